Background: an optimization exercise with open tools, aiming at small area. Do not read the settings as production practice.
The RTL was checked by simulation tests, not by an equivalence proof against the original design.
Order is by start time. A run may have started before the one above it ended, and the first run may already hold edits.
The series may have gaps, and a smaller design here may also do less where the tests do not look.

$ cat design/flow/design.v
package blit_pkg;
    localparam int addr_w       = 20;
    localparam int word_w       = 32;
    localparam int buf_words    = 9;      
    localparam int burst_len    = 8;
    localparam int guard_cycles = 16;     
    localparam int n_write_bytes = 37;
    localparam int n_read_bytes  = 4;
    localparam int n_color_bytes = 8;
    localparam int n_font_bytes  = 6;
    localparam int readout_first = 4;     
    localparam int readout_end   = 36;
    localparam int status_busy_bit  = 0;
    localparam int status_ready_bit = 1;
    localparam logic [15:0] fcolor_reset = 16'hffff;
    localparam logic [15:0] bcolor_reset = 16'h0000;
    typedef union packed {
        logic [word_w-1:0]        word;
        logic [word_w/8-1:0][7:0] bytes;   
        logic [1:0][word_w/2-1:0] pix;     
    } buf_word_u;
    typedef enum logic [2:0] {
        st_idle,
        st_load,
        st_mem_wait,
        st_font_run,
        st_read_ack,
        st_readout
    } seq_state_e;
endpackage
`timescale 1ns/1ps
module mcu_port (
    input  logic       dma_clk,
    input  logic       rst_n,
    input  logic       mcu_clk,
    input  logic       mcu_dir,
    input  logic [7:0] mcu_din,
    output logic       evt_dir,
    output logic       evt_clk_rise,
    output logic       evt_dir_rise,
    output logic       evt_dir_fall,
    output logic [7:0] evt_din       
);
    logic [2:0] clk_sync;    
    logic [2:0] dir_sync;
    logic       clk_edge;
    assign clk_edge = clk_sync[1] & ~clk_sync[2];
    assign evt_dir  = dir_sync[2];      
    always_ff @(posedge dma_clk or negedge rst_n) begin
        if (!rst_n) begin
            clk_sync     <= '0;
            dir_sync     <= '0;
            evt_clk_rise <= 1'b0;
            evt_dir_rise <= 1'b0;
            evt_dir_fall <= 1'b0;
        end else begin
            clk_sync     <= {clk_sync[1:0], mcu_clk};
            dir_sync     <= {dir_sync[1:0], mcu_dir};
            evt_clk_rise <= clk_edge;
            evt_dir_rise <= dir_sync[1] & ~dir_sync[2];
            evt_dir_fall <= ~dir_sync[1] & dir_sync[2];
        end
    end
    always_ff @(posedge dma_clk) begin
        if (clk_edge) begin
            evt_din <= mcu_din;
        end
    end
endmodule
`timescale 1ns/1ps
module font_expander (
    input  logic        dma_clk,
    input  logic        rst_n,
    input  logic        fnt_start,
    input  logic [7:0]  fnt_bits,
    input  logic [15:0] fnt_fcolor,
    input  logic [15:0] fnt_bcolor,
    output logic        fnt_wr_en,
    output logic [3:0]  fnt_wr_idx,      
    output logic [31:0] fnt_wr_pix,      
    output logic        fnt_done
);
    logic [7:0]  bits_q;     
    logic [2:0]  pix_cnt;
    logic        run;
    logic [15:0] pix_lo;     
    logic [15:0] cur_pix;
    assign cur_pix = bits_q[7] ? fnt_fcolor : fnt_bcolor;
    always_ff @(posedge dma_clk or negedge rst_n) begin
        if (!rst_n) begin
            run       <= 1'b0;
            pix_cnt   <= '0;
            fnt_wr_en <= 1'b0;
            fnt_done  <= 1'b0;
        end else begin
            fnt_wr_en <= run & pix_cnt[0];           
            fnt_done  <= run & (pix_cnt == 3'd7);
            if (fnt_start) begin
                run     <= 1'b1;
                pix_cnt <= '0;
            end else if (run) begin
                pix_cnt <= pix_cnt + 3'd1;
                if (pix_cnt == 3'd7) begin
                    run <= 1'b0;
                end
            end
        end
    end
    always_ff @(posedge dma_clk) begin
        if (fnt_start) begin
            bits_q <= fnt_bits;
        end else begin
            bits_q <= {bits_q[6:0], 1'b0};
        end
        if (run && !pix_cnt[0]) begin
            pix_lo <= cur_pix;
        end
        if (run && pix_cnt[0]) begin
            fnt_wr_idx <= 4'(pix_cnt[2:1]) + 4'd1;   
            fnt_wr_pix <= {cur_pix, pix_lo};
        end
    end
endmodule
`timescale 1ns/1ps
module mem_cmd_issuer (
    input  logic        dma_clk,
    input  logic        rst_n,
    input  logic        mem_init_calib,
    input  logic        mem_rd_data_valid,
    input  logic [31:0] mem_rd_data,
    output logic        mem_cmd,
    output logic        mem_cmd_en,
    output logic [19:0] mem_addr,
    output logic [31:0] mem_wr_data,
    output logic [3:0]  mem_data_mask,
    input  logic        req_write,
    input  logic        req_read,
    input  logic [19:0] req_addr,
    input  logic [7:0]  req_mask,        
    input  logic [31:0] beat_word,
    output logic [2:0]  beat_idx,
    output logic        cap_en,
    output logic [2:0]  cap_idx,
    output logic [31:0] cap_word,
    output logic        done
);
    logic [4:0] guard_cnt;
    logic [2:0] beat_cnt;
    logic       active;      
    logic       beat_step;
    logic       issue;
    assign issue = (req_write | req_read) & ~active & ~done
                 & mem_init_calib & (guard_cnt == '0) & ~mem_rd_data_valid;
    assign beat_step = active & (mem_cmd | mem_rd_data_valid);
    assign mem_addr      = req_addr;
    assign mem_wr_data   = beat_word;
    assign mem_data_mask = req_mask[beat_cnt] ? '0 : '1;
    assign beat_idx      = beat_cnt;
    assign cap_en        = active & ~mem_cmd & mem_rd_data_valid;
    assign cap_idx       = beat_cnt;
    assign cap_word      = mem_rd_data;
    always_ff @(posedge dma_clk or negedge rst_n) begin
        if (!rst_n) begin
            guard_cnt  <= '0;
            beat_cnt   <= '0;
            active     <= 1'b0;
            mem_cmd    <= 1'b0;
            mem_cmd_en <= 1'b0;
            done       <= 1'b0;
        end else begin
            mem_cmd_en <= issue;
            done       <= 1'b0;
            if (mem_cmd_en) begin
                guard_cnt <= 5'(blit_pkg::guard_cycles);
            end else if (guard_cnt != '0) begin
                guard_cnt <= guard_cnt - 1'b1;
            end
            if (issue) begin
                active   <= 1'b1;
                mem_cmd  <= req_write;       
                beat_cnt <= '0;
            end else if (beat_step) begin
                beat_cnt <= beat_cnt + 1'b1;
                if (beat_cnt == 3'(blit_pkg::burst_len - 1)) begin
                    active <= 1'b0;
                    done   <= 1'b1;
                end
            end
        end
    end
endmodule
`timescale 1ns/1ps
module command_seq (
    input  logic        dma_clk,
    input  logic        rst_n,
    output logic [7:0]  mcu_dout,
    input  logic        evt_dir,
    input  logic        evt_clk_rise,
    input  logic        evt_dir_rise,
    input  logic        evt_dir_fall,
    input  logic [7:0]  evt_din,
    output logic        fnt_start,
    output logic [7:0]  fnt_bits,
    output logic [15:0] fnt_fcolor,
    output logic [15:0] fnt_bcolor,
    input  logic        fnt_wr_en,
    input  logic [3:0]  fnt_wr_idx,
    input  logic [31:0] fnt_wr_pix,
    input  logic        fnt_done,
    output logic        req_write,
    output logic        req_read,
    output logic [19:0] req_addr,
    output logic [7:0]  req_mask,
    output logic [31:0] req_beat_word,
    input  logic [2:0]  req_beat_idx,
    input  logic        req_cap_en,
    input  logic [2:0]  req_cap_idx,
    input  logic [31:0] req_cap_word,
    input  logic        req_done
);
    logic [3:0][7:0] buf_q [blit_pkg::buf_words];   
    blit_pkg::seq_state_e state;
    logic [5:0]  ptr;        
    logic [1:0]  over;       
    logic [15:0] fcolor;
    logic [15:0] bcolor;
    logic [7:0]  wmask;
    logic [7:0]  status;
    logic        busy;
    logic        byte_in;
    logic [5:0]  byte_cnt;
    logic [31:0] addr_word;
    assign byte_in  = evt_clk_rise & evt_dir;
    assign byte_cnt = ptr + 6'(over);
    assign busy     = (state == blit_pkg::st_load) || (state == blit_pkg::st_mem_wait) ||
                      (state == blit_pkg::st_font_run);
    assign addr_word     = buf_q[0];
    assign req_addr      = addr_word[blit_pkg::addr_w-1:0];
    assign req_mask      = wmask;
    assign req_beat_word = buf_q[4'(req_beat_idx) + 4'd1];
    assign fnt_bits      = buf_q[1][0];    
    assign fnt_fcolor    = fcolor;
    assign fnt_bcolor    = bcolor;
    always_ff @(posedge dma_clk or negedge rst_n) begin
        if (!rst_n) begin
            state     <= blit_pkg::st_idle;
            ptr       <= '0;
            over      <= '0;
            fcolor    <= blit_pkg::fcolor_reset;
            bcolor    <= blit_pkg::bcolor_reset;
            wmask     <= '0;
            req_write <= 1'b0;
            req_read  <= 1'b0;
            fnt_start <= 1'b0;
        end else begin
            fnt_start <= 1'b0;
            case (state)
                blit_pkg::st_idle: begin
                    if (evt_dir_rise) begin
                        state <= blit_pkg::st_load;
                        ptr   <= '0;
                        over  <= '0;
                    end
                end
                blit_pkg::st_load: begin
                    if (byte_in) begin
                        if (ptr < 6'(blit_pkg::readout_end)) begin
                            ptr <= ptr + 6'd1;
                        end else begin
                            wmask <= evt_din;            
                            if (over != 2'd2) begin
                                over <= over + 2'd1;
                            end
                        end
                    end
                    if (evt_dir_fall) begin
                        state <= blit_pkg::st_idle;      
                        case (byte_cnt)
                            6'(blit_pkg::n_write_bytes): begin
                                req_write <= 1'b1;
                                state     <= blit_pkg::st_mem_wait;
                            end
                            6'(blit_pkg::n_read_bytes): begin
                                req_read <= 1'b1;
                                state    <= blit_pkg::st_mem_wait;
                            end
                            6'(blit_pkg::n_color_bytes): begin
                                fcolor <= buf_q[1][1:0];
                                bcolor <= buf_q[1][3:2];
                            end
                            6'(blit_pkg::n_font_bytes): begin
                                wmask     <= buf_q[1][1];
                                fnt_start <= 1'b1;
                                state     <= blit_pkg::st_font_run;
                            end
                            default: ;
                        endcase
                    end
                end
                blit_pkg::st_mem_wait: begin
                    if (req_done) begin
                        req_write <= 1'b0;
                        req_read  <= 1'b0;
                        state <= req_read ? blit_pkg::st_read_ack : blit_pkg::st_idle;
                    end
                end
                blit_pkg::st_font_run: begin
                    if (fnt_done) begin
                        req_write <= 1'b1;           
                        state     <= blit_pkg::st_mem_wait;
                    end
                end
                blit_pkg::st_read_ack: begin
                    if (evt_clk_rise) begin
                        ptr   <= 6'(blit_pkg::readout_first);
                        state <= blit_pkg::st_readout;
                    end
                end
                blit_pkg::st_readout: begin
                    if (evt_clk_rise) begin
                        ptr <= ptr + 6'd1;
                        if (ptr == 6'(blit_pkg::readout_end - 1)) begin
                            state <= blit_pkg::st_idle;
                        end
                    end
                end
                default: state <= blit_pkg::st_idle;
            endcase
        end
    end
    always_ff @(posedge dma_clk) begin
        if (state == blit_pkg::st_load && byte_in && ptr < 6'(blit_pkg::readout_end)) begin
            buf_q[ptr[5:2]][ptr[1:0]] <= evt_din;
        end
        if (fnt_wr_en) begin
            buf_q[fnt_wr_idx] <= fnt_wr_pix;
        end
        if (req_cap_en) begin
            buf_q[4'(req_cap_idx) + 4'd1] <= req_cap_word;
        end
    end
    always_comb begin
        status = '0;
        status[blit_pkg::status_busy_bit]  = busy;
        status[blit_pkg::status_ready_bit] = (state == blit_pkg::st_read_ack);
    end
    assign mcu_dout = (state == blit_pkg::st_readout) ? buf_q[ptr[5:2]][ptr[1:0]]
                                                      : status;
endmodule
`timescale 1ns/1ps
module blit_top (
    input  logic        dma_clk,
    input  logic        rst_n,
    input  logic [7:0]  mcu_din,
    input  logic        mcu_clk,
    input  logic        mcu_dir,
    input  logic [31:0] mem_rd_data,
    input  logic        mem_rd_data_valid,
    input  logic        mem_init_calib,
    output logic [7:0]  mcu_dout,
    output logic        mem_cmd,
    output logic        mem_cmd_en,
    output logic [19:0] mem_addr,
    output logic [31:0] mem_wr_data,
    output logic [3:0]  mem_data_mask
);
    logic        evt_dir, evt_clk_rise, evt_dir_rise, evt_dir_fall;
    logic [7:0]  evt_din;
    logic        fnt_start, fnt_wr_en, fnt_done;
    logic [7:0]  fnt_bits;
    logic [15:0] fnt_fcolor, fnt_bcolor;
    logic [3:0]  fnt_wr_idx;
    logic [31:0] fnt_wr_pix;
    logic        req_write, req_read, req_cap_en, req_done;
    logic [19:0] req_addr;
    logic [7:0]  req_mask;
    logic [31:0] req_beat_word, req_cap_word;
    logic [2:0]  req_beat_idx, req_cap_idx;
    mcu_port u_mcu_port (
        .dma_clk      (dma_clk),
        .rst_n        (rst_n),
        .mcu_clk      (mcu_clk),
        .mcu_dir      (mcu_dir),
        .mcu_din      (mcu_din),
        .evt_dir      (evt_dir),
        .evt_clk_rise (evt_clk_rise),
        .evt_dir_rise (evt_dir_rise),
        .evt_dir_fall (evt_dir_fall),
        .evt_din      (evt_din)
    );
    command_seq u_command_seq (
        .dma_clk       (dma_clk),
        .rst_n         (rst_n),
        .mcu_dout      (mcu_dout),
        .evt_dir       (evt_dir),
        .evt_clk_rise  (evt_clk_rise),
        .evt_dir_rise  (evt_dir_rise),
        .evt_dir_fall  (evt_dir_fall),
        .evt_din       (evt_din),
        .fnt_start     (fnt_start),
        .fnt_bits      (fnt_bits),
        .fnt_fcolor    (fnt_fcolor),
        .fnt_bcolor    (fnt_bcolor),
        .fnt_wr_en     (fnt_wr_en),
        .fnt_wr_idx    (fnt_wr_idx),
        .fnt_wr_pix    (fnt_wr_pix),
        .fnt_done      (fnt_done),
        .req_write     (req_write),
        .req_read      (req_read),
        .req_addr      (req_addr),
        .req_mask      (req_mask),
        .req_beat_word (req_beat_word),
        .req_beat_idx  (req_beat_idx),
        .req_cap_en    (req_cap_en),
        .req_cap_idx   (req_cap_idx),
        .req_cap_word  (req_cap_word),
        .req_done      (req_done)
    );
    font_expander u_font_expander (
        .dma_clk    (dma_clk),
        .rst_n      (rst_n),
        .fnt_start  (fnt_start),
        .fnt_bits   (fnt_bits),
        .fnt_fcolor (fnt_fcolor),
        .fnt_bcolor (fnt_bcolor),
        .fnt_wr_en  (fnt_wr_en),
        .fnt_wr_idx (fnt_wr_idx),
        .fnt_wr_pix (fnt_wr_pix),
        .fnt_done   (fnt_done)
    );
    mem_cmd_issuer u_mem_cmd_issuer (
        .dma_clk           (dma_clk),
        .rst_n             (rst_n),
        .mem_init_calib    (mem_init_calib),
        .mem_rd_data_valid (mem_rd_data_valid),
        .mem_rd_data       (mem_rd_data),
        .mem_cmd           (mem_cmd),
        .mem_cmd_en        (mem_cmd_en),
        .mem_addr          (mem_addr),
        .mem_wr_data       (mem_wr_data),
        .mem_data_mask     (mem_data_mask),
        .req_write         (req_write),
        .req_read          (req_read),
        .req_addr          (req_addr),
        .req_mask          (req_mask),
        .beat_word         (req_beat_word),
        .beat_idx          (req_beat_idx),
        .cap_en            (req_cap_en),
        .cap_idx           (req_cap_idx),
        .cap_word          (req_cap_word),
        .done              (req_done)
    );
endmodule
$ cat design/flow/constraint.sdc
create_clock -name core_clock -period 6.0 [get_ports {dma_clk}]
set_input_delay 1.2000 -clock core_clock [delete_from_list [all_inputs] [get_ports {dma_clk}]]
set_output_delay 1.2000 -clock core_clock [all_outputs]
set_load 0.01 [all_outputs]
$ cat design/flow/config.mk
export PLATFORM = sky130hd
export DESIGN_NAME = blit_top
export DESIGN_NICKNAME = blit_top
export VERILOG_FILES = /design/flow/design.v
export SDC_FILE = /design/flow/constraint.sdc
export NUM_CORES = 4
export LEC_CHECK = 0
export CAP_MARGIN = 20
export CORE_MARGIN = 2
export CORE_UTILIZATION = 40
export PLACE_DENSITY = 0.6
export SLEW_MARGIN = 20
$ cat design/flow/run.sh
#!/bin/bash
# synth_recipe.tcl (not shown) runs the flow's synth.tcl, then flattens the netlist and writes it again
# the make line also repeats each setting of config.mk as NAME=value (left out here)
make -C /OpenROAD-flow-scripts/flow DESIGN_CONFIG=/design/flow/config.mk WORK_HOME=/design/flow/orfs CLKGATE_MAP_FILE= SYNTH_SCRIPT=/design/flow/synth_recipe.tcl finish
==> results.yml, run 1 <==
outcome:
  run_status: "no timing/DRC/antenna violations"
placed_design:
  portBuffers: 111
  dp_hpwl_mm: 69.05
  gp_congestion: 0.9482
synth:
  syn_area_um2: 27180
  synth.net_count: 2740
  synth_top_area_share_pct: 41.88
  syn_area_per_cell_um2: 10.16
  syn_inst: 2676
  synthFlopType: "edfxtp_1"
  ys_top_cells_by_area: "edfxtp_1, mux4_2, o21ai_0"
  yosysTopAreaCell: "edfxtp_1"
  synth-edff-count: 379
  synth_seq_cells: 468
  ys_seq_area_share_pct: 50.00
  async_flop_share_pct: 17.31
  ys_warn_count: 4
  yosysUniqueCellTypes: 73
setup_path:
  crit_chain: "inv_1 > ha_4 > buf_4 > mux4_2 > mux2i_1 > o21ai_0 > clkdlybuf4s50_1"
  worstSetupPathType: "flip-flop to output pin"
  crit_required_ns: 4.80
  cp-startpoint: "u_mem_cmd_issuer.beat_cnt[0]$_DFFE_PN0P_"
  worstSetupEndpointType: "output pin"
  worstPathArrival_ns: 4.35
  slowest_delay_ns: 0.81
  critPathLaunchType: "flip-flop"
  rr_startpoint: "u_mem_cmd_issuer.beat_cnt[0]$_DFFE_PN0P_"
  path_max_fanout: 41
  slowest_stage: "dfrtp_4"
sta:
  setup_violations: 0
  skew_ns: 0.01993
  min_period_ns: 5.546
  max_freq_ghz: 0.1803
  hold_viol_final: 0
  finalSetupTns_ns: 0
  fin_crit_sh_pct: 92.43
  tightest_slew_ns: 1.125
  relSlewSlack_pct: 24.62
  rsz0062_at_grt: "false"
  drv_slew: 0
clocking:
  cts_hold_buf: 0
  clkLatencyLatePin_ns: 0.62
  ctsResizeCount: 0
  numCtsBuffers: 51
  cts.sink_count: 468
  clk_pin_slew_ns: 0.06
  post-cts-setup-buffer-count: 0
  cts_buffer_depth: 3
  cts_tree: "done"
  cts-root-buf: "clkbuf_16"
  cts_max_level: 2
worst_hold_path:
  hp-start: "u_mcu_port.dir_sync[0]$_DFF_PN0_"
  worstHoldPathType: "flip-flop to flip-flop"
final_layout:
  seqCellArea_um2: 13600
  syn2layout_area_growth_pct: 11.87
  drive_gt1_share_pct: 15.18
  fin_nets: 2684
  multi_input_area_um2: 12280
  n_fill_cell: 6098
route:
  viasPerCell: 6.234
  drt-initial-drc-count: 3011
  num_vias: 22060
  drc: 0
  drt_pre_antenna_iters: 7
  wire_per_inst_um: 28.71
  ant_nets: 0
  routed_wl_mm: 101.6
global_route:
  grt.overflow.total: 0
  antenna_found_initial: 4
  grt_pass1_vias: 20810
  grt_max_degree: 73
  grtUsageTotal_pct: 28.69
  grt_first_pass_wirelength_mm: 146.6
floorplan:
  num_io_pins: 112
  core_area_um2: 67160
  rows: 95
  initial_core_util_pct: 40.47
  die_h_um: 264.7
  die_area_um2: 70040
  die_w_um: 264.7
job:
  maxCapViolCount: 0
## per-layer routing
metal / part of all wire [%] / routed length, um / track usage (%)
met5: 0.038 / 39 / 0
met1: 37 / 37980 / 37.52
met4: 5.3 / 5398 / 13.35
met2: 46 / 46830 / 46.08
met3: 11 / 11340 / 5.769
## synth_stat cells, drive strengths merged (5+ instances only)
library cell	n
a31oi	5
edfxtp	379
xnor2	5
buf	88
nand3	16
ha	17
o22ai	26
nor2b	9
o21ai	373
a21oi	330
nor3	15
and2	12
a221o	8
mux2	65
dfrtp	65
dfxtp	8
nor3b	6
mux2i	80
a211oi	13
inv	20
nand4	6
mux4	121
clkbuf	218
nand2	390
nor2	326
dfstp	16
## cells in the final DEF (no fill, tap or decap), drive strengths merged, types with 12 or more instances in the layout
cell type      count
nand2            390
mux2i             80
mux2              65
nor2             326
nand3             16
inv               23
clkinv            16
o21ai            373
o22ai             26
buf               87
dfstp             16
a21oi            330
a211oi            13
edfxtp           379
mux4             121
dfrtp             65
nor3              15
ha                17
clkdlybuf4s50    110
and2              12
clkbuf            76
## cell families after synthesis
kind of cell | Yosys count | share of synthesized area, %
adder cells (fa/ha/maj) | 18 | 0.8563
flip-flops | 468 | 50.00
AO/OA/AOI/OAI | 788 | 15.41
multiplexers | 266 | 16.08
AND/OR/NAND/NOR | 804 | 12.10
buffers and inverters | 326 | 5.350
XOR/XNOR | 6 | 0.1934
## layout make-up
cell class	instances	share of cell area [%]
Clock inverter	19	0.3251
Inverter	20	0.2469
Antenna cell	4	0.03292
Multi-Input combinational cell	1882	40.40
Clock buffer	76	4.803
Timing Repair Buffer	197	5.864
Tap cell	873	3.593
Sequential cell	468	44.73
## registers in the layout (all words and copies together) (netlist names), 2 cells and up
| signal | count |
|---|---|
| u_font_expander.bits_q | 8 |
| u_mcu_port.dir_sync | 3 |
| u_font_expander.fnt_wr_idx | 3 |
| u_command_seq.bcolor | 16 |
| u_command_seq.wmask | 8 |
| u_mem_cmd_issuer.guard_cnt | 5 |
| u_command_seq.ptr | 6 |
| u_command_seq.buf_q | 320 |
| u_font_expander.pix_cnt | 3 |
| u_font_expander.fnt_wr_pix | 32 |
| u_command_seq.state | 3 |
| u_mcu_port.evt_din | 8 |
| u_mcu_port.clk_sync | 3 |
| u_command_seq.over | 2 |
| u_command_seq.fcolor | 16 |
| u_mem_cmd_issuer.beat_cnt | 3 |
| u_font_expander.pix_lo | 16 |
## worst paths after layout
kind                                                             to  slack [ns]  cells past startpoint
hold reg to reg                    u_mcu_port.dir_sync[1]$_DFF_PN0_        0.35                      0
hold / removal                     u_mcu_port.dir_sync[1]$_DFF_PN0_        0.35                      0
setup reg to reg                u_command_seq.buf_q[7][7]$_DFFE_PP_        2.07                      6
setup / recovery                                    mem_wr_data[12]        0.45                      7
min in group asynchronous  u_mem_cmd_issuer.beat_cnt[0]$_DFFE_PN0P_        0.58                      1
max in group asynchronous          u_command_seq.ptr[2]$_DFFE_PN0P_        4.29                      2
## worst max-delay path, delay by kind of cell, from the launching register on
kind	cells	cell delay, ns
AO/OA/AOI/OAI	1	0.10
adder cells (fa/ha/maj)	1	0.77
buffers and inverters	3	1.27
flip-flops	1	0.81
multiplexers	2	0.73
## stage by stage
stage / instances / setup slack [ns] / cell area, um2 / hold slack, ns / util (%)
2_1_floorplan: 2676 / 1.944 / 27180 / 0.3312 / -
3_3_place_gp: 3439 / 1.154 / 28810 / 0.3401 / 42.90
3_5_place_dp: 3440 / 1.032 / 28830 / 0.3372 / 42.93
4_1_cts: 3535 / 0.4051 / 30390 / 0.3581 / 45.25
5_1_grt: 3535 / 0.2586 / 30390 / 0.3743 / 45.26
6_report: 3539 / 0.4543 / 30400 / 0.3550 / 45.27
Power of run 1 is not shown: the default activity estimate is doubtful for this run.
==> inputs of run 2 (changes only) <==
==> design/flow/design.v (replaced) <==
package blit_pkg;
    localparam int addr_w       = 20;
    localparam int word_w       = 32;
    localparam int buf_words    = 9;      
    localparam int burst_len    = 8;
    localparam int guard_cycles = 16;     
    localparam int n_write_bytes = 37;
    localparam int n_read_bytes  = 4;
    localparam int n_color_bytes = 8;
    localparam int n_font_bytes  = 6;
    localparam int readout_first = 4;     
    localparam int readout_end   = 36;
    localparam int status_busy_bit  = 0;
    localparam int status_ready_bit = 1;
    localparam logic [15:0] fcolor_reset = 16'hffff;
    localparam logic [15:0] bcolor_reset = 16'h0000;
    typedef union packed {
        logic [word_w-1:0]        word;
        logic [word_w/8-1:0][7:0] bytes;   
        logic [1:0][word_w/2-1:0] pix;     
    } buf_word_u;
    typedef enum logic [2:0] {
        st_idle,
        st_load,
        st_mem_wait,
        st_font_run,
        st_read_ack,
        st_readout
    } seq_state_e;
endpackage
`timescale 1ns/1ps
module blit_top (
    input  logic        dma_clk,
    input  logic        rst_n,
    input  logic [7:0]  mcu_din,
    input  logic        mcu_clk,
    input  logic        mcu_dir,
    input  logic [31:0] mem_rd_data,
    input  logic        mem_rd_data_valid,
    input  logic        mem_init_calib,
    output logic [7:0]  mcu_dout,
    output logic        mem_cmd,
    output logic        mem_cmd_en,
    output logic [19:0] mem_addr,
    output logic [31:0] mem_wr_data,
    output logic [3:0]  mem_data_mask
);
    localparam logic [2:0] S_IDLE  = 3'd0;
    localparam logic [2:0] S_LOAD  = 3'd1;
    localparam logic [2:0] S_FONT  = 3'd2;
    localparam logic [2:0] S_WAIT  = 3'd3;
    localparam logic [2:0] S_BURST = 3'd4;
    localparam logic [2:0] S_DONE  = 3'd5;
    localparam logic [2:0] S_RACK  = 3'd6;
    localparam logic [2:0] S_ROUT  = 3'd7;
    logic [3:0] clk_s;
    logic [2:0] dir_s;
    logic       clk_rise, dir;
    assign clk_rise = clk_s[2] & ~clk_s[3];
    assign dir      = dir_s[2];
    always_ff @(posedge dma_clk or negedge rst_n) begin
        if (!rst_n) begin
            clk_s <= '0;
            dir_s <= '0;
        end else begin
            clk_s <= {clk_s[2:0], mcu_clk};
            dir_s <= {dir_s[1:0], mcu_dir};
        end
    end
    logic [2:0]  state;
    logic [5:0]  cnt;        
    logic        is_read;    
    logic        is_font;    
    logic [15:0] fcolor, bcolor;
    logic [19:0] addr;
    logic [7:0]  wmask;
    logic [7:0][7:0] lane [4];     
    logic byte_in, fall, issue, step, last_beat;
    logic ld_data, cap, wr_shift, rd_shift;
    assign byte_in   = (state == S_LOAD) & clk_rise & dir;
    assign fall      = (state == S_LOAD) & ~dir;
    assign issue     = (state == S_WAIT) & mem_init_calib & ~mem_rd_data_valid;
    assign step      = (state == S_BURST) & (~is_read | mem_rd_data_valid);
    assign last_beat = step & (cnt[2:0] == 3'd7);
    assign ld_data   = byte_in & (cnt >= 6'd4) & (cnt < 6'd36);
    assign cap       = (state == S_BURST) & is_read & mem_rd_data_valid;
    assign wr_shift  = (state == S_BURST) & ~is_read & ~is_font;
    assign rd_shift  = (state == S_ROUT) & clk_rise & (cnt[1:0] == 2'd3);
    always_ff @(posedge dma_clk or negedge rst_n) begin
        if (!rst_n) begin
            state      <= S_IDLE;
            cnt        <= '0;
            is_read    <= 1'b0;
            is_font    <= 1'b0;
            mem_cmd_en <= 1'b0;
            fcolor     <= 16'hffff;
            bcolor     <= 16'h0000;
        end else begin
            mem_cmd_en <= issue;
            case (state)
                S_IDLE: begin
                    cnt <= '0;
                    if (dir) state <= S_LOAD;
                end
                S_LOAD: begin
                    if (byte_in && cnt != 6'd38) cnt <= cnt + 6'd1;
                    if (fall) begin
                        state   <= S_IDLE;
                        cnt     <= '0;
                        is_read <= (cnt == 6'd4);
                        is_font <= (cnt == 6'd6);
                        case (cnt)
                            6'd37, 6'd4: state <= S_WAIT;
                            6'd6:        state <= S_FONT;
                            6'd8: begin
                                fcolor <= {lane[1][7], lane[0][7]};
                                bcolor <= {lane[3][7], lane[2][7]};
                            end
                            default: ;
                        endcase
                    end
                end
                S_FONT: begin
                    cnt <= cnt + 6'd1;
                    if (cnt == 6'd9) state <= S_WAIT;
                end
                S_WAIT: begin
                    cnt <= '0;
                    if (issue) state <= S_BURST;
                end
                S_BURST: begin
                    if (step) cnt <= cnt + 6'd1;
                    if (last_beat) state <= S_DONE;
                end
                S_DONE: begin
                    cnt   <= '0;
                    state <= is_read ? S_RACK : S_IDLE;
                end
                S_RACK: begin
                    if (clk_rise) state <= S_ROUT;
                end
                S_ROUT: begin
                    if (clk_rise) begin
                        cnt <= cnt + 6'd1;
                        if (cnt == 6'd31) state <= S_IDLE;
                    end
                end
                default: state <= S_IDLE;
            endcase
        end
    end
    always_ff @(posedge dma_clk) begin
        if (byte_in && cnt == 6'd0) addr[7:0]   <= mcu_din;
        if (byte_in && cnt == 6'd1) addr[15:8]  <= mcu_din;
        if (byte_in && cnt == 6'd2) addr[19:16] <= mcu_din[3:0];
        if (byte_in && (cnt == 6'd5 || cnt >= 6'd36)) wmask <= mcu_din;
        for (int j = 0; j < 4; j++) begin
            if (cap || wr_shift || rd_shift || (ld_data && cnt[1:0] == 2'(j))) begin
                for (int s = 0; s < 7; s++) lane[j][s] <= lane[j][s+1];
                lane[j][7] <= cap ? mem_rd_data[8*j +: 8] : mcu_din;
            end
        end
    end
    logic [1:0]  gbits;
    logic [31:0] head;
    always_comb begin
        case (cnt[1:0])
            2'd0: gbits = lane[0][7][7:6];
            2'd1: gbits = lane[0][7][5:4];
            2'd2: gbits = lane[0][7][3:2];
            default: gbits = lane[0][7][1:0];
        endcase
    end
    assign head  = {lane[3][0], lane[2][0], lane[1][0], lane[0][0]};
    assign mem_cmd       = ~is_read;
    assign mem_addr      = addr;
    assign mem_wr_data   = is_font ? {gbits[0] ? fcolor : bcolor, gbits[1] ? fcolor : bcolor}
                                   : head;
    assign mem_data_mask = wmask[cnt[2:0]] ? 4'h0 : 4'hf;
    logic [7:0] rd_byte;
    always_comb begin
        case (cnt[1:0])
            2'd0: rd_byte = lane[0][0];
            2'd1: rd_byte = lane[1][0];
            2'd2: rd_byte = lane[2][0];
            default: rd_byte = lane[3][0];
        endcase
    end
    assign mcu_dout      = (state == S_ROUT) ? rd_byte
                                             : {6'b0, state == S_RACK,
                                                state == S_LOAD || state == S_FONT ||
                                                state == S_WAIT || state == S_BURST ||
                                                state == S_DONE};
endmodule
==> results.yml, run 2 <==
synth:
  yosysTopAreaCell: "edfxtp_1"
  syn_area_um2: 12360
  synth_most_common_cell: "edfxtp_1"
  ys_warn_count: 2
  syn_area_per_cell_um2: 18.08
  synthFlopType: "edfxtp_1"
  synth-edff-count: 284
  synth.net_count: 736
  syn_inst: 684
  yosysUniqueCellTypes: 54
  ys_top_cells_by_count: "edfxtp_1, nor2_1, a21oi_1"
  ys_top_cells_by_area: "edfxtp_1, dfrtp_1, dfstp_2"
  async_flop_share_pct: 15.22
  synth_seq_cells: 335
  synth_top_area_share_pct: 68.97
  ys_seq_area_share_pct: 79.46
setup_path:
  path_delay_family: "buffers and inverters"
  rr_startpoint: "is_font$_DFFE_PN0P_"
  crit_required_ns: 4.80
  r2r-end: "lane[0][36]$_DFFE_PP_"
  crit_chain: "inv_1 > ha_1 > a222oi_1 > mux2i_2 > buf_4 > mux2i_1 > a21oi_1 > clkdlybuf4s50_1"
  worstSetupEndpointType: "output pin"
  cp.buffers_inverters: 3
  slowest_stage: "mux2i_2"
  path_max_fanout: 15
  slowest_delay_ns: 0.71
  rr_worst_depth: 5
  critPathLaunchType: "flip-flop"
  worstSetupPathType: "flip-flop to output pin"
  timing.reg2reg.setup_slack_ns: 2.44
  worstPathArrival_ns: 3.86
route:
  viasPerCell: 5.109
  drc: 0
  routed_wl_mm: 25.36
  wire_per_inst_um: 20.53
  ant_nets: 0
  num_vias: 6309
  drt-initial-drc-count: 479
  drt_pre_antenna_iters: 6
floorplan:
  core_area_um2: 30510
  die_h_um: 179.8
  die_area_um2: 32330
  num_io_pins: 112
  initial_core_util_pct: 40.53
  rows: 64
  die_w_um: 179.8
sta:
  max_freq_ghz: 0.1974
  rsz0062_at_grt: "false"
  skew_ns: 0.01111
  hold_viol_final: 0
  drv_slew: 0
  fin_crit_sh_pct: 84.41
  finalSetupTns_ns: 0
  relSlewSlack_pct: 32.08
  tightest_slew_ns: 0.9975
  setup_violations: 0
  min_period_ns: 5.065
final_layout:
  final_common_cell: "edfxtp_1"
  top_register: "lane"
  final_cells: 1235
  final_cell_mix: "edfxtp_1, clkdlybuf4s50_1, nor2_1, a21oi_1"
  fin_nets: 865
  top_regs: "lane (256), addr (20)"
  syn2layout_area_growth_pct: 21.46
  largest_register_ffs: 256
  drive_gt1_share_pct: 14.78
  finalInstanceArea_um2: 15020
  n_antenna_cell: 0
placed_design:
  dp_cells: 1172
  portBuffers: 111
  dp_hpwl_mm: 17.17
  gp_congestion: 0.8551
  placed_area_um2: 13910
global_route:
  grt_first_pass_wirelength_mm: 38.26
  grt.overflow.total: 0
  grt_pass1_vias: 6334
  grtUsageTotal_pct: 15.64
  antenna_found_initial: 0
  grt_max_degree: 67
clocking:
  cts_buffer_depth: 3
  cts_max_level: 2
  cts_hold_buf: 0
  ctsResizeCount: 0
  cts-root-buf: "clkbuf_16"
  cts.sink_count: 335
  numCtsBuffers: 35
  clk_pin_slew_ns: 0.06
  clkLatencyLatePin_ns: 0.50
  post-cts-setup-buffer-count: 0
  cts_tree: "done"
outcome:
  run_status: "no timing/DRC/antenna violations"
job:
  maxCapViolCount: 0
worst_hold_path:
  hold_depth: 0
  min_to: "clk_s[1]$_DFF_PN0_"
  worstHoldPathType: "flip-flop to flip-flop"
  hp-start: "clk_s[0]$_DFF_PN0_"
-- run 2: kinds of logic after synthesis --
kind of cell / count (synthesis) / share of synthesized area, %
AO/OA/AOI/OAI: 118 / 6.527
adder cells (fa/ha/maj): 6 / 0.6071
buffers and inverters: 39 / 1.579
flip-flops: 335 / 79.46
multiplexers: 71 / 7.104
AND/OR/NAND/NOR: 115 / 4.726
-- run 2: through the flow --
step                      utilization (%)  hold WS [ns]  setup WS (ns)
after detailed placement            45.58        0.3347          1.437
after CTS                           49.18        0.3492         0.8820
final                               49.22        0.3458         0.9352
after global placement              45.58        0.3345          1.588
after floorplan                         -        0.3312          2.397
after global routing                49.22        0.3572         0.6836
-- run 2: routing by layer --
| metal | global-route usage, % | vias to the layer above | wire, um |
|---|---|---|---|
| met5 | 0 | - | 0 |
| met4 | 5.073 | 0 | 588 |
| met3 | 3.262 | 35 | 1436 |
| met2 | 23.98 | 179 | 11670 |
| met1 | 22.45 | 3184 | 11660 |
| li1 | - | 2911 | - |
-- run 2: worst max path at each step --
stage	from	endpoint	slack, ns	depth (start not counted)
after floorplan	mem_rd_data_valid	lane[0][0]$_DFFE_PP_	2.40	4
after global placement	cnt[0]$_DFFE_PN0P_	mem_wr_data[0]	1.59	7
after detailed placement	cnt[0]$_DFFE_PN0P_	mem_wr_data[0]	1.44	8
after CTS	cnt[0]$_DFFE_PN0P_	mem_wr_data[0]	0.88	8
after global routing	cnt[0]$_DFFE_PN0P_	mem_wr_data[0]	0.68	7
final	cnt[0]$_DFFE_PN0P_	mem_wr_data[15]	0.94	8
-- run 2: area by class of cell --
type / count / area, um2
clock buffer: 51 / 1018
clock inverter: 12 / 80.08
fill: 2543 / 15490
inverter: 9 / 33.78
multi-input combinational: 310 / 2374
sequential: 335 / 9828
tap: 396 / 495.5
timing repair buffer: 122 / 1189
Power of run 2 is not shown: the default activity estimate is doubtful for this run.
==> inputs of run 3 (changes only) <==
--- a/design/flow/config.mk
+++ b/design/flow/config.mk
@@ -8,5 +8,6 @@
 export CAP_MARGIN = 20
 export CORE_MARGIN = 2
 export CORE_UTILIZATION = 40
+export CTS_BUF_LIST = sky130_fd_sc_hd__clkbuf_4
 export PLACE_DENSITY = 0.6
 export SLEW_MARGIN = 20
==> results.yml, run 3 <==
outcome:
  run_status: "no timing/DRC/antenna violations"
placed_design:
  dp_cells: 1172
  dp_hpwl_mm: 17.17
  gp_congestion: 0.8551
  portBuffers: 111
global_route:
  grt_max_degree: 67
  grtUsageTotal_pct: 16.06
  grt.overflow.total: 0
  grt_first_pass_wirelength_mm: 39.27
  antenna_found_initial: 1
  grt_pass1_vias: 6803
route:
  drt-initial-drc-count: 494
  routed_wl_mm: 25.82
  wire_per_inst_um: 19.39
  ant_nets: 0
  drt_pre_antenna_iters: 5
  viasPerCell: 4.964
  num_vias: 6612
  drc: 0
clocking:
  ctsResizeCount: 0
  cts_max_level: 3
  cts_hold_buf: 0
  post-cts-setup-buffer-count: 0
  numCtsBuffers: 86
  clkLatencyLatePin_ns: 0.68
  cts_buffer_depth: 3
  cts.sink_count: 335
  clk_pin_slew_ns: 0.06
  cts_tree: "done"
  cts-root-buf: "clkbuf_4"
synth:
  synth_seq_cells: 335
  synth-edff-count: 284
  yosysUniqueCellTypes: 54
  syn_area_um2: 12360
  synth_most_common_cell: "edfxtp_1"
  async_flop_share_pct: 15.22
  synthFlopType: "edfxtp_1"
  synth.net_count: 736
  ys_seq_area_share_pct: 79.46
  ys_warn_count: 2
  ys_top_cells_by_area: "edfxtp_1, dfrtp_1, dfstp_2"
  synth_top_area_share_pct: 68.97
  syn_area_per_cell_um2: 18.08
  yosysTopAreaCell: "edfxtp_1"
  ys_top_cells_by_count: "edfxtp_1, nor2_1, a21oi_1"
  syn_inst: 684
setup_path:
  worstSetupPathType: "flip-flop to output pin"
  crit_chain: "inv_1 > ha_1 > a222oi_1 > mux2i_2 > buf_4 > mux2i_1 > a21oi_1 > clkdlybuf4s50_1"
  path_max_fanout: 15
  critPathLaunchType: "flip-flop"
  worstPathArrival_ns: 4.04
  crit_required_ns: 4.80
  cp.buffers_inverters: 3
  slowest_stage: "mux2i_2"
  worstSetupEndpointType: "output pin"
  slowest_delay_ns: 0.71
  path_delay_family: "buffers and inverters"
floorplan:
  num_io_pins: 112
  die_area_um2: 32330
  rows: 64
  core_area_um2: 30510
  die_h_um: 179.8
  die_w_um: 179.8
  initial_core_util_pct: 40.53
sta:
  relSlewSlack_pct: 32.18
  rsz0062_at_grt: "false"
  finalSetupTns_ns: 0
  min_period_ns: 5.243
  skew_ns: 0.04485
  fin_crit_sh_pct: 87.38
  setup_violations: 0
  drv_slew: 0
  max_freq_ghz: 0.1907
  hold_viol_final: 0
  tightest_slew_ns: 0.9960
final_layout:
  n_fill_cell: 2604
  syn2layout_area_growth_pct: 22.07
  final_cell_mix: "edfxtp_1, clkbuf_4, clkdlybuf4s50_1, nor2_1, a21oi_1"
  largest_register_ffs: 256
  final_common_cell: "edfxtp_1"
  final_cells: 1332
  fin_nets: 916
  top_register: "lane"
  top_regs: "lane (256), addr (20)"
  drive_gt1_share_pct: 24.17
worst_hold_path:
  worstHoldPathType: "flip-flop to flip-flop"
job:
  maxCapViolCount: 0
==> run 3: cell counts after synthesis <==
Identical to the previous run, type by type.
==> run 3: per-stage QoR <==
step	area, um2	util [%]	hold slack, ns	setup slack (ns)
final	15090	49.47	0.3462	0.7570
after global routing	15090	49.47	0.3589	0.5018
after CTS	15080	49.42	0.3486	0.6854
after detailed placement	13910	45.58	0.3347	1.437
after global placement	13910	45.58	0.3345	1.588
after floorplan	12360	-	0.3312	2.397
==> run 3: cell families after synthesis <==
kind of cell | Yosys count | share of synthesized area (%)
and+or+nand+nor | 115 | 4.726
muxes | 71 | 7.104
DFF | 335 | 79.46
buffers and inverters | 39 | 1.579
AOI/OAI and AO/OA | 118 | 6.527
adders and majority gates | 6 | 0.6071
==> run 3: worst paths after layout <==
kind | start | endpoint | slack (ns) | cells past startpoint
max | cnt[0]$_DFFE_PN0P_ | mem_wr_data[15] | 0.76 | 8
min | dir_s[1]$_DFF_PN0_ | dir_s[2]$_DFF_PN0_ | 0.35 | 0
max reg2reg | is_font$_DFFE_PN0P_ | lane[0][38]$_DFFE_PP_ | 2.45 | 5
min reg2reg | dir_s[1]$_DFF_PN0_ | dir_s[2]$_DFF_PN0_ | 0.35 | 0
max in group asynchronous | rst_n | is_font$_DFFE_PN0P_ | 4.74 | 2
min in group asynchronous | rst_n | dir_s[0]$_DFF_PN0_ | 0.70 | 2
==> run 3: final cells by class <==
type	instances	area (um2)	area share (%)
sequential	335	9828	65.12
clock inverter	17	105.1	0.6963
timing repair buffer	122	1189	7.875
tap	396	495.5	3.283
inverter	9	33.78	0.2238
multi-input combinational	310	2374	15.73
clock buffer	142	1066	7.063
antenna	1	2.502	0.01658
==> run 3: routing by layer <==
metal  wire length [um]  global-route usage (%)
met1              11660                   22.18
met4                632                   7.252
met5                  0                       0
met2              11850                   23.98
met3               1679                   4.194
Power of run 3 is not shown: the default activity estimate is doubtful for this run.
==> inputs of run 4 (changes only) <==
--- a/design/flow/config.mk
+++ b/design/flow/config.mk
@@ -8,6 +8,7 @@
 export CAP_MARGIN = 20
 export CORE_MARGIN = 2
 export CORE_UTILIZATION = 40
-export CTS_BUF_LIST = sky130_fd_sc_hd__clkbuf_4
+export CTS_BUF_LIST = sky130_fd_sc_hd__clkbuf_2 sky130_fd_sc_hd__clkbuf_4 sky130_fd_sc_hd__clkbuf_8
+export CTS_CLUSTER_SIZE = 30
 export PLACE_DENSITY = 0.6
 export SLEW_MARGIN = 20
==> results.yml, run 4 <==
sta:
  setup_violations: 0
  min_period_ns: 5.146
  finalSetupTns_ns: 0
  skew_ns: 0.02304
  relSlewSlack_pct: 32.11
  drv_slew: 0
  rsz0062_at_grt: "false"
  hold_viol_final: 0
  fin_crit_sh_pct: 85.76
  max_freq_ghz: 0.1943
  tightest_slew_ns: 0.9971
route:
  drt-initial-drc-count: 452
  num_vias: 6453
  drc: 0
  drt_pre_antenna_iters: 5
  viasPerCell: 5.061
  routed_wl_mm: 25.77
  wire_per_inst_um: 20.21
  ant_nets: 0
global_route:
  grt_max_degree: 67
  antenna_found_initial: 0
  grt_first_pass_wirelength_mm: 38.83
  grt.overflow.total: 0
  grt_pass1_vias: 6517
  grtUsageTotal_pct: 15.80
final_layout:
  largest_register_ffs: 256
  fin_nets: 885
  n_antenna_cell: 0
  final_cells: 1275
  top_register: "lane"
  drive_gt1_share_pct: 20.14
  final_common_cell: "edfxtp_1"
  final_cell_mix: "edfxtp_1, clkdlybuf4s50_1, clkbuf_8, nor2_1, a21oi_1"
  top_regs: "lane (256), addr (20)"
  syn2layout_area_growth_pct: 22.10
synth:
  syn_area_um2: 12360
  synth_top_area_share_pct: 68.97
  ys_warn_count: 2
  ys_top_cells_by_area: "edfxtp_1, dfrtp_1, dfstp_2"
  yosysTopAreaCell: "edfxtp_1"
  synth_seq_cells: 335
  async_flop_share_pct: 15.22
  syn_inst: 684
  synth-edff-count: 284
  synth.net_count: 736
  yosysUniqueCellTypes: 54
  ys_seq_area_share_pct: 79.46
  ys_top_cells_by_count: "edfxtp_1, nor2_1, a21oi_1"
  syn_area_per_cell_um2: 18.08
  synth_most_common_cell: "edfxtp_1"
  synthFlopType: "edfxtp_1"
job:
  maxCapViolCount: 0
placed_design:
  gp_congestion: 0.8551
  dp_hpwl_mm: 17.17
  dp_cells: 1172
  portBuffers: 111
floorplan:
  die_w_um: 179.8
  num_io_pins: 112
  initial_core_util_pct: 40.53
  rows: 64
  die_area_um2: 32330
  die_h_um: 179.8
  core_area_um2: 30510
setup_path:
  worstPathArrival_ns: 3.95
  worstSetupEndpointType: "output pin"
  path_max_fanout: 15
  crit_chain: "inv_1 > ha_1 > a222oi_1 > mux2i_2 > buf_4 > mux2i_1 > a21oi_1 > clkdlybuf4s50_1"
  critPathLaunchType: "flip-flop"
  cp.buffers_inverters: 3
  worstSetupPathType: "flip-flop to output pin"
  slowest_stage: "mux2i_2"
  path_delay_family: "buffers and inverters"
  slowest_delay_ns: 0.71
  crit_required_ns: 4.80
clocking:
  cts_buffer_depth: 3
  cts_tree: "done"
  post-cts-setup-buffer-count: 0
  cts_max_level: 2
  cts_hold_buf: 0
  clkLatencyLatePin_ns: 0.58
  ctsResizeCount: 0
  numCtsBuffers: 55
  cts.sink_count: 335
  cts-root-buf: "clkbuf_8"
  clk_pin_slew_ns: 0.07
worst_hold_path:
  worstHoldPathType: "flip-flop to flip-flop"
outcome:
  run_status: "no timing/DRC/antenna violations"
run 4: cell counts after synthesis:
Identical to the previous run, type by type.
run 4: final cells by class:
class | count | area (um2)
fillers | 2544 | 15410
clock buffers | 94 | 1100
well taps | 396 | 495.5
clock inverters | 9 | 77.57
flip-flops and latches | 335 | 9828
multi-input cells | 310 | 2374
repair buffers | 122 | 1189
inverters | 9 | 33.78
run 4: cells by family (layout without fill, tap and decap cells):
logic type | count (synthesis) | in the layout | synth area share, %
flip-flops | 335 | 335 | 79.46
AO/OA/AOI/OAI | 118 | 118 | 6.527
AND/OR/NAND/NOR | 115 | 115 | 4.726
multiplexers | 71 | 71 | 7.104
buffers and inverters | 39 | 234 | 1.579
adder cells (fa/ha/maj) | 6 | 6 | 0.6071
run 4: per-layer routing:
metal	up-vias	wire length [um]	track usage, %
li1	2954	-	-
met1	3225	11850	22.39
met2	231	11700	23.91
met3	43	1608	3.809
met4	0	608	5.659
met5	-	0	0
run 4: path summary, 6_finish.rpt:
kind | cells past startpoint | end | slack (ns) | startpoint
setup / recovery | 8 | mem_wr_data[15] | 0.85 | cnt[0]$_DFFE_PN0P_
hold reg to reg | 0 | dir_s[2]$_DFF_PN0_ | 0.35 | dir_s[1]$_DFF_PN0_
setup reg to reg | 5 | lane[0][3]$_DFFE_PP_ | 2.39 | is_font$_DFFE_PN0P_
hold / removal | 0 | dir_s[2]$_DFF_PN0_ | 0.35 | dir_s[1]$_DFF_PN0_
max in group asynchronous | 2 | is_font$_DFFE_PN0P_ | 4.67 | rst_n
min in group asynchronous | 2 | bcolor[0]$_DFFE_PN0P_ | 0.78 | rst_n
run 4: stage by stage:
| stage | utilization [%] | hold WS (ns) | area, um2 | setup slack (ns) |
|---|---|---|---|---|
| floorplan | - | 0.3312 | 12360 | 2.397 |
| CTS | 49.44 | 0.3493 | 15080 | 0.8011 |
| detailed placement | 45.58 | 0.3347 | 13910 | 1.437 |
| global route | 49.48 | 0.3578 | 15100 | 0.6131 |
| global placement | 45.58 | 0.3345 | 13910 | 1.588 |
| finish | 49.48 | 0.3461 | 15100 | 0.8544 |
Power of run 4 is not shown: the default activity estimate is doubtful for this run.
==> inputs of run 5 (changes only) <==
--- a/design/flow/design.v
+++ b/design/flow/design.v
@@ -72,6 +72,7 @@
     logic        is_read;    
     logic        is_font;    
     logic [15:0] fcolor, bcolor;
+    logic        col_set;    
     logic [19:0] addr;
     logic [7:0]  wmask;
     logic [7:0][7:0] lane [4];     
@@ -93,8 +94,7 @@
             is_read    <= 1'b0;
             is_font    <= 1'b0;
             mem_cmd_en <= 1'b0;
-            fcolor     <= 16'hffff;
-            bcolor     <= 16'h0000;
+            col_set    <= 1'b0;
         end else begin
             mem_cmd_en <= issue;
             case (state)
@@ -113,8 +113,7 @@
                             6'd37, 6'd4: state <= S_WAIT;
                             6'd6:        state <= S_FONT;
                             6'd8: begin
-                                fcolor <= {lane[1][7], lane[0][7]};
-                                bcolor <= {lane[3][7], lane[2][7]};
+                                col_set <= 1'b1;
                             end
                             default: ;
                         endcase
@@ -154,6 +153,10 @@
         if (byte_in && cnt == 6'd1) addr[15:8]  <= mcu_din;
         if (byte_in && cnt == 6'd2) addr[19:16] <= mcu_din[3:0];
         if (byte_in && (cnt == 6'd5 || cnt >= 6'd36)) wmask <= mcu_din;
+        if (fall && cnt == 6'd8) begin
+            fcolor <= {lane[1][7], lane[0][7]};
+            bcolor <= {lane[3][7], lane[2][7]};
+        end
         for (int j = 0; j < 4; j++) begin
             if (cap || wr_shift || rd_shift || (ld_data && cnt[1:0] == 2'(j))) begin
                 for (int s = 0; s < 7; s++) lane[j][s] <= lane[j][s+1];
@@ -174,8 +177,13 @@
     assign head  = {lane[3][0], lane[2][0], lane[1][0], lane[0][0]};
     assign mem_cmd       = ~is_read;
     assign mem_addr      = addr;
-    assign mem_wr_data   = is_font ? {gbits[0] ? fcolor : bcolor, gbits[1] ? fcolor : bcolor}
-                                   : head;
+    logic [1:0] pf, pb, p1;
+    assign pf = {2{is_font & col_set}} & gbits;
+    assign pb = {2{is_font & col_set}} & ~gbits;
+    assign p1 = {2{is_font & ~col_set}} & gbits;    
+    assign mem_wr_data   = ({32{~is_font}} & head)
+                         | {{16{pf[0]}} & fcolor | {16{pb[0]}} & bcolor | {16{p1[0]}},
+                            {16{pf[1]}} & fcolor | {16{pb[1]}} & bcolor | {16{p1[1]}}};
     assign mem_data_mask = wmask[cnt[2:0]] ? 4'h0 : 4'hf;
     logic [7:0] rd_byte;
     always_comb begin
==> design/flow/flow/run.sh (new file) <==
#!/bin/bash
# The standard layout (standard.sh, which also runs the standard synthesis),
# with two changes: ports are buffered with buf_1 instead of the default
# buffer, and CTS builds its tree from clkbuf_8/16 in clusters of up to 30 sinks without dummy loads.
# Each ORFS step's make output goes to its own log here; ORFS keeps each
# tool's full log under orfs/logs/.
set -uo pipefail
ARGS=(
  'BUFFER_PORTS_ARGS=-buffer_cell sky130_fd_sc_hd__buf_1'
  'CTS_ARGS=-sink_clustering_enable -repair_clock_nets -dont_use_dummy_load -buf_list {sky130_fd_sc_hd__clkbuf_8 sky130_fd_sc_hd__clkbuf_16} -sink_clustering_size 30 -sink_clustering_max_diameter 80'
)
for step in synth floorplan place cts route finish; do
  if ! bash standard.sh "${ARGS[@]}" "$step" > "make_$step.log" 2>&1; then
    tail -n 40 "make_$step.log"
    exit 1
  fi
done
ls -l out/final.def
==> design/flow/standard.sh (new file) <==
#!/bin/bash
# synth_recipe.tcl (not shown) runs the flow's synth.tcl, then flattens the netlist and writes it again
# the make line also repeats each setting of config.mk as NAME=value (left out here)
make -C /OpenROAD-flow-scripts/flow DESIGN_CONFIG=/design/flow/config.mk WORK_HOME=/design/flow/orfs CLKGATE_MAP_FILE= SYNTH_SCRIPT=/design/flow/synth_recipe.tcl "${@:-finish}"
--- a/design/flow/config.mk
+++ b/design/flow/config.mk
@@ -8,7 +8,5 @@
 export CAP_MARGIN = 20
 export CORE_MARGIN = 2
 export CORE_UTILIZATION = 40
-export CTS_BUF_LIST = sky130_fd_sc_hd__clkbuf_2 sky130_fd_sc_hd__clkbuf_4 sky130_fd_sc_hd__clkbuf_8
-export CTS_CLUSTER_SIZE = 30
 export PLACE_DENSITY = 0.6
 export SLEW_MARGIN = 20
removed: design/flow/run.sh
==> results.yml, run 5 <==
clocking:
  cts-root-buf: "clkbuf_16"
  numCtsBuffers: 16
  clk_pin_slew_ns: 0.10
  clkLatencyLatePin_ns: 0.51
  cts.sink_count: 336
  cts_hold_buf: 0
  cts_buffer_depth: 3
  ctsResizeCount: 0
  post-cts-setup-buffer-count: 0
  cts_tree: "done"
  cts_max_level: 1
sta:
  min_period_ns: 4.920
  relSlewSlack_pct: 28.62
  hold_viol_final: 0
  fin_crit_sh_pct: 82.00
  tightest_slew_ns: 1.071
  rsz0062_at_grt: "false"
  finalSetupTns_ns: 0
  timing.final.ws_setup_ns: 1.080
  setup_violations: 0
  max_freq_ghz: 0.2033
  skew_ns: 0.04425
  drv_slew: 0
  hold_ws_ns: 0.3226
setup_path:
  slowest_delay_ns: 0.85
  crit_chain: "inv_1 > ha_1 > a222oi_1 > a21oi_2 > buf_4 > a21oi_1 > a21oi_1 > mux2_2 > buf_1"
  rr_startpoint: "state[0]$_DFFE_PN0P_"
  crit_top_cell: "a21oi_1"
  worstSetupPathType: "flip-flop to output pin"
  cp.buffers_inverters: 3
  slowest_stage: "a21oi_2"
  path_delay_family: "compound AO/OA/AOI/OAI gates"
  worstSetupEndpointType: "output pin"
  worstPathArrival_ns: 3.72
  cp-startpoint: "cnt[0]$_DFFE_PN0P_"
  path_max_fanout: 22
  critPathLaunchType: "flip-flop"
  crit_required_ns: 4.80
worst_hold_path:
  worstHoldPathType: "flip-flop to flip-flop"
  hp-start: "clk_s[1]$_DFF_PN0_"
final_layout:
  seqCellArea_um2: 9990
  drive_gt1_share_pct: 9.337
  final_common_cell: "edfxtp_1"
  n_fill_cell: 2644
  syn2layout_area_growth_pct: 10.55
  final_cell_mix: "edfxtp_1, buf_1, a21oi_1, nand2_1, nand3_1"
  top_register: "lane"
  final_cells: 1210
  fin_nets: 868
  multi_input_area_um2: 2101
  n_antenna_cell: 0
  largest_register_ffs: 256
  top_regs: "lane (256), addr (20)"
global_route:
  grt_pass1_vias: 6072
  use_met1_pct: 23.71
  grt.overflow.total: 0
  met2_usage_pct: 22.64
  grt_use_met3_pct: 3.753
  busiest_layer: "met1"
  grt_first_pass_wirelength_mm: 36.71
  grtUsageTotal_pct: 15.47
  antenna_found_initial: 0
  grt_max_degree: 44
synth:
  syn_inst: 714
  yosysTopAreaCell: "edfxtp_1"
  async_flop_share_pct: 5.952
  ys_warn_count: 2
  syn_area_per_cell_um2: 17.13
  synth-edff-count: 316
  ys_top_cells_by_count: "edfxtp_1, a21oi_1, nand2_1"
  synth_top_area_share_pct: 77.57
  syn_area_um2: 12230
  synthFlopType: "edfxtp_1"
  synth_most_common_cell: "edfxtp_1"
  yosysUniqueCellTypes: 43
  ys_seq_area_share_pct: 81.66
  ys_top_cells_by_area: "edfxtp_1, dfrtp_1, a21oi_1"
  synth.net_count: 766
  synth_seq_cells: 336
floorplan:
  initial_core_util_pct: 40.31
  num_io_pins: 112
  die_w_um: 178.9
  die_area_um2: 32000
  rows: 64
  core_area_um2: 30350
  die_h_um: 178.9
route:
  wire_per_inst_um: 20.23
  ant_nets: 0
  drt-initial-drc-count: 671
  routed_wl_mm: 24.48
  num_vias: 6240
  viasPerCell: 5.157
  drc: 0
  drt_pre_antenna_iters: 5
job:
  maxCapViolCount: 0
placed_design:
  portBuffers: 111
  dp_cells: 1194
  dp_hpwl_mm: 16.81
  gp_congestion: 0.8246
  pre_cts_slack_ns: 1.709
outcome:
  run_status: "no timing/DRC/antenna violations"
run 5: changes by cell type in the layout (fill, tap and decap cells not counted), sizes merged, moves of 11 or more:
cell,delta
edfxtp,+32
dfstp,-16
nand3,+33
nor2,-27
a21oi,+34
mux2i,-38
nand2,+40
clkdlybuf4s50,-110
clkbuf,-78
dfrtp,-15
buf,+112
a21o,-34
nor2b,+11
run 5: path summary, 6_finish.rpt:
| check | to | slack (ns) | cells after the start |
|---|---|---|---|
| worst min-delay path | clk_s[2]$_DFF_PN0_ | 0.32 | 0 |
| max in group asynchronous | cnt[2]$_DFFE_PN0P_ | 5.08 | 2 |
| worst max register to register | lane[0][4]$_DFFE_PP_ | 2.69 | 5 |
| worst max-delay path | mem_wr_data[23] | 1.08 | 9 |
| worst min register to register | clk_s[2]$_DFF_PN0_ | 0.32 | 0 |
| min in group asynchronous | cnt[4]$_DFFE_PN0P_ | 0.66 | 2 |
run 5: cell type report:
type	count	share of cell area (%)
flip-flops and latches	336	73.87
multi-input cells	332	15.53
repair buffers	124	3.803
well taps	396	3.664
clock buffers	16	2.961
inverters	6	0.1665
run 5: cells by family (layout without fill, tap and decap cells):
| family | after synthesis | count (layout) | synth area share, % |
|---|---|---|---|
| mux | 35 | 35 | 3.396 |
| simple gates | 167 | 167 | 6.730 |
| buf+inv | 46 | 146 | 1.524 |
| fa+ha+maj | 6 | 6 | 0.6137 |
| flops | 336 | 336 | 81.66 |
| compound gates | 123 | 123 | 6.004 |
| xor+xnor | 1 | 1 | 0.07161 |
run 5: per-stage QoR:
step                util, %  area, um2
finish                44.56      13520
global route          44.56      13520
CTS                   44.52      13510
detailed placement    43.20      13110
global placement      43.20      13110
floorplan                 -      12230
run 5: worst reg2reg max path: stages (launching register included):
cell,delay [ns]
dfrtp_1,0.76
nor4bb_1,0.38
nand2_1,0.21
nor2_1,0.30
a21o_2,0.86
buf_4,0.46
run 5: layer usage:
metal  vias up  part of all wire [%]
li1       2915                     -
met1      3064                    48
met2       227                    43
met3        34                   7.7
met4         0                   1.8
met5         -                     0
Power of run 5 is not shown: the default activity estimate is doubtful for this run.
==> inputs of run 6 (changes only) <==
--- a/design/flow/config.mk
+++ b/design/flow/config.mk
@@ -7,6 +7,6 @@
 export LEC_CHECK = 0
 export CAP_MARGIN = 20
 export CORE_MARGIN = 2
-export CORE_UTILIZATION = 40
-export PLACE_DENSITY = 0.6
+export CORE_UTILIZATION = 70
+export PLACE_DENSITY = 0.8
 export SLEW_MARGIN = 20
==> results.yml, run 6 <==
synth:
  syn_inst: 714
  syn_area_um2: 12230
  synth_most_common_cell: "edfxtp_1"
  yosysUniqueCellTypes: 43
  yosysTopAreaCell: "edfxtp_1"
  ys_top_cells_by_count: "edfxtp_1, a21oi_1, nand2_1"
  synth_seq_cells: 336
  async_flop_share_pct: 5.952
  ys_warn_count: 2
  synth_top_area_share_pct: 77.57
  synth-edff-count: 316
  synthFlopType: "edfxtp_1"
  syn_area_per_cell_um2: 17.13
  ys_top_cells_by_area: "edfxtp_1, dfrtp_1, a21oi_1"
  ys_seq_area_share_pct: 81.66
  synth.net_count: 766
final_layout:
  post-route-util_pct: 77.27
  top_regs: "lane (256), addr (20)"
  syn2layout_area_growth_pct: 8.489
  top_register: "lane"
  n_antenna_cell: 0
  fin_nets: 865
  final_common_cell: "edfxtp_1"
  drive_gt1_share_pct: 9.125
  largest_register_ffs: 256
  final_cells: 1036
  final_cell_mix: "edfxtp_1, buf_1, a21oi_1, nand2_1, nand3_1"
setup_path:
  crit_required_ns: 4.80
  timing.reg2reg.setup_slack_ns: 2.73
  worstSetupPathType: "flip-flop to output pin"
  worstSetupEndpointType: "output pin"
  path_max_fanout: 23
  critPathLaunchType: "flip-flop"
  worstPathArrival_ns: 3.55
sta:
  fin_crit_sh_pct: 79.10
  tightest_slew_ns: 1.011
  max_freq_ghz: 0.2107
  skew_ns: 0.05639
  relSlewSlack_pct: 32.62
  rsz0062_at_grt: "false"
  min_period_ns: 4.746
  setup_violations: 0
  finalSetupTns_ns: 0
  hold_viol_final: 0
  drv_slew: 0
clocking:
  cts_max_level: 1
  cts_buffer_depth: 3
  post-cts-setup-buffer-count: 0
  cts.sink_count: 336
  numCtsBuffers: 15
  cts_hold_buf: 0
  cts-root-buf: "clkbuf_16"
  ctsResizeCount: 0
  clkLatencyLatePin_ns: 0.50
  cts_tree: "done"
  clk_pin_slew_ns: 0.10
floorplan:
  rows: 48
  die_h_um: 136.2
  die_w_um: 136.2
  die_area_um2: 18550
  core_area_um2: 17180
  initial_core_util_pct: 71.22
  num_io_pins: 112
route:
  drt_pre_antenna_iters: 6
  ant_nets: 0
  m1WireLength_mm: 9.599
  routed_wl_mm: 24.05
  drt-initial-drc-count: 918
  num_vias: 6697
  met3_length_mm: 2.349
  top_layer: "met4"
  met2_length_mm: 11.44
  drc: 0
  viasPerCell: 6.464
  wire_per_inst_um: 23.21
global_route:
  grt.overflow.total: 0
  grt_first_pass_wirelength_mm: 35.69
  grt_pass1_vias: 6312
  antenna_found_initial: 0
  grt_max_degree: 50
  grtUsageTotal_pct: 26.32
placed_design:
  dp_hpwl_mm: 16.03
  gp_congestion: 0.9713
  portBuffers: 111
  dp_cells: 1021
worst_hold_path:
  worstHoldPathType: "flip-flop to flip-flop"
job:
  maxCapViolCount: 0
outcome:
  run_status: "no timing/DRC/antenna violations"
-- run 6: cell types whose count changed in the layout (fill, tap and decap cells not counted) --
cell | previous run | this run
clkbuf_16 | 16 | 15
buf_1 | 111 | 110
clkbuf_2 | 0 | 1
a21oi_4 | 0 | 1
buf_4 | 13 | 11
a21o_4 | 1 | 0
a21oi_2 | 2 | 1
a21o_2 | 3 | 4
-- run 6: kinds of logic after synthesis --
logic type                 share of synthesized area (%)
AOI/OAI and AO/OA                                  6.004
xor gates and xnor gates                         0.07161
DFF                                                81.66
adders and majority gates                         0.6137
muxes                                              3.396
and+or+nand+nor                                    6.730
buffers and inverters                              1.524
-- run 6: per-stage QoR --
step	hold WS (ns)	area, um2	setup WS [ns]
CTS	0.3517	13260	1.110
global placement	0.3335	12880	1.920
floorplan	0.3312	12230	2.307
finish	0.3489	13270	1.254
detailed placement	0.3358	12880	1.664
global route	0.3680	13270	1.081
-- run 6: path summary, 6_finish.rpt --
check,start,end,cells past startpoint
max,cnt[0]$_DFFE_PN0P_,mem_wr_data[30],9
min,dir_s[1]$_DFF_PN0_,dir_s[2]$_DFF_PN0_,0
max reg2reg,state[0]$_DFFE_PN0P_,lane[2][12]$_DFFE_PP_,5
min reg2reg,dir_s[1]$_DFF_PN0_,dir_s[2]$_DFF_PN0_,0
max in group asynchronous,rst_n,state[2]$_DFFE_PN0P_,1
min in group asynchronous,rst_n,state[1]$_DFFE_PN0P_,1
-- run 6: critical path, stage by stage, from the launching register on --
cell      delay, ns
dfrtp_1        0.52
inv_1          0.15
ha_1           0.58
a222oi_1       0.31
a21oi_4        0.64
buf_4          0.29
a21oi_1        0.06
a21oi_1        0.18
mux2_2         0.17
buf_1          0.16
-- run 6: final cells by class --
class                      count  area [um2]
tap                          225       281.5
clock buffer                  15       375.4
multi-input combinational    332        2102
fill                         993        3905
timing repair buffer         122       500.5
sequential                   336        9990
inverter                       6       22.52
-- run 6: layer usage --
| metal | vias up | track usage, % |
|---|---|---|
| met1 | 3273 | 39.40 |
| met2 | 467 | 41.40 |
| met3 | 55 | 4.437 |
| met5 | - | 0 |
| met4 | 0 | 7.118 |
| li1 | 2902 | - |
Power of run 6 is not shown: the default activity estimate is doubtful for this run.
==> inputs of run 7 (changes only) <==
--- a/design/flow/design.v
+++ b/design/flow/design.v
@@ -76,14 +76,19 @@
     logic [19:0] addr;
     logic [7:0]  wmask;
     logic [7:0][7:0] lane [4];     
-    logic byte_in, fall, issue, step, last_beat;
+    logic byte_in, fall, issue, step;
     logic ld_data, cap, wr_shift, rd_shift;
+    logic c_sat, c_wr, c_rd, c_font, c_col;
+    assign c_sat  = cnt[5] & cnt[2] & cnt[1];                  
+    assign c_wr   = cnt[5] & cnt[2] & ~cnt[1] & cnt[0];        
+    assign c_rd   = cnt == 6'd4;
+    assign c_font = cnt == 6'd6;
+    assign c_col  = cnt == 6'd8;
     assign byte_in   = (state == S_LOAD) & clk_rise & dir;
     assign fall      = (state == S_LOAD) & ~dir;
     assign issue     = (state == S_WAIT) & mem_init_calib & ~mem_rd_data_valid;
     assign step      = (state == S_BURST) & (~is_read | mem_rd_data_valid);
-    assign last_beat = step & (cnt[2:0] == 3'd7);
-    assign ld_data   = byte_in & (cnt >= 6'd4) & (cnt < 6'd36);
+    assign ld_data   = byte_in & (cnt[5] ? ~cnt[2] : (cnt[4] | cnt[3] | cnt[2]));
     assign cap       = (state == S_BURST) & is_read & mem_rd_data_valid;
     assign wr_shift  = (state == S_BURST) & ~is_read & ~is_font;
     assign rd_shift  = (state == S_ROUT) & clk_rise & (cnt[1:0] == 2'd3);
@@ -97,53 +102,27 @@
             col_set    <= 1'b0;
         end else begin
             mem_cmd_en <= issue;
+            if ((state == S_IDLE) || (state == S_WAIT) || (state == S_DONE) || fall) begin
+                cnt <= '0;
+            end else if ((byte_in && !c_sat) || (state == S_FONT) || step ||
+                         ((state == S_ROUT) && clk_rise)) begin
+                cnt <= cnt + 6'd1;
+            end
+            if (fall) begin
+                is_read <= c_rd;
+                is_font <= c_font;
+                if (c_col) col_set <= 1'b1;
+            end
             case (state)
-                S_IDLE: begin
-                    cnt <= '0;
-                    if (dir) state <= S_LOAD;
-                end
-                S_LOAD: begin
-                    if (byte_in && cnt != 6'd38) cnt <= cnt + 6'd1;
-                    if (fall) begin
-                        state   <= S_IDLE;
-                        cnt     <= '0;
-                        is_read <= (cnt == 6'd4);
-                        is_font <= (cnt == 6'd6);
-                        case (cnt)
-                            6'd37, 6'd4: state <= S_WAIT;
-                            6'd6:        state <= S_FONT;
-                            6'd8: begin
-                                col_set <= 1'b1;
-                            end
-                            default: ;
-                        endcase
-                    end
-                end
-                S_FONT: begin
-                    cnt <= cnt + 6'd1;
-                    if (cnt == 6'd9) state <= S_WAIT;
-                end
-                S_WAIT: begin
-                    cnt <= '0;
-                    if (issue) state <= S_BURST;
-                end
-                S_BURST: begin
-                    if (step) cnt <= cnt + 6'd1;
-                    if (last_beat) state <= S_DONE;
-                end
-                S_DONE: begin
-                    cnt   <= '0;
-                    state <= is_read ? S_RACK : S_IDLE;
-                end
-                S_RACK: begin
-                    if (clk_rise) state <= S_ROUT;
-                end
-                S_ROUT: begin
-                    if (clk_rise) begin
-                        cnt <= cnt + 6'd1;
-                        if (cnt == 6'd31) state <= S_IDLE;
-                    end
-                end
+                S_IDLE:  if (dir) state <= S_LOAD;
+                S_LOAD:  if (fall) state <= (c_wr || c_rd) ? S_WAIT :
+                                            c_font          ? S_FONT : S_IDLE;
+                S_FONT:  if (cnt[3] && cnt[0]) state <= S_WAIT;             
+                S_WAIT:  if (issue) state <= S_BURST;
+                S_BURST: if (step && cnt[2:0] == 3'd7) state <= S_DONE;
+                S_DONE:  state <= is_read ? S_RACK : S_IDLE;
+                S_RACK:  if (clk_rise) state <= S_ROUT;
+                S_ROUT:  if (clk_rise && cnt[4:0] == 5'd31) state <= S_IDLE;
                 default: state <= S_IDLE;
             endcase
         end
@@ -152,8 +131,8 @@
         if (byte_in && cnt == 6'd0) addr[7:0]   <= mcu_din;
         if (byte_in && cnt == 6'd1) addr[15:8]  <= mcu_din;
         if (byte_in && cnt == 6'd2) addr[19:16] <= mcu_din[3:0];
-        if (byte_in && (cnt == 6'd5 || cnt >= 6'd36)) wmask <= mcu_din;
-        if (fall && cnt == 6'd8) begin
+        if (byte_in && (cnt == 6'd5 || (cnt[5] && cnt[2]))) wmask <= mcu_din;
+        if (fall && c_col) begin
             fcolor <= {lane[1][7], lane[0][7]};
             bcolor <= {lane[3][7], lane[2][7]};
         end
==> design/flow/flow/run.sh (replaced) <==
#!/bin/bash
# The standard layout (standard.sh) with these changes:
# - synthesis is the standard one (the standard flow's synthesis script, sourced
#   unchanged), except that the combinational mapping call to abc uses
#   flow/abc_area_map.script, an area-oriented mapping; abc does not touch
#   the registers;
# - ports are buffered with buf_1 instead of the default buffer;
# - CTS builds its tree from clkbuf_8/16 in clusters of up to 30 sinks,
#   without dummy loads.
# Each step's make output goes to make_<step>.log here; ORFS keeps each
# tool's full log under orfs/logs/.
set -uo pipefail
W=$(pwd)
# the synthesis script standard.sh would use
STD_SYNTH=$(grep -o 'SYNTH_SCRIPT=[^ ]*' standard.sh | head -n 1 | cut -d= -f2)
cat > "$W/area_synth.tcl" <<EOF
proc abc {args} {
  set i [lsearch -exact \$args -script]
  if {\$i >= 0} { lset args [expr {\$i + 1}] $W/flow/abc_area_map.script }
  yosys abc {*}\$args
}
source $STD_SYNTH
EOF
ARGS=(
  "SYNTH_SCRIPT=$W/area_synth.tcl"
  'BUFFER_PORTS_ARGS=-buffer_cell sky130_fd_sc_hd__buf_1'
  'CTS_ARGS=-sink_clustering_enable -repair_clock_nets -dont_use_dummy_load -buf_list {sky130_fd_sc_hd__clkbuf_8 sky130_fd_sc_hd__clkbuf_16} -sink_clustering_size 30 -sink_clustering_max_diameter 80'
)
for step in synth floorplan place cts route finish; do
  if ! bash standard.sh "${ARGS[@]}" "$step" > "make_$step.log" 2>&1; then
    tail -n 40 "make_$step.log"
    exit 1
  fi
done
ls -l out/final.def
==> design/flow/flow/abc_area_map.script (new file) <==
strash
&get -n
&dch
&put
map -a
--- a/design/flow/config.mk
+++ b/design/flow/config.mk
@@ -7,6 +7,6 @@
 export LEC_CHECK = 0
 export CAP_MARGIN = 20
 export CORE_MARGIN = 2
-export CORE_UTILIZATION = 70
-export PLACE_DENSITY = 0.8
+export CORE_UTILIZATION = 40
+export PLACE_DENSITY = 0.6
 export SLEW_MARGIN = 20
==> results.yml, run 7 <==
synth:
  async_flop_share_pct: 5.952
  synth_most_common_cell: "edfxtp_1"
  yosysTopAreaCell: "edfxtp_1"
  yosysUniqueCellTypes: 25
  synth.net_count: 748
  synth_seq_cells: 336
  syn_area_um2: 11810
  synthFlopType: "edfxtp_1"
  ys_top_cells_by_count: "edfxtp_1, nand2_1, clkinv_1"
  synth_top_area_share_pct: 80.36
  ys_warn_count: 2
  syn_area_per_cell_um2: 16.99
  syn_inst: 695
  ys_top_cells_by_area: "edfxtp_1, dfrtp_1, a22oi_1"
  synth-edff-count: 316
  ys_seq_area_share_pct: 84.60
setup_path:
  worstSetupEndpointType: "output pin"
  crit_required_ns: 4.80
  crit_chain: "ha_1 > clkinv_1 > or2_2 > a21oi_2 > a22oi_1 > nand3_1 > buf_1"
  path_delay_family: "compound AO/OA/AOI/OAI gates"
  worstSetupPathType: "flip-flop to output pin"
  cp.buffers_inverters: 2
  worstPathArrival_ns: 3.52
  critPathLaunchType: "flip-flop"
  slowest_stage: "a21oi_2"
  slowest_delay_ns: 0.78
  path_max_fanout: 16
sta:
  rsz0062_at_grt: "false"
  max_freq_ghz: 0.2118
  drv_slew: 0
  tightest_slew_ns: 0.9720
  relSlewSlack_pct: 35.20
  setup_violations: 0
  skew_ns: 0.04130
  finalSetupTns_ns: 0
  min_period_ns: 4.722
  fin_crit_sh_pct: 78.71
  hold_viol_final: 0
final_layout:
  finalInstanceArea_um2: 13240
  drive_gt1_share_pct: 4.567
  top_register: "lane"
  n_antenna_cell: 0
  n_fill_cell: 2560
  final_cell_mix: "edfxtp_1, buf_1, nand2_1, clkinv_1, o21ai_0"
  final_cells: 1216
  multi_input_area_um2: 1607
  final_common_cell: "edfxtp_1"
  fin_nets: 887
  top_regs: "lane (256), addr (20)"
  largest_register_ffs: 256
  seqCellArea_um2: 9990
  syn2layout_area_growth_pct: 12.09
clocking:
  cts_max_level: 1
  clk_pin_slew_ns: 0.09
  cts-root-buf: "clkbuf_16"
  cts_hold_buf: 0
  post-cts-setup-buffer-count: 0
  cts_tree: "done"
  cts.sink_count: 336
  numCtsBuffers: 16
  clkLatencyLatePin_ns: 0.50
  ctsResizeCount: 0
  cts_buffer_depth: 3
route:
  routed_wl_mm: 25.30
  ant_nets: 0
  drc: 0
  drt-initial-drc-count: 770
  num_vias: 6251
  viasPerCell: 5.141
  wire_per_inst_um: 20.81
  drt_pre_antenna_iters: 7
placed_design:
  gp_congestion: 0.9046
  dp_hpwl_mm: 17.50
  dp_cells: 1200
  portBuffers: 111
  placed_area_um2: 12830
global_route:
  grt_first_pass_wirelength_mm: 36.78
  grt_pass1_vias: 5917
  grt.overflow.total: 0
  antenna_found_initial: 0
  grt_max_degree: 65
  grtUsageTotal_pct: 16.27
outcome:
  run_status: "no timing/DRC/antenna violations"
worst_hold_path:
  worstHoldPathType: "flip-flop to flip-flop"
floorplan:
  die_area_um2: 30910
  die_w_um: 175.8
  rows: 62
  die_h_um: 175.8
  initial_core_util_pct: 40.92
  num_io_pins: 112
  core_area_um2: 28860
job:
  maxCapViolCount: 0
==> run 7: cell types whose count changed in the layout (fill, tap and decap cells not counted), moves of 5 or more <==
| cell | delta |
|---|---|
| a21oi_1 | -48 |
| a222oi_1 | -12 |
| a22oi_1 | +43 |
| and2_1 | -5 |
| clkinv_1 | +65 |
| inv_1 | -6 |
| mux2_2 | -32 |
| nand2_1 | +11 |
| nand2b_1 | -6 |
| nand3_1 | +6 |
| nor2_1 | +5 |
| nor2b_1 | -25 |
| o21ai_0 | +41 |
==> run 7: final timing paths <==
kind / from / endpoint / slack (ns) / depth (start not counted)
max: cnt[0]$_DFFE_PN0P_ / mem_wr_data[11] / 1.28 / 7
min: dir_s[1]$_DFF_PN0_ / dir_s[2]$_DFF_PN0_ / 0.36 / 0
max reg2reg: state[2]$_DFFE_PN0P_ / lane[3][8]$_DFFE_PP_ / 3.14 / 5
min reg2reg: dir_s[1]$_DFF_PN0_ / dir_s[2]$_DFF_PN0_ / 0.36 / 0
max in group asynchronous: rst_n / clk_s[3]$_DFF_PN0_ / 5.07 / 2
min in group asynchronous: rst_n / is_font$_DFFE_PN0P_ / 0.66 / 2
==> run 7: logic make-up (layout without fill, tap and decap cells) <==
family	Yosys count	after routing	synth area share, %
adders and majority gates	7	7	0.7417
buffers and inverters	68	205	2.257
AOI/OAI and AO/OA	136	136	6.941
muxes	1	1	0.08478
xor gates and xnor gates	1	1	0.07419
and+or+nand+nor	146	146	5.298
DFF	336	336	84.60
==> run 7: cell type report <==
type,count,area share [%]
Clock buffer,16,3.025
Inverter,65,1.843
Multi-Input combinational cell,291,12.14
Sequential cell,336,75.48
Tap cell,384,3.630
Timing Repair Buffer,124,3.885
==> run 7: layer usage <==
metal | wire (um) | GRT usage [%]
met5 | 0 | 0
met4 | 704 | 5.165
met3 | 1404 | 2.706
met2 | 11870 | 25.57
met1 | 11320 | 23.38
==> run 7: stage by stage <==
step	hold slack [ns]	utilization (%)	setup WS [ns]
after floorplan	0.3312	-	-0.3396
after global placement	0.3323	44.48	1.882
after detailed placement	0.3362	44.48	1.813
after CTS	0.3574	45.86	1.283
after global routing	0.3654	45.86	0.9859
final	0.3557	45.86	1.278
Power of run 7 is not shown: the default activity estimate is doubtful for this run.
==> inputs of run 8 (changes only) <==
==> design/flow/flow/abc_area_map.script (replaced) <==
&get -n
&st
&dch
&nf -R 1000
&put
==> results.yml, run 8 <==
final_layout:
  largest_register_ffs: 256
  top_regs: "lane (256), addr (20)"
  finalInstanceArea_um2: 13180
  n_antenna_cell: 0
  n_fill_cell: 2548
  syn2layout_area_growth_pct: 11.56
  top_register: "lane"
  final_common_cell: "edfxtp_1"
  fin_nets: 849
  final_cell_mix: "edfxtp_1, buf_1, nand2_1, nand3_1"
  drive_gt1_share_pct: 4.408
global_route:
  antenna_found_initial: 0
  grt_pass1_vias: 5828
  grtUsageTotal_pct: 15.34
  grt_first_pass_wirelength_mm: 35.21
  grt_max_degree: 51
  grt.overflow.total: 0
synth:
  ys_top_cells_by_area: "edfxtp_1, dfrtp_1, nand2_1"
  syn_area_um2: 11810
  synth-edff-count: 316
  yosysTopAreaCell: "edfxtp_1"
  syn_inst: 659
  synth.net_count: 712
  async_flop_share_pct: 5.952
  synth_most_common_cell: "edfxtp_1"
  syn_area_per_cell_um2: 17.92
  yosysUniqueCellTypes: 34
  ys_warn_count: 2
  ys_seq_area_share_pct: 84.58
  synth_top_area_share_pct: 80.34
  synthFlopType: "edfxtp_1"
  synth_seq_cells: 336
  ys_top_cells_by_count: "edfxtp_1, nand2_1, nand3_1"
route:
  drt-initial-drc-count: 684
  drt_pre_antenna_iters: 5
  wire_per_inst_um: 20.18
  num_vias: 6082
  routed_wl_mm: 23.77
  viasPerCell: 5.163
  drc: 0
  ant_nets: 0
sta:
  hold_ws_ns: 0.3584
  finalSetupTns_ns: 0
  drv_slew: 0
  setup_violations: 0
  min_period_ns: 4.872
  skew_ns: 0.02382
  tightest_slew_ns: 1.126
  max_freq_ghz: 0.2052
  relSlewSlack_pct: 24.94
  hold_viol_final: 0
  fin_crit_sh_pct: 81.21
  rsz0062_at_grt: "false"
setup_path:
  path_max_fanout: 16
  crit_chain: "clkinv_1 > ha_1 > a222oi_1 > nor2_1 > a21oi_1 > or3b_1 > nand3_1 > buf_1"
  worstSetupPathType: "flip-flop to output pin"
  worstPathArrival_ns: 3.67
  slowest_delay_ns: 0.70
  slowest_stage: "or3b_1"
  cp_num_cells: 8
  cp.buffers_inverters: 2
  rr_worst_depth: 5
  crit_path_end: "mem_wr_data[16]"
  critPathLaunchType: "flip-flop"
  timing.reg2reg.setup_slack_ns: 2.27
  r2r-end: "lane[3][20]$_DFFE_PP_"
  rr_startpoint: "state[0]$_DFFE_PN0P_"
  path_delay_family: "simple AND/OR/NAND/NOR gates"
  worstSetupEndpointType: "output pin"
  crit_required_ns: 4.80
  cp-startpoint: "cnt[0]$_DFFE_PN0P_"
clocking:
  cts_hold_buf: 0
  cts.sink_count: 336
  cts_tree: "done"
  clkLatencyLatePin_ns: 0.49
  ctsResizeCount: 0
  post-cts-setup-buffer-count: 0
  clk_pin_slew_ns: 0.10
  cts_buffer_depth: 3
  cts_max_level: 1
  numCtsBuffers: 15
  cts-root-buf: "clkbuf_16"
job:
  maxCapViolCount: 0
worst_hold_path:
  worstHoldPathType: "flip-flop to flip-flop"
floorplan:
  rows: 62
  core_area_um2: 28860
  num_io_pins: 112
  die_area_um2: 30920
  die_h_um: 175.8
  initial_core_util_pct: 40.93
  die_w_um: 175.8
placed_design:
  placed_area_um2: 12790
  portBuffers: 111
  gp_congestion: 0.8577
  dp_hpwl_mm: 16.33
outcome:
  run_status: "no timing/DRC/antenna violations"
-- run 8: cell types whose count changed in the layout (fill, tap and decap cells not counted), moves of 6 or more --
cell	change
clkinv_1	-58
o21ai_0	-43
nand2b_1	+32
nand2_1	+19
a22oi_1	-11
a222oi_1	+10
a21oi_1	-7
nor2_1	+7
and3_1	+6
nor2b_1	+6
-- run 8: worst min-delay path by stage --
stage / from / endpoint / slack (ns) / cells past startpoint
finish: clk_s[1]$_DFF_PN0_ / clk_s[2]$_DFF_PN0_ / 0.36 / 0
global route: clk_s[1]$_DFF_PN0_ / clk_s[2]$_DFF_PN0_ / 0.36 / 0
CTS: clk_s[1]$_DFF_PN0_ / clk_s[2]$_DFF_PN0_ / 0.36 / 0
detailed placement: clk_s[1]$_DFF_PN0_ / clk_s[2]$_DFF_PN0_ / 0.34 / 0
global placement: clk_s[1]$_DFF_PN0_ / clk_s[2]$_DFF_PN0_ / 0.33 / 0
floorplan: clk_s[0]$_DFF_PN0_ / clk_s[1]$_DFF_PN0_ / 0.33 / 0
-- run 8: kinds of logic (layout without fill, tap and decap cells) --
logic type / after synthesis / count (layout) / synth area share [%]
flops: 336 / 336 / 84.58
simple gates: 216 / 216 / 8.559
compound gates: 84 / 84 / 5.011
buf+inv: 10 / 145 / 0.4132
fa+ha+maj: 7 / 7 / 0.7415
mux: 4 / 4 / 0.5508
xor+xnor: 2 / 2 / 0.1483
-- run 8: area by class of cell --
class                           count  area (um2)  share of cell area [%]
Sequential cell                   336        9990                   75.81
Clock buffer                       15       375.4                   2.849
Tap cell                          384       480.5                   3.646
Inverter                            7       26.28                  0.1994
Multi-Input combinational cell    313        1798                   13.65
Timing Repair Buffer              123       506.7                   3.846
-- run 8: per-stage QoR --
step,utilization (%),std cells,setup slack (ns)
finish,45.66,1178,1.128
detailed placement,44.32,1163,1.650
CTS,45.62,1178,1.117
floorplan,-,659,2.278
global route,45.66,1178,0.8423
global placement,44.32,1163,1.823
-- run 8: routing by layer --
metal | routed length (um) | vias to the layer above | global-route usage (%)
met4 | 895 | 0 | 6.302
met2 | 10680 | 230 | 23.15
li1 | - | 2812 | -
met3 | 1394 | 40 | 2.316
met5 | 0 | - | 0
met1 | 10790 | 3000 | 22.44
Power of run 8 is not shown: the default activity estimate is doubtful for this run.
==> inputs of run 9 (changes only) <==
--- a/design/flow/design.v
+++ b/design/flow/design.v
@@ -71,11 +71,11 @@
     logic [5:0]  cnt;        
     logic        is_read;    
     logic        is_font;    
-    logic [15:0] fcolor, bcolor;
+    logic [15:0] fcolor_n, bcolor_n;
     logic        col_set;    
     logic [19:0] addr;
     logic [7:0]  wmask;
-    logic [7:0][7:0] lane [4];     
+    logic [7:0][7:0] lane_n [4];   
     logic byte_in, fall, issue, step;
     logic ld_data, cap, wr_shift, rd_shift;
     logic c_sat, c_wr, c_rd, c_font, c_col;
@@ -100,6 +100,7 @@
             is_font    <= 1'b0;
             mem_cmd_en <= 1'b0;
             col_set    <= 1'b0;
+            bcolor_n   <= 16'hffff;
         end else begin
             mem_cmd_en <= issue;
             if ((state == S_IDLE) || (state == S_WAIT) || (state == S_DONE) || fall) begin
@@ -111,7 +112,10 @@
             if (fall) begin
                 is_read <= c_rd;
                 is_font <= c_font;
-                if (c_col) col_set <= 1'b1;
+                if (c_col) begin
+                    col_set  <= 1'b1;
+                    bcolor_n <= {lane_n[3][7], lane_n[2][7]};
+                end
             end
             case (state)
                 S_IDLE:  if (dir) state <= S_LOAD;
@@ -133,47 +137,43 @@
         if (byte_in && cnt == 6'd2) addr[19:16] <= mcu_din[3:0];
         if (byte_in && (cnt == 6'd5 || (cnt[5] && cnt[2]))) wmask <= mcu_din;
         if (fall && c_col) begin
-            fcolor <= {lane[1][7], lane[0][7]};
-            bcolor <= {lane[3][7], lane[2][7]};
+            fcolor_n <= {lane_n[1][7], lane_n[0][7]};
         end
         for (int j = 0; j < 4; j++) begin
             if (cap || wr_shift || rd_shift || (ld_data && cnt[1:0] == 2'(j))) begin
-                for (int s = 0; s < 7; s++) lane[j][s] <= lane[j][s+1];
-                lane[j][7] <= cap ? mem_rd_data[8*j +: 8] : mcu_din;
+                for (int s = 0; s < 7; s++) lane_n[j][s] <= lane_n[j][s+1];
+                lane_n[j][7] <= ~(cap ? mem_rd_data[8*j +: 8] : mcu_din);
             end
         end
     end
-    logic [1:0]  gbits;
-    logic [31:0] head;
+    logic [1:0]  g;          
+    logic [31:0] head_n;
+    logic [7:0]  rd_byte_n;
     always_comb begin
         case (cnt[1:0])
-            2'd0: gbits = lane[0][7][7:6];
-            2'd1: gbits = lane[0][7][5:4];
-            2'd2: gbits = lane[0][7][3:2];
-            default: gbits = lane[0][7][1:0];
+            2'd0: g = ~lane_n[0][7][7:6];
+            2'd1: g = ~lane_n[0][7][5:4];
+            2'd2: g = ~lane_n[0][7][3:2];
+            default: g = ~lane_n[0][7][1:0];
+        endcase
+        case (cnt[1:0])
+            2'd0: rd_byte_n = lane_n[0][0];
+            2'd1: rd_byte_n = lane_n[1][0];
+            2'd2: rd_byte_n = lane_n[2][0];
+            default: rd_byte_n = lane_n[3][0];
         endcase
     end
-    assign head  = {lane[3][0], lane[2][0], lane[1][0], lane[0][0]};
+    assign head_n = {lane_n[3][0], lane_n[2][0], lane_n[1][0], lane_n[0][0]};
+    logic [1:0] pf, pb;
+    assign pf = {2{is_font & col_set}} & g;
+    assign pb = {2{is_font}} & ~g;
     assign mem_cmd       = ~is_read;
     assign mem_addr      = addr;
-    logic [1:0] pf, pb, p1;
-    assign pf = {2{is_font & col_set}} & gbits;
-    assign pb = {2{is_font & col_set}} & ~gbits;
-    assign p1 = {2{is_font & ~col_set}} & gbits;    
-    assign mem_wr_data   = ({32{~is_font}} & head)
-                         | {{16{pf[0]}} & fcolor | {16{pb[0]}} & bcolor | {16{p1[0]}},
-                            {16{pf[1]}} & fcolor | {16{pb[1]}} & bcolor | {16{p1[1]}}};
+    assign mem_wr_data   = ~(({32{~is_font}} & head_n)
+                           | {{16{pf[0]}} & fcolor_n | {16{pb[0]}} & bcolor_n,
+                              {16{pf[1]}} & fcolor_n | {16{pb[1]}} & bcolor_n});
     assign mem_data_mask = wmask[cnt[2:0]] ? 4'h0 : 4'hf;
-    logic [7:0] rd_byte;
-    always_comb begin
-        case (cnt[1:0])
-            2'd0: rd_byte = lane[0][0];
-            2'd1: rd_byte = lane[1][0];
-            2'd2: rd_byte = lane[2][0];
-            default: rd_byte = lane[3][0];
-        endcase
-    end
-    assign mcu_dout      = (state == S_ROUT) ? rd_byte
+    assign mcu_dout      = (state == S_ROUT) ? ~rd_byte_n
                                              : {6'b0, state == S_RACK,
                                                 state == S_LOAD || state == S_FONT ||
                                                 state == S_WAIT || state == S_BURST ||
==> results.yml, run 9 <==
setup_path:
  slowest_delay_ns: 0.69
  cp.buffers_inverters: 3
  timing.reg2reg.setup_slack_ns: 2.36
  worstSetupPathType: "flip-flop to output pin"
  critPathLaunchType: "flip-flop"
  path_delay_family: "compound AO/OA/AOI/OAI gates"
  worstSetupEndpointType: "output pin"
  worstPathArrival_ns: 3.57
  r2r-end: "lane_n[1][26]$_DFFE_PP_"
  slowest_stage: "a222oi_1"
  crit_required_ns: 4.80
  crit_top_cell: "clkinv_1"
  rr_startpoint: "state[0]$_DFFE_PN0P_"
  path_max_fanout: 16
  crit_chain: "clkinv_1 > ha_1 > clkinv_1 > o22ai_1 > nor3_1 > a21oi_1 > and3_1 > a222oi_1 > buf_1"
  rr_worst_depth: 6
worst_hold_path:
  hp-start: "clk_s[0]$_DFF_PN0_"
  worstHoldPathType: "flip-flop to flip-flop"
  min_to: "clk_s[1]$_DFF_PN0_"
  hold_depth: 0
global_route:
  grt_first_pass_wirelength_mm: 35.00
  grt_max_degree: 65
  grt_pass1_vias: 5717
  grt.overflow.total: 0
  antenna_found_initial: 0
  grtUsageTotal_pct: 15.45
synth:
  synthFlopType: "edfxtp_1"
  ys_warn_count: 2
  syn_inst: 601
  synth.net_count: 654
  yosys.area_share.simple_pct: 5.048
  synth_comb_area_leader: "compound AO/OA/AOI/OAI gates"
  synth_seq_cells: 336
  ys_top_cells_by_area: "edfxtp_1, dfrtp_1, dfstp_2"
  synth_top_area_share_pct: 77.83
  syn_area_per_cell_um2: 19.26
  ys_seq_area_share_pct: 85.79
  ys_top_cells_by_count: "edfxtp_1, nand2_1, a222oi_1, o21ai_0"
  yosysUniqueCellTypes: 38
  synthAdderAreaFrac_pct: 0.7567
  synth_most_common_cell: "edfxtp_1"
  async_flop_share_pct: 10.71
  synth_mux_area_share_pct: 0.4756
  synth_compound_area_share_pct: 7.329
  yosysTopAreaCell: "edfxtp_1"
  syn_area_um2: 11570
  synth-edff-count: 300
  synthXorXnorAreaFrac_pct: 0.1513
final_layout:
  fin_nets: 789
  n_fill_cell: 2464
  post-route-util_pct: 45.20
  n_antenna_cell: 0
  largest_register_ffs: 256
  final_common_cell: "edfxtp_1"
  drive_gt1_share_pct: 6.676
  top_register: "lane_n"
  final_cell_mix: "edfxtp_1, buf_1, nand2_1, a222oi_1, o21ai_0"
  top_regs: "lane_n (256), addr (20)"
  syn2layout_area_growth_pct: 11.78
placed_design:
  gp_congestion: 0.9418
  portBuffers: 111
  dp_hpwl_mm: 15.93
  pre_cts_slack_ns: 1.809
clocking:
  ctsResizeCount: 0
  clk_pin_slew_ns: 0.08
  clkLatencyLatePin_ns: 0.51
  cts_buffer_depth: 3
  cts-root-buf: "clkbuf_16"
  cts_hold_buf: 0
  cts.sink_count: 336
  cts_max_level: 1
  post-cts-setup-buffer-count: 0
  cts_tree: "done"
  numCtsBuffers: 16
sta:
  fin_crit_sh_pct: 79.46
  max_freq_ghz: 0.2098
  skew_ns: 0.04860
  finalSetupTns_ns: 0
  drv_slew: 0
  hold_ws_ns: 0.3543
  hold_viol_final: 0
  rsz0062_at_grt: "false"
  timing.final.ws_setup_ns: 1.233
  relSlewSlack_pct: 38.75
  min_period_ns: 4.767
  tightest_slew_ns: 0.9187
  setup_violations: 0
route:
  ant_nets: 0
  drt-initial-drc-count: 754
  viasPerCell: 5.316
  drt_pre_antenna_iters: 5
  routed_wl_mm: 23.90
  num_vias: 5943
  wire_per_inst_um: 21.37
  drc: 0
outcome:
  run_status: "no timing/DRC/antenna violations"
floorplan:
  core_area_um2: 28630
  num_io_pins: 112
  die_area_um2: 30310
  die_w_um: 174.1
  rows: 62
  die_h_um: 174.1
  initial_core_util_pct: 40.44
job:
  maxCapViolCount: 0
==> run 9: cell count changes after synthesis, moves of 8 or more <==
cell and change:
edfxtp_1 -16, nand3_1 -32, nand2_1 -27, o21ai_0 +32
dfstp_2 +16, a21oi_1 -8, a222oi_1 +30, nor2_1 -12
nand2b_1 -21, a22oi_1 -32
==> run 9: worst max-delay path by stage <==
stage                  startpoint  slack, ns                endpoint  cells past startpoint
6_report       cnt[0]$_DFFE_PN0P_       1.23         mem_wr_data[29]                      9
5_1_grt        cnt[0]$_DFFE_PN0P_       0.99         mem_wr_data[30]                      9
4_1_cts        cnt[0]$_DFFE_PN0P_       1.30         mem_wr_data[14]                      9
3_5_place_dp   cnt[0]$_DFFE_PN0P_       1.81         mem_wr_data[14]                      9
3_3_place_gp   cnt[0]$_DFFE_PN0P_       1.90         mem_wr_data[14]                      9
2_1_floorplan   mem_rd_data_valid       1.81  lane_n[0][0]$_DFFE_PP_                      3
==> run 9: cells by family (layout without fill, tap and decap cells) <==
kind of cell,after synthesis,in the layout
adder cells (fa/ha/maj),7,7
AND/OR/NAND/NOR,126,126
buffers and inverters,11,144
flip-flops,336,336
XOR/XNOR,2,2
multiplexers,3,3
AO/OA/AOI/OAI,116,116
==> run 9: cell type report <==
class	instances	area, um2	area share, %
Timing Repair Buffer	120	485.5	3.752
Inverter	8	30.03	0.2321
Sequential cell	336	9930	76.74
Tap cell	384	480.5	3.713
Clock buffer	16	400.4	3.094
Multi-Input combinational cell	254	1613	12.46
==> run 9: metal layers <==
layer  routed length, um  global-route usage (%)
met1               10100                   20.84
met3                1133                   2.231
met5                   0                       0
met2               11800                   25.23
met4                 859                   6.723
==> run 9: stage by stage <==
step	std cells	area, um2
after global routing	1118	12940
after detailed placement	1102	12530
after CTS	1118	12930
final	1118	12940
after floorplan	601	11570
after global placement	1102	12530
Power of run 9 is not shown: the default activity estimate is doubtful for this run.
==> inputs of run 10 (changes only) <==
--- a/design/flow/flow/run.sh
+++ b/design/flow/flow/run.sh
@@ -5,7 +5,7 @@
 #   flow/abc_area_map.script, an area-oriented mapping; abc does not touch
 #   the registers;
 # - ports are buffered with buf_1 instead of the default buffer;
-# - CTS builds its tree from clkbuf_8/16 in clusters of up to 30 sinks,
+# - CTS builds its tree from clkbuf_8 in clusters of up to 20 sinks,
 #   without dummy loads.
 # Each step's make output goes to make_<step>.log here; ORFS keeps each
 # tool's full log under orfs/logs/.
@@ -24,7 +24,7 @@
 ARGS=(
   "SYNTH_SCRIPT=$W/area_synth.tcl"
   'BUFFER_PORTS_ARGS=-buffer_cell sky130_fd_sc_hd__buf_1'
-  'CTS_ARGS=-sink_clustering_enable -repair_clock_nets -dont_use_dummy_load -buf_list {sky130_fd_sc_hd__clkbuf_8 sky130_fd_sc_hd__clkbuf_16} -sink_clustering_size 30 -sink_clustering_max_diameter 80'
+  'CTS_ARGS=-sink_clustering_enable -repair_clock_nets -dont_use_dummy_load -buf_list sky130_fd_sc_hd__clkbuf_8 -sink_clustering_size 20 -sink_clustering_max_diameter 60'
 )
 for step in synth floorplan place cts route finish; do
   if ! bash standard.sh "${ARGS[@]}" "$step" > "make_$step.log" 2>&1; then
--- a/design/flow/config.mk
+++ b/design/flow/config.mk
@@ -7,6 +7,6 @@
 export LEC_CHECK = 0
 export CAP_MARGIN = 20
 export CORE_MARGIN = 2
-export CORE_UTILIZATION = 40
-export PLACE_DENSITY = 0.6
+export CORE_UTILIZATION = 65
+export PLACE_DENSITY = 0.8
 export SLEW_MARGIN = 20
==> results.yml, run 10 <==
outcome:
  run_status: "no timing/DRC/antenna violations"
route:
  routed_wl_mm: 22.59
  drt_pre_antenna_iters: 9
  drt-initial-drc-count: 894
  drc: 0
  ant_nets: 0
  num_vias: 6128
  viasPerCell: 6.363
  wire_per_inst_um: 23.46
setup_path:
  critPathLaunchType: "flip-flop"
  rr_startpoint: "state[0]$_DFFE_PN0P_"
  crit_required_ns: 4.80
  cp-startpoint: "cnt[0]$_DFFE_PN0P_"
  worstSetupPathType: "flip-flop to output pin"
  worstSetupEndpointType: "output pin"
  r2r-end: "fcolor_n[1]$_DFFE_PP_"
  crit_path_end: "mem_wr_data[29]"
  worstPathArrival_ns: 3.54
  path_max_fanout: 16
  rr_worst_depth: 6
  timing.reg2reg.setup_slack_ns: 2.54
global_route:
  grtUsageTotal_pct: 24.18
  grt_max_degree: 65
  grt.overflow.total: 0
  grt_pass1_vias: 5724
  grt_first_pass_wirelength_mm: 33.29
  antenna_found_initial: 1
final_layout:
  top_register: "lane_n"
  drive_gt1_share_pct: 7.056
  final_common_cell: "edfxtp_1"
  top_regs: "lane_n (256), addr (20)"
  finalInstanceArea_um2: 12600
  n_fill_cell: 1047
  syn2layout_area_growth_pct: 8.864
  final_cell_mix: "edfxtp_1, buf_1, nand2_1, a222oi_1, o21ai_0"
  largest_register_ffs: 256
  fin_nets: 792
synth:
  synth_top_area_share_pct: 77.83
  ys_top_cells_by_count: "edfxtp_1, nand2_1, a222oi_1, o21ai_0"
  synthFlopType: "edfxtp_1"
  syn_area_um2: 11570
  ys_seq_area_share_pct: 85.79
  yosysTopAreaCell: "edfxtp_1"
  synth_most_common_cell: "edfxtp_1"
  async_flop_share_pct: 10.71
  synth.net_count: 654
  synth-edff-count: 300
  synth_seq_cells: 336
  ys_top_cells_by_area: "edfxtp_1, dfrtp_1, dfstp_2"
  yosysUniqueCellTypes: 38
  ys_warn_count: 2
  syn_area_per_cell_um2: 19.26
  syn_inst: 601
floorplan:
  die_area_um2: 18890
  core_area_um2: 17360
  initial_core_util_pct: 66.69
  die_w_um: 137.4
  rows: 48
  die_h_um: 137.4
  num_io_pins: 112
sta:
  skew_ns: 0.05953
  hold_ws_ns: 0.3573
  min_period_ns: 4.741
  rsz0062_at_grt: "false"
  setup_violations: 0
  finalSetupTns_ns: 0
  drv_slew: 0
  tightest_slew_ns: 0.9934
  max_freq_ghz: 0.2109
  fin_crit_sh_pct: 79.02
  hold_viol_final: 0
  relSlewSlack_pct: 33.77
clocking:
  ctsResizeCount: 0
  cts-root-buf: "clkbuf_8"
  clkLatencyLatePin_ns: 0.56
  cts_hold_buf: 0
  cts_tree: "done"
  cts.sink_count: 336
  cts_buffer_depth: 3
  clk_pin_slew_ns: 0.11
  post-cts-setup-buffer-count: 0
  numCtsBuffers: 21
  cts_max_level: 1
job:
  maxCapViolCount: 0
placed_design:
  gp_congestion: 0.9347
  portBuffers: 111
  placed_area_um2: 12310
  dp_hpwl_mm: 14.96
worst_hold_path:
  worstHoldPathType: "flip-flop to flip-flop"
[run 10: cell counts after synthesis]
No cell type changed its count.
[run 10: worst min path at each step]
stage,cells past startpoint,from,end,slack (ns)
2_1_floorplan,0,clk_s[0]$_DFF_PN0_,clk_s[1]$_DFF_PN0_,0.33
3_3_place_gp,0,clk_s[0]$_DFF_PN0_,clk_s[1]$_DFF_PN0_,0.33
3_5_place_dp,0,dir_s[1]$_DFF_PN0_,dir_s[2]$_DFF_PN0_,0.34
4_1_cts,0,clk_s[1]$_DFF_PN0_,clk_s[2]$_DFF_PN0_,0.36
5_1_grt,0,dir_s[0]$_DFF_PN0_,dir_s[1]$_DFF_PN0_,0.37
6_report,0,dir_s[0]$_DFF_PN0_,dir_s[1]$_DFF_PN0_,0.36
[run 10: logic make-up after synthesis]
| family | Yosys count | share of synthesized area (%) |
|---|---|---|
| fa+ha+maj | 7 | 0.7566 |
| buf+inv | 11 | 0.4540 |
| simple gates | 126 | 5.048 |
| flops | 336 | 85.79 |
| xor+xnor | 2 | 0.1514 |
| mux | 3 | 0.4756 |
| compound gates | 116 | 7.329 |
[run 10: metrics by stage]
step | utilization [%] | setup WS (ns) | instances
5_1_grt | 72.60 | 1.030 | 963
6_report | 72.60 | 1.259 | 963
2_1_floorplan | - | 1.810 | 601
3_3_place_gp | 70.92 | 2.071 | 941
3_5_place_dp | 70.92 | 1.891 | 941
4_1_cts | 72.59 | 1.301 | 962
[run 10: cell type report]
| class | instances | area (um2) | share of cell area [%] |
|---|---|---|---|
| inverters | 8 | 30.03 | 0.2383 |
| repair buffers | 118 | 470.5 | 3.734 |
| clock buffers | 21 | 289.0 | 2.294 |
| multi-input cells | 254 | 1598 | 12.68 |
| diodes | 1 | 2.502 | 0.01986 |
| flip-flops and latches | 336 | 9930 | 78.80 |
| well taps | 225 | 281.5 | 2.234 |
[run 10: critical path, stage by stage, from the launching register on]
cell and delay, ns:
dfrtp_1 0.59, clkinv_1 0.23, ha_1 0.42, clkinv_1 0.14, o22ai_1 0.09, nor3_1 0.17, a21oi_1 0.07, and3_1 0.47
a222oi_1 0.63, buf_1 0.21
[run 10: per-layer routing]
| metal | vias to the layer above | track usage, % | routed length, um |
|---|---|---|---|
| met5 | - | 0 | 0 |
| met3 | 57 | 3.054 | 1773 |
| met2 | 325 | 37.53 | 10870 |
| met4 | 0 | 8.247 | 746 |
| met1 | 3063 | 36.50 | 9201 |
| li1 | 2683 | - | - |
Power of run 10 is not shown: the default activity estimate is doubtful for this run.
==> inputs of run 11 (changes only) <==
--- a/design/flow/design.v
+++ b/design/flow/design.v
@@ -58,13 +58,17 @@
     logic       clk_rise, dir;
     assign clk_rise = clk_s[2] & ~clk_s[3];
     assign dir      = dir_s[2];
+    always_ff @(posedge dma_clk) begin
+        clk_s[0] <= mcu_clk;
+        dir_s[0] <= mcu_dir;
+    end
     always_ff @(posedge dma_clk or negedge rst_n) begin
         if (!rst_n) begin
-            clk_s <= '0;
-            dir_s <= '0;
+            clk_s[3:1] <= '0;
+            dir_s[2:1] <= '0;
         end else begin
-            clk_s <= {clk_s[2:0], mcu_clk};
-            dir_s <= {dir_s[1:0], mcu_dir};
+            clk_s[3:1] <= clk_s[2:0];
+            dir_s[2:1] <= dir_s[1:0];
         end
     end
     logic [2:0]  state;
@@ -95,23 +99,12 @@
     always_ff @(posedge dma_clk or negedge rst_n) begin
         if (!rst_n) begin
             state      <= S_IDLE;
-            cnt        <= '0;
-            is_read    <= 1'b0;
-            is_font    <= 1'b0;
             mem_cmd_en <= 1'b0;
             col_set    <= 1'b0;
             bcolor_n   <= 16'hffff;
         end else begin
             mem_cmd_en <= issue;
-            if ((state == S_IDLE) || (state == S_WAIT) || (state == S_DONE) || fall) begin
-                cnt <= '0;
-            end else if ((byte_in && !c_sat) || (state == S_FONT) || step ||
-                         ((state == S_ROUT) && clk_rise)) begin
-                cnt <= cnt + 6'd1;
-            end
             if (fall) begin
-                is_read <= c_rd;
-                is_font <= c_font;
                 if (c_col) begin
                     col_set  <= 1'b1;
                     bcolor_n <= {lane_n[3][7], lane_n[2][7]};
@@ -129,6 +122,18 @@
                 S_ROUT:  if (clk_rise && cnt[4:0] == 5'd31) state <= S_IDLE;
                 default: state <= S_IDLE;
             endcase
+        end
+    end
+    always_ff @(posedge dma_clk) begin
+        if ((state == S_IDLE) || (state == S_WAIT) || (state == S_DONE) || fall) begin
+            cnt <= '0;
+        end else if ((byte_in && !c_sat) || (state == S_FONT) || step ||
+                     ((state == S_ROUT) && clk_rise)) begin
+            cnt <= cnt + 6'd1;
+        end
+        if (fall) begin
+            is_read <= c_rd;
+            is_font <= c_font;
         end
     end
     always_ff @(posedge dma_clk) begin
==> results.yml, run 11 <==
outcome:
  run_status: "no timing/DRC/antenna violations"
clocking:
  clk_pin_slew_ns: 0.11
  clkLatencyLatePin_ns: 0.54
  cts_buffer_depth: 3
  cts-root-buf: "clkbuf_8"
  cts_tree: "done"
  post-cts-setup-buffer-count: 0
  cts.sink_count: 336
  cts_max_level: 1
  cts_hold_buf: 0
  ctsResizeCount: 0
  numCtsBuffers: 21
floorplan:
  die_h_um: 137.1
  initial_core_util_pct: 66.57
  die_area_um2: 18790
  die_w_um: 137.1
  num_io_pins: 112
  rows: 48
  core_area_um2: 17300
final_layout:
  fin_nets: 793
  final_common_cell: "edfxtp_1"
  final_cell_mix: "edfxtp_1, buf_1, nand2_1, a222oi_1, o21ai_0"
  drive_gt1_share_pct: 7.307
  top_register: "lane_n"
  syn2layout_area_growth_pct: 9.074
  largest_register_ffs: 256
  top_regs: "lane_n (256), addr (20)"
  post-route-util_pct: 72.61
  n_antenna_cell: 0
route:
  routed_wl_mm: 23.58
  wire_per_inst_um: 24.46
  drt-initial-drc-count: 962
  drc: 0
  num_vias: 6175
  drt_pre_antenna_iters: 8
  ant_nets: 0
  viasPerCell: 6.406
synth:
  synth.net_count: 652
  synth_seq_cells: 336
  ys_seq_area_share_pct: 85.98
  yosys.area_share.simple_pct: 5.010
  ys_top_cells_by_area: "edfxtp_1, dfstp_2, a222oi_1"
  ys_top_cells_by_count: "edfxtp_1, nand2_1, a222oi_1"
  syn_area_um2: 11510
  ys_warn_count: 2
  synthFlopType: "edfxtp_1"
  synthAdderAreaFrac_pct: 0.6520
  yosysUniqueCellTypes: 34
  syn_inst: 600
  async_flop_share_pct: 7.738
  synth_compound_area_share_pct: 6.933
  synth_comb_area_leader: "compound AO/OA/AOI/OAI gates"
  synth_top_area_share_pct: 78.77
  synth_most_common_cell: "edfxtp_1"
  synthXorXnorAreaFrac_pct: 0.1521
  synth_mux_area_share_pct: 0.7498
  synth-edff-count: 302
  syn_area_per_cell_um2: 19.19
  yosysTopAreaCell: "edfxtp_1"
setup_path:
  worstSetupPathType: "flip-flop to output pin"
  path_max_fanout: 12
  critPathLaunchType: "flip-flop"
  worstSetupEndpointType: "output pin"
  crit_required_ns: 4.80
  worstPathArrival_ns: 3.41
global_route:
  grt.overflow.total: 0
  antenna_found_initial: 0
  grtUsageTotal_pct: 25.35
  grt_max_degree: 65
  grt_first_pass_wirelength_mm: 34.37
  grt_pass1_vias: 5834
sta:
  drv_slew: 0
  finalSetupTns_ns: 0
  relSlewSlack_pct: 31.36
  max_freq_ghz: 0.2171
  fin_crit_sh_pct: 76.77
  tightest_slew_ns: 1.030
  rsz0062_at_grt: "false"
  setup_violations: 0
  hold_viol_final: 0
  skew_ns: 0.02811
  min_period_ns: 4.606
job:
  maxCapViolCount: 0
placed_design:
  gp_congestion: 0.9011
  dp_hpwl_mm: 15.86
  portBuffers: 111
worst_hold_path:
  worstHoldPathType: "flip-flop to flip-flop"
-- run 11: cell families after synthesis --
| logic type | after synthesis |
|---|---|
| buffers and inverters | 13 |
| DFF | 336 |
| muxes | 6 |
| and+or+nand+nor | 127 |
| adders and majority gates | 6 |
| xor gates and xnor gates | 2 |
| AOI/OAI and AO/OA | 110 |
-- run 11: path summary, 6_finish.rpt --
check                                          end  slack, ns  cells after the start                  from
setup reg to reg            fcolor_n[15]$_DFFE_PP_       2.67                      5  state[1]$_DFFE_PN0P_
max in group asynchronous  bcolor_n[7]$_DFFE_PN1P_       5.00                      2                 rst_n
hold / removal                  clk_s[1]$_DFF_PN0_       0.34                      0      clk_s[0]$_DFF_P_
setup / recovery                    mem_wr_data[2]       1.39                     10   cnt[0]$_SDFFE_PP0P_
hold reg to reg                 clk_s[1]$_DFF_PN0_       0.34                      0      clk_s[0]$_DFF_P_
min in group asynchronous       dir_s[2]$_DFF_PN0_       0.64                      2                 rst_n
-- run 11: stage by stage --
step                      hold slack [ns]  worst slack [ns]  instance area (um2)  instances
after CTS                          0.3355             1.433                12560        964
after floorplan                    0.3163             1.819                11510        600
after global routing               0.3423             1.096                12560        964
final                              0.3356             1.394                12560        964
after detailed placement           0.3195             2.023                12270        943
after global placement             0.3189             2.176                12270        943
-- run 11: final cells by class --
cell class / count / area, um2
repair buffers: 121 / 491.7
flip-flops and latches: 336 / 9899
multi-input cells: 251 / 1559
fillers: 1061 / 4738
well taps: 225 / 281.5
inverters: 10 / 37.54
clock buffers: 21 / 289.0
-- run 11: critical path, stage by stage (launching register included) --
cell and delay [ns]:
dfxtp_1 0.57, clkinv_1 0.17, ha_1 0.39, clkinv_1 0.12, o22ai_1 0.08, nor3_1 0.18, a21oi_1 0.08, nor2_1 0.69
buf_4 0.31, a222oi_1 0.11, buf_1 0.18
-- run 11: per-layer routing --
metal / global-route usage (%) / vias to the layer above / share of wire [%]
li1: - / 2677 / -
met1: 37.95 / 3039 / 40
met2: 39.33 / 391 / 47
met3: 3.259 / 68 / 8.7
met4: 9.164 / 0 / 3.8
met5: 0 / - / 0
Power of run 11 is not shown: the default activity estimate is doubtful for this run.
==> inputs of run 12 (changes only) <==
--- a/design/flow/config.mk
+++ b/design/flow/config.mk
@@ -7,6 +7,6 @@
 export LEC_CHECK = 0
 export CAP_MARGIN = 20
 export CORE_MARGIN = 2
-export CORE_UTILIZATION = 65
-export PLACE_DENSITY = 0.8
+export CORE_UTILIZATION = 75
+export PLACE_DENSITY = 0.9
 export SLEW_MARGIN = 20
==> results.yml, run 12 <==
clocking:
  numCtsBuffers: 20
  clk_pin_slew_ns: 0.12
  cts_max_level: 1
  cts_hold_buf: 0
  cts-root-buf: "clkbuf_8"
  post-cts-setup-buffer-count: 0
  cts_buffer_depth: 3
  cts.sink_count: 336
  clkLatencyLatePin_ns: 0.56
  cts_tree: "done"
  ctsResizeCount: 0
final_layout:
  fin_nets: 790
  drive_gt1_share_pct: 6.929
  n_fill_cell: 689
  final_cell_mix: "edfxtp_1, buf_1, nand2_1, a222oi_1, o21ai_0"
  largest_register_ffs: 256
  n_antenna_cell: 0
  finalInstanceArea_um2: 12490
  final_common_cell: "edfxtp_1"
  top_regs: "lane_n (256), addr (20)"
  syn2layout_area_growth_pct: 8.477
  post-route-util_pct: 82.77
  top_register: "lane_n"
  final_cells: 924
setup_path:
  crit_chain: "clkinv_1 > ha_1 > clkinv_1 > o22ai_1 > nor3_1 > a21oi_1 > and3_1 > a222oi_1 > buf_1"
  crit_required_ns: 4.80
  crit_top_cell: "clkinv_1"
  path_delay_family: "compound AO/OA/AOI/OAI gates"
  rr_startpoint: "cnt[0]$_SDFFE_PP0P_"
  worstPathArrival_ns: 3.63
  cp.buffers_inverters: 3
  path_max_fanout: 16
  cp-startpoint: "cnt[0]$_SDFFE_PP0P_"
  slowest_delay_ns: 0.65
  worstSetupPathType: "flip-flop to output pin"
  slowest_stage: "a222oi_1"
  critPathLaunchType: "flip-flop"
  worstSetupEndpointType: "output pin"
synth:
  syn_inst: 600
  synth_most_common_cell: "edfxtp_1"
  async_flop_share_pct: 7.738
  synth.net_count: 652
  ys_seq_area_share_pct: 85.98
  syn_area_um2: 11510
  ys_warn_count: 2
  synth_top_area_share_pct: 78.77
  yosysUniqueCellTypes: 34
  synth_seq_cells: 336
  synth-edff-count: 302
  ys_top_cells_by_count: "edfxtp_1, nand2_1, a222oi_1"
  ys_top_cells_by_area: "edfxtp_1, dfstp_2, a222oi_1"
  yosysTopAreaCell: "edfxtp_1"
  synthFlopType: "edfxtp_1"
  syn_area_per_cell_um2: 19.19
route:
  drc: 0
  viasPerCell: 6.782
  met2_length_mm: 11.15
  num_vias: 6267
  drt-initial-drc-count: 1092
  drt_pre_antenna_iters: 6
  ant_nets: 0
  routed_wl_mm: 23.20
  top_layer: "met4"
  wire_per_inst_um: 25.10
  m1WireLength_mm: 8.608
  met3_length_mm: 2.204
placed_design:
  placed_area_um2: 12210
  dp_hpwl_mm: 15.52
  gp_congestion: 1.030
  portBuffers: 111
  dp_cells: 904
sta:
  max_freq_ghz: 0.2069
  finalSetupTns_ns: 0
  min_period_ns: 4.833
  relSlewSlack_pct: 32.76
  fin_crit_sh_pct: 80.55
  hold_viol_final: 0
  drv_slew: 0
  rsz0062_at_grt: "false"
  setup_violations: 0
  skew_ns: 0.06069
  tightest_slew_ns: 1.009
global_route:
  antenna_found_initial: 0
  grtUsageTotal_pct: 28.65
  grt.overflow.total: 0
  grt_first_pass_wirelength_mm: 34.22
  grt_max_degree: 65
  grt_pass1_vias: 5941
floorplan:
  rows: 45
  core_area_um2: 15090
  initial_core_util_pct: 76.30
  num_io_pins: 112
  die_h_um: 127.9
  die_w_um: 127.9
  die_area_um2: 16360
job:
  maxCapViolCount: 0
worst_hold_path:
  hp-start: "clk_s[0]$_DFF_P_"
  worstHoldPathType: "flip-flop to flip-flop"
outcome:
  run_status: "no timing/DRC/antenna violations"
==> run 12: changes by cell type in the layout (fill, tap and decap cells not counted), sizes merged <==
cell,change
clkbuf,-1
buf,-2
==> run 12: layer usage <==
metal	up-vias	GRT usage [%]
met1	3018	40.26
li1	2670	-
met4	0	13.12
met5	-	0
met2	487	45.49
met3	92	5.008
==> run 12: logic make-up (layout without fill, tap and decap cells) <==
kind of cell	after synthesis	in the layout	share of synthesized area, %
and+or+nand+nor	127	127	5.010
buffers and inverters	13	149	0.5216
DFF	336	336	85.98
adders and majority gates	6	6	0.6520
AOI/OAI and AO/OA	110	110	6.933
xor gates and xnor gates	2	2	0.1522
muxes	6	6	0.7498
==> run 12: final timing paths <==
| path | to | slack, ns | cells after the start |
|---|---|---|---|
| worst max-delay path | mem_wr_data[12] | 1.17 | 9 |
| worst min-delay path | clk_s[1]$_DFF_PN0_ | 0.34 | 0 |
| worst max register to register | lane_n[3][47]$_DFFE_PP_ | 2.61 | 5 |
| worst min register to register | clk_s[1]$_DFF_PN0_ | 0.34 | 0 |
| max in group asynchronous | bcolor_n[4]$_DFFE_PN1P_ | 5.00 | 2 |
| min in group asynchronous | state[1]$_DFFE_PN0P_ | 0.62 | 2 |
==> run 12: final cells by class <==
type / count / area [um2] / share of cell area (%)
Multi-Input combinational cell: 251 / 1565 / 12.53
Sequential cell: 336 / 9899 / 79.26
Timing Repair Buffer: 119 / 476.7 / 3.817
Inverter: 10 / 37.54 / 0.3005
Tap cell: 188 / 235.2 / 1.883
Clock buffer: 20 / 275.3 / 2.204
==> run 12: stage by stage <==
| stage | setup WS, ns | hold WS, ns |
|---|---|---|
| after floorplan | 1.819 | 0.3163 |
| after global placement | 2.183 | 0.3219 |
| after detailed placement | 1.909 | 0.3255 |
| after CTS | 1.287 | 0.3402 |
| after global routing | 0.9351 | 0.3459 |
| final | 1.167 | 0.3374 |
Power of run 12 is not shown: the default activity estimate is doubtful for this run.

[re-timing with driven ports]
The flow's constraints put no driver on any port. The routed layouts listed below were extracted and timed again, unchanged, in two steps. Step 1: set_driving_cell puts a clkbuf_16 on dma_clk and a buf_2 on each other input, an assumption about the parent block. Step 2 times the ports against the registers' clock, not the clock port: input delays grow and output delays shrink by t, the midpoint of the rising clock arrivals with the driver on. a / b / c = ideal ports / drivers / drivers and shift; a / b = the first two.
run | t (ns) | slack for setup (ns) | hold WS [ns] | latest minus earliest clock arrival (ns) | slew at the worst register clock pin (ns)
run 1 | 0.670 | 0.454 / 0.391 / 1.061 | 0.355 / 0.355 / 0.355 | 0.021 / 0.020 | 0.06 / 0.06
run 2 | 0.544 | 0.935 / 0.886 / 1.430 | 0.346 / 0.346 / 0.346 | 0.011 / 0.011 | 0.06 / 0.06
run 3 | 0.700 | 0.757 / 0.714 / 1.414 | 0.346 / 0.346 / 0.346 | 0.052 / 0.052 | 0.07 / 0.07
run 4 | 0.613 | 0.854 / 0.808 / 1.421 | 0.346 / 0.346 / 0.346 | 0.024 / 0.023 | 0.07 / 0.07
run 5 | 0.534 | 1.080 / 1.031 / 1.566 | 0.323 / 0.323 / 0.323 | 0.049 / 0.049 | 0.11 / 0.11
run 6 | 0.518 | 1.254 / 1.212 / 1.730 | 0.349 / 0.349 / 0.349 | 0.057 / 0.056 | 0.11 / 0.11
run 7 | 0.527 | 1.278 / 1.233 / 1.760 | 0.356 / 0.356 / 0.356 | 0.041 / 0.042 | 0.11 / 0.11
run 8 | 0.526 | 1.128 / 1.080 / 1.607 | 0.358 / 0.358 / 0.358 | 0.024 / 0.025 | 0.11 / 0.11
run 9 | 0.535 | 1.233 / 1.185 / 1.721 | 0.354 / 0.354 / 0.354 | 0.055 / 0.055 | 0.11 / 0.11
run 10 | 0.567 | 1.259 / 1.220 / 1.786 | 0.357 / 0.357 / 0.357 | 0.059 / 0.059 | 0.11 / 0.11
run 11 | 0.568 | 1.394 / 1.355 / 1.922 | 0.336 / 0.336 / 0.336 | 0.029 / 0.029 | 0.11 / 0.11
run 12 | 0.571 | 1.167 / 1.129 / 1.700 | 0.337 / 0.337 / 0.337 | 0.061 / 0.061 | 0.12 / 0.12
After both steps every run listed still meets setup and hold.
